Background: an optimization exercise with open tools, aiming at small area, a short achievable clock period and few clock cycles per item. Do not read the settings as production practice. Function was checked by simulation only, so behaviour that the tests miss may differ from the original. Runs are listed by start time; runs that overlapped did not see each other's results, and the first one shown may already differ from the original design. Some runs may be left out. An edit can pass the tests and still lose a function that they never use. Power and IR drop assume default switching activity.

`flow/design.v`:
```
`timescale 1ns / 1ps
package salc_pkg;
  localparam int CNT_W = 16;
  localparam logic [CNT_W-1:0] CNT_MAX = '1;
  localparam int FUNC_W = 2;
  typedef enum logic [FUNC_W-1:0] {
    FUNC_LOAD   = 2'd0,
    FUNC_STORE  = 2'd1,
    FUNC_MODIFY = 2'd2,
    FUNC_NOP    = 2'd3
  } func_t;
  localparam int CFG_IDX_W  = 2;
  localparam int CFG_DATA_W = 5;
  typedef enum logic [CFG_IDX_W-1:0] {
    CFG_SET_BITS   = 2'd0,
    CFG_BLOCK_BITS = 2'd1,
    CFG_WAYS       = 2'd2
  } cfg_idx_t;
  localparam int SET_BITS_W   = 3;
  localparam int BLOCK_BITS_W = 5;
  localparam int WAYS_W       = 4;
  localparam logic [SET_BITS_W-1:0]   SET_BITS_RST   = 3'd4;
  localparam logic [BLOCK_BITS_W-1:0] BLOCK_BITS_RST = 5'd4;
  localparam logic [WAYS_W-1:0]       WAYS_RST       = 4'd1;
endpackage
`timescale 1ns / 1ps
`timescale 1ns / 1ps
`timescale 1ns / 1ps
module set_assoc_lru_cache_model #(
  parameter int MAX_SET_BITS = 3,
  parameter int MAX_WAYS     = 8,
  parameter int ADDR_WIDTH   = 32
) (
  input  logic                              clk,
  input  logic                              rst_n,
  input  logic                              in_valid,
  output logic                              in_ready,
  input  logic [salc_pkg::FUNC_W-1:0]       in_func,
  input  logic [ADDR_WIDTH-1:0]             in_address,
  output logic                              out_valid,
  input  logic                              out_ready,
  output logic                              out_was_hit,
  output logic                              out_was_miss,
  output logic                              out_was_eviction,
  output logic [salc_pkg::CNT_W-1:0]        out_hit_total,
  output logic [salc_pkg::CNT_W-1:0]        out_miss_total,
  output logic [salc_pkg::CNT_W-1:0]        out_eviction_total,
  input  logic                              cfg_we,
  input  logic [salc_pkg::CFG_IDX_W-1:0]    cfg_index,
  input  logic [salc_pkg::CFG_DATA_W-1:0]   cfg_wdata
);
  localparam int NSETS = 1 << MAX_SET_BITS;
  localparam int NW    = MAX_WAYS;
  localparam int CNT_W = salc_pkg::CNT_W;
  localparam logic [CNT_W-1:0] CMAX = '1;
  logic [salc_pkg::SET_BITS_W-1:0]   set_bits_r;
  logic [salc_pkg::BLOCK_BITS_W-1:0] block_bits_r;
  logic [salc_pkg::WAYS_W-1:0]       ways_r;
  logic [1:0]                        sb_eff;
  logic [NW-1:0]                     inuse;
  always_ff @(posedge clk) begin
    if (!rst_n) begin
      set_bits_r   <= salc_pkg::SET_BITS_RST;
      block_bits_r <= salc_pkg::BLOCK_BITS_RST;
      ways_r       <= salc_pkg::WAYS_RST;
    end else if (cfg_we) begin
      case (cfg_index)
        salc_pkg::CFG_SET_BITS:   set_bits_r   <= cfg_wdata[salc_pkg::SET_BITS_W-1:0];
        salc_pkg::CFG_BLOCK_BITS: block_bits_r <= cfg_wdata[salc_pkg::BLOCK_BITS_W-1:0];
        salc_pkg::CFG_WAYS:       ways_r       <= cfg_wdata[salc_pkg::WAYS_W-1:0];
        default: begin
        end
      endcase
    end
  end
  assign sb_eff = (set_bits_r > 3'd3) ? 2'd3 : set_bits_r[1:0];
  always_comb begin
    for (int w = 0; w < NW; w++) begin
      inuse[w] = (w == 0) || (ways_r > 4'(w));
    end
  end
  logic [2:0]            n_r;         
  logic                  in_ready_r;
  logic                  accept, take;
  logic                  a_valid;
  logic [1:0]            a_func;
  logic [NSETS-1:0]      a_set_oh;
  logic [2:0]            a_set;
  logic [ADDR_WIDTH-1:0] a_tag;
  logic [ADDR_WIDTH-1:0] addr_shifted;
  logic [2:0]            set_calc;
  logic [5:0]            tag_shift;
  logic [ADDR_WIDTH-1:0] tag_calc;
  assign accept = in_valid && in_ready_r;
  assign take   = out_valid && out_ready;
  assign addr_shifted = in_address >> block_bits_r;
  assign set_calc     = addr_shifted[2:0] & ~(3'b111 << sb_eff);
  assign tag_shift    = {1'b0, block_bits_r} + {4'b0, sb_eff};
  assign tag_calc     = tag_shift[5] ? '0 : (in_address >> tag_shift[4:0]);
  always_ff @(posedge clk) begin
    if (!rst_n) begin
      a_valid <= 1'b0;
    end else begin
      a_valid <= accept;
    end
    if (accept) begin
      a_func   <= in_func;
      a_set    <= set_calc;
      a_tag    <= tag_calc;
      for (int s = 0; s < NSETS; s++) a_set_oh[s] <= (set_calc == 3'(s));
    end
  end
  logic                  vld_q [NSETS][NW];
  logic                  sat_q [NSETS][NW];
  logic [ADDR_WIDTH-1:0] tag_q [NSETS][NW];
  logic                  old_q [NSETS][NW][NW];   
  logic                  b_do;
  logic [NSETS-1:0]      b_set_oh;
  logic [2:0]            b_set;
  logic [NW-1:0]         b_way;
  logic [ADDR_WIDTH-1:0] b_tag;
  logic                  b_evict, b_ge1, b_ge2;
  logic [NW-1:0]         b_rsat;
  logic                  b_sat;
  logic [NW-1:0]         b_kold;    
  assign b_sat  = b_evict ? b_ge2 : b_ge1;
  assign b_kold = b_sat ? b_rsat : '0;
  logic                  s_vld [NW];
  logic                  s_sat [NW];
  logic [ADDR_WIDTH-1:0] s_tag [NW];
  logic                  s_old [NW][NW];
  logic                  r_vld [NW];
  logic                  r_sat [NW];
  logic                  r_old [NW][NW];
  logic [NW-1:0]         eq, inv, vic, hit_oh, inv_oh, way_oh, fwd_way;
  logic                  fwd, ab_eq;
  logic                  hit, inv_found, evict, nop, do_acc;
  logic [CNT_W-1:0]      tot_r;
  logic                  ge1, ge2;
  always_comb begin
    for (int w = 0; w < NW; w++) begin
      s_vld[w] = vld_q[a_set][w];
      s_sat[w] = sat_q[a_set][w];
      s_tag[w] = tag_q[a_set][w];
      for (int j = 0; j < NW; j++) s_old[w][j] = old_q[a_set][w][j];
    end
  end
  assign fwd     = b_do && (b_set == a_set);
  assign fwd_way = fwd ? b_way : '0;
  assign ab_eq   = (a_tag == b_tag);
  always_comb begin
    for (int w = 0; w < NW; w++) begin
      r_vld[w] = s_vld[w] || fwd_way[w];
      r_sat[w] = fwd_way[w] ? b_sat : s_sat[w];
      for (int j = 0; j < NW; j++) begin
        if (fwd_way[j])      r_old[w][j] = 1'b1;
        else if (fwd_way[w]) r_old[w][j] = b_kold[j];
        else                 r_old[w][j] = s_old[w][j];
      end
    end
  end
  always_comb begin
    for (int w = 0; w < NW; w++) begin
      if (fwd_way[w]) eq[w] = inuse[w] && ab_eq;
      else            eq[w] = inuse[w] && s_vld[w] && (s_tag[w] == a_tag);
      inv[w] = inuse[w] && !r_vld[w];
      vic[w] = inuse[w];
      for (int j = 0; j < NW; j++) begin
        if (j < w) vic[w] = vic[w] && (!inuse[j] || !r_old[j][w]);
        if (j > w) vic[w] = vic[w] && (!inuse[j] || r_old[w][j]);
      end
    end
    hit_oh = eq & ~(eq - 1'b1);
    inv_oh = inv & ~(inv - 1'b1);
  end
  assign nop       = (a_func == salc_pkg::FUNC_NOP);
  assign do_acc    = a_valid && !nop;
  assign hit       = |eq;
  assign inv_found = |inv;
  assign evict     = !hit && !inv_found;
  assign way_oh    = hit ? hit_oh : (inv_found ? inv_oh : vic);
  assign ge1 = (tot_r >= CMAX - 16'd1);
  assign ge2 = (tot_r >= CMAX - 16'd2);
  always_ff @(posedge clk) begin
    if (!rst_n) begin
      b_do <= 1'b0;
    end else begin
      b_do <= do_acc;
    end
    b_set_oh <= a_set_oh;
    b_set    <= a_set;
    b_way    <= way_oh;
    b_tag    <= a_tag;
    b_evict  <= evict;
    b_ge1    <= ge1;
    b_ge2    <= ge2;
    for (int j = 0; j < NW; j++) b_rsat[j] <= r_sat[j];
  end
  always_ff @(posedge clk) begin
    if (!rst_n) begin
      for (int s = 0; s < NSETS; s++)
        for (int w = 0; w < NW; w++) vld_q[s][w] <= 1'b0;
    end else begin
      for (int s = 0; s < NSETS; s++)
        for (int w = 0; w < NW; w++)
          if (b_do && b_set_oh[s] && b_way[w]) vld_q[s][w] <= 1'b1;
    end
  end
  always_ff @(posedge clk) begin
    for (int s = 0; s < NSETS; s++) begin
      for (int w = 0; w < NW; w++) begin
        if (b_do && b_set_oh[s] && b_way[w]) begin
          tag_q[s][w] <= b_tag;
          sat_q[s][w] <= b_sat;
        end
        for (int j = w + 1; j < NW; j++) begin
          if (b_do && b_set_oh[s] && b_way[j]) old_q[s][w][j] <= 1'b1;
          if (b_do && b_set_oh[s] && b_way[w]) old_q[s][w][j] <= b_kold[j];
        end
      end
    end
  end
  logic [CNT_W-1:0] tp1, tp2, tp3;
  assign tp1 = (tot_r >= CMAX - 16'd0) ? CMAX : tot_r + 16'd1;
  assign tp2 = (tot_r >= CMAX - 16'd1) ? CMAX : tot_r + 16'd2;
  assign tp3 = (tot_r >= CMAX - 16'd2) ? CMAX : tot_r + 16'd3;
  always_ff @(posedge clk) begin
    if (!rst_n) begin
      tot_r <= '0;
    end else if (do_acc) begin
      if (a_func == salc_pkg::FUNC_MODIFY) tot_r <= evict ? tp3 : tp2;
      else                                 tot_r <= evict ? tp2 : tp1;
    end
  end
  localparam int FD = 3;
  logic       r_v;
  logic [3:0] r_flags;
  logic [3:0] fifo_q [FD];
  logic [1:0] fifo_n;
  logic       head_v, out_free, out_load, push, pop;
  logic [3:0] ld_flags;
  logic [1:0] hinc;
  always_ff @(posedge clk) begin
    if (!rst_n) begin
      r_v <= 1'b0;
    end else begin
      r_v <= a_valid;
    end
    r_flags <= do_acc ? {a_func == salc_pkg::FUNC_MODIFY, evict, !hit, hit} : 4'b0000;
  end
  assign head_v   = (fifo_n != 2'd0);
  assign out_free = !out_valid || out_ready;
  assign out_load = out_free && (head_v || r_v);
  assign ld_flags = head_v ? fifo_q[0] : r_flags;
  assign pop      = out_load && head_v;
  assign push     = r_v && !(out_free && !head_v);
  assign hinc     = {1'b0, ld_flags[0]} + {1'b0, ld_flags[3]};
  function automatic logic [CNT_W-1:0] sat_add1(input logic [CNT_W-1:0] v);
    sat_add1 = (v == CMAX) ? CMAX : v + 16'd1;
  endfunction
  function automatic logic [CNT_W-1:0] sat_add2(input logic [CNT_W-1:0] v);
    sat_add2 = (v >= CMAX - 16'd1) ? CMAX : v + 16'd2;
  endfunction
  logic [CNT_W-1:0] hp1, hp2, mp1, ep1;
  assign hp1 = sat_add1(out_hit_total);
  assign hp2 = sat_add2(out_hit_total);
  assign mp1 = sat_add1(out_miss_total);
  assign ep1 = sat_add1(out_eviction_total);
  always_ff @(posedge clk) begin
    if (!rst_n) begin
      fifo_n             <= '0;
      out_valid          <= 1'b0;
      out_hit_total      <= '0;
      out_miss_total     <= '0;
      out_eviction_total <= '0;
      n_r                <= '0;
      in_ready_r         <= 1'b1;
    end else begin
      n_r        <= n_r + 3'(accept) - 3'(take);
      in_ready_r <= (n_r + 3'(accept) - 3'(take)) <= 3'(FD);
      if (out_load) begin
        out_valid          <= 1'b1;
        out_was_hit        <= ld_flags[0];
        out_was_miss       <= ld_flags[1];
        out_was_eviction   <= ld_flags[2];
        out_hit_total      <= hinc[1] ? hp2 : (hinc[0] ? hp1 : out_hit_total);
        out_miss_total     <= ld_flags[1] ? mp1 : out_miss_total;
        out_eviction_total <= ld_flags[2] ? ep1 : out_eviction_total;
      end else if (take) begin
        out_valid <= 1'b0;
      end
      for (int i = 0; i < FD; i++) begin
        if (push && 2'(i) == fifo_n - 2'(pop)) fifo_q[i] <= r_flags;
        else if (pop && i + 1 < FD)            fifo_q[i] <= fifo_q[(i + 1) % FD];
      end
      fifo_n <= fifo_n + 2'(push) - 2'(pop);
    end
  end
  assign in_ready = in_ready_r;
endmodule
```
`flow/run.sh`:
```
#!/bin/bash
# synth_recipe.tcl (not shown) runs the flow's synth.tcl, then flattens the netlist and writes it again
# the make line also repeats each setting of config.mk as NAME=value (left out here)
make -C /OpenROAD-flow-scripts/flow DESIGN_CONFIG=/design/flow/config.mk WORK_HOME=/design/flow/orfs CLKGATE_MAP_FILE= SYNTH_SCRIPT=/design/flow/synth_recipe.tcl finish
```
`flow/config.mk`:
```
export PLATFORM = sky130hd
export DESIGN_NAME = set_assoc_lru_cache_model
export DESIGN_NICKNAME = set_assoc_lru_cache_model
export VERILOG_FILES = /design/flow/design.v
export SDC_FILE = /design/flow/constraint.sdc
export NUM_CORES = 4
export LEC_CHECK = 0
export ABC_CLOCK_PERIOD_IN_PS = 3000
export CAP_MARGIN = 20
export CORE_MARGIN = 2
export CORE_UTILIZATION = 45
export PLACE_DENSITY = 0.6
export SETUP_SLACK_MARGIN = 5
export SLEW_MARGIN = 20
```
`flow/constraint.sdc`:
```
create_clock -name core_clock -period 9.0 [get_ports {clk}]
set_input_delay 1.8000 -clock core_clock [delete_from_list [all_inputs] [get_ports {clk}]]
set_output_delay 1.8000 -clock core_clock [all_outputs]
set_load 0.01 [all_outputs]
```
==> results.txt, run 1 <==
- Remaining global-route overflow: 0
* Clock sink total: 2603
* Setup slack after layout: 4.52 ns
- The floorplan has 180 rows.
* Yosys warnings: 301
- For this configuration, the core starts out at a cell density of 0.453.
* WL per Instance: 37.6 µm
- Routed wl met3: 54700 µm
- The worst setup path is captured at a flop.
- Sequential cell area fraction in the yosys report: 0.698
- Leakage power: 44.6 nW
- After synthesis, the share of flip-flops with an asynchronous set or reset is 0.
- Count of maximum capacitance violations: 0
* Worst hold-check path type: flop to flop
* Global-route wire length before repair: 561000 µm
- IR analysis of the VDD net gives a maximum drop of 0.000221 V.
* Cells after synthesis: 7187
* Via count: 73.1k
- By startpoint and endpoint, the worst setup path is classified as flop to flop.
- CTS tree: built
- Number of distinct library cell variants in the gate-level netlist after synthesis: 91
- Number of global-route vias before repair: 68.8k
- OpenSTA, run right after detailed placement, puts the worst setup slack at 2.49 ns.
- After routing the design area is 0.128 mm².
- Summed over all nets, wire length on met2 after detailed routing comes to 180000 µm.
- DIE HEIGHT: 496 µm
- In the global route stage, overall resource usage came out at 0.330.
* Largest fanout on the critical path: 7
- Buffers inserted during clock tree synthesis total 291.
- Die Span X: 496 µm
- Number of nets in the layout: 7686
- In the routed layout, each cell is associated on average with a via count of 6.62.
* Period utilisation layout: 0.498
- Entering global routing, the biggest net connects 75 pins.
* Hold bufs inserted after CTS: 0
- Main area contributors after synthesis: sky130_fd_sc_hd__edfxtp_1 (66%), sky130_fd_sc_hd__dfxtp_1 (4.0%), sky130_fd_sc_hd__mux2i_1 (3.8%), sky130_fd_sc_hd__mux4_2 (3.5%), sky130_fd_sc_hd__nand2_1 (2.6%)
* Primary flip-flop cell chosen by synthesis mapping: sky130_fd_sc_hd__edfxtp_1
* Placeable core area: 0.241 mm²
* Share of the core filled with cells: 0.533
- Syn Std Cell Area: 0.109 mm²
- Setup violations remaining at the end of the flow were counted as 0.
* Avg Inst Size Synth: 15.1 µm²
- The flow ran to the end and the layout has no timing, DRC or antenna violations.
* H-tree depth: 5
- Relative to the synthesized area, the layout overhead comes to 17.8%.
- Startpoint kind of the worst setup timing path: flop
- The synthesized design contains 2603 register bits.
* DRC marker count from the first detailed-route iteration: 11.9k
- First-pass DRT Iterations: 6
* Most common library cells after synthesis: sky130_fd_sc_hd__edfxtp_1 (2388), sky130_fd_sc_hd__nand2_1 (757), sky130_fd_sc_hd__mux2i_1 (417)
* Transition at the pin with the smallest max-transition slack: 1.21 ns
- Routability-driven placement finished with a final weighted congestion of 1.04.
- The tree is rooted in a sky130_fd_sc_hd__clkbuf_16.
* Synth top area share: 0.659
- STA puts the critical path data required time at 9.80 ns.
* Top routing layer in use: met5
- Leading area contributor after synthesis: sky130_fd_sc_hd__edfxtp_1
- Ratio of cells with drive above 1 in the final layout: 0.198
- The number of pins with negative max-slew slack in the final report was 0.
- Post-placement cell area: 0.114 mm²
* Top-count cell post-synth: sky130_fd_sc_hd__edfxtp_1
- The initial antenna violation count was 26.
* Shortest period the worst path allows: 4.48 ns
- Clock latency on the worst-skew pair: 0.97 ns
- Setup repair after global routing could not meet its margin everywhere.
* Clock transition at path regs: 0.06 ns
- Setup total negative slack on the finished layout was measured at 0 ns.
- At the worst endpoint, the arrival time is 5.28 ns.
* Final clock skew: 0.0679 ns
- After detailed routing, the wire length on met1 is 151000 µm.
- Number of synthesized flops with an enable pin: 2388
* Total Die Area: 0.246 mm²
- Port-buffer cells: 98
* Count of endpoints failing hold in the final timing report: 0
* HPWL after DPL: 222000 µm
- The detail route stage leaves a number of antenna-violating nets equal to 0.
- Power spread over the standard cell area amounts to 250 mW/mm².
* Clk buf depth: 4
- Wires add up to 415000 µm.
* Total nets after synthesis: 7253
* Upper clock frequency limit: 223 MHz
* Number of top-level pins: 99
- Normalized max-slew margin: 0.194
* DRC Markers: 0
[state kept, by name, summed over array words and instances (netlist names), 32 cells and up]
| name | count |
|---|---|
| tag_q | 2048 |
| old_q | 224 |
| a_tag | 32 |
| sat_q | 56 |
| b_tag | 32 |
| vld_q | 64 |
[per-layer routing]
layer / global-route usage / vias to the layer above
met5: 0.0153 / -
met4: 0.196 / 10
met3: 0.104 / 1277
met2: 0.484 / 5414
met1: 0.430 / 37300
li1: - / 29100
[metrics by stage]
| step | hold slack (ns) | power [mW] | cells |
|---|---|---|---|
| finish | 0.340 | 32.0 | 11000 |
| CTS | 0.342 | 31.7 | 11000 |
| global route | 0.354 | 32.6 | 11000 |
| global placement | 0.328 | 19.5 | 10300 |
| detailed placement | 0.328 | 19.5 | 10300 |
| floorplan | 0.323 | 17.2 | 7187 |
[worst max-delay path, cell delays in order (launching register included)]
cell	delay [ns]
sky130_fd_sc_hd__edfxtp_1	0.40
sky130_fd_sc_hd__buf_6	0.18
sky130_fd_sc_hd__buf_16	0.17
sky130_fd_sc_hd__buf_12	0.15
sky130_fd_sc_hd__nor2b_4	0.26
sky130_fd_sc_hd__clkbuf_16	0.27
sky130_fd_sc_hd__buf_4	0.14
sky130_fd_sc_hd__buf_12	0.15
sky130_fd_sc_hd__a221oi_1	0.11
sky130_fd_sc_hd__o22ai_2	0.20
sky130_fd_sc_hd__xor2_2	0.21
sky130_fd_sc_hd__o211ai_1	0.18
sky130_fd_sc_hd__or3_1	0.46
sky130_fd_sc_hd__nor3_4	0.24
sky130_fd_sc_hd__buf_4	0.18
sky130_fd_sc_hd__a41oi_4	0.20
sky130_fd_sc_hd__o211a_4	0.24
sky130_fd_sc_hd__nand4_4	0.13
sky130_fd_sc_hd__nor3b_2	0.07
sky130_fd_sc_hd__or3_1	0.32
[kinds of logic after synthesis]
group / after synthesis / synth area share
compound gates: 1285 / 0.0873
flops: 2603 / 0.698
simple gates: 1596 / 0.0670
buf+inv: 594 / 0.0263
mux: 791 / 0.0946
xor+xnor: 298 / 0.0240
fa+ha+maj: 20 / 0.00244
[final cells by class]
class / count / area (µm²)
fillers: 19500 / 112000
clock buffers: 370 / 7830
well taps: 3185 / 3990
repair buffers: 599 / 7420
flip-flops and latches: 2603 / 76100
repair inverters: 2 / 17.5
inverters: 129 / 564
diodes: 24 / 60.1
clock inverters: 130 / 1130
multi-input cells: 3994 / 31100
[worst paths after layout]
check	from	end	slack, ns	cells after the start
setup reg to reg	a_set[2]	b_way[1]	4.52	19
hold / removal	a_set_oh[7]	b_set_oh[7]	0.34	0
hold reg to reg	a_set_oh[7]	b_set_oh[7]	0.34	0
setup / recovery	a_set[2]	b_way[1]	4.52	19
[cells in the final DEF, fill, tap and decap left out, types with 53 or more instances in the layout]
master | netlist | routed
sky130_fd_sc_hd__a21oi_1 | 190 | 188
sky130_fd_sc_hd__a221o_1 | 92 | 92
sky130_fd_sc_hd__a221oi_1 | 182 | 167
sky130_fd_sc_hd__a22o_1 | 53 | 53
sky130_fd_sc_hd__a22oi_1 | 184 | 182
sky130_fd_sc_hd__buf_12 | 0 | 54
sky130_fd_sc_hd__buf_4 | 40 | 305
sky130_fd_sc_hd__clkbuf_1 | 196 | 60
sky130_fd_sc_hd__clkbuf_16 | 0 | 303
sky130_fd_sc_hd__clkdlybuf4s50_1 | 0 | 97
sky130_fd_sc_hd__clkinv_1 | 17 | 57
sky130_fd_sc_hd__dfxtp_1 | 215 | 182
sky130_fd_sc_hd__edfxtp_1 | 2388 | 2388
sky130_fd_sc_hd__inv_1 | 108 | 57
sky130_fd_sc_hd__inv_2 | 4 | 62
sky130_fd_sc_hd__mux2_2 | 192 | 191
sky130_fd_sc_hd__mux2i_1 | 417 | 403
sky130_fd_sc_hd__mux4_2 | 169 | 169
sky130_fd_sc_hd__nand2_1 | 757 | 747
sky130_fd_sc_hd__nand3_1 | 75 | 74
sky130_fd_sc_hd__nand4_1 | 54 | 54
sky130_fd_sc_hd__nor2_1 | 339 | 334
sky130_fd_sc_hd__nor4_1 | 68 | 57
sky130_fd_sc_hd__o21ai_0 | 135 | 125
sky130_fd_sc_hd__o22ai_1 | 104 | 100
sky130_fd_sc_hd__xnor2_1 | 211 | 208
sky130_fd_sc_hd__xor2_1 | 87 | 83
[where the power goes]
part	switching (mW)	internal, mW
Sequential	0.177	13.8
Combinational	4.36	2.17
Clock	4.80	6.70
[repair_timing]
item / 4_1_cts / 5_1_grt
gates cloned: 53 / 6
setup buffers: 142 / 49
gates resized for setup: 351 / 86
pin swaps: 70 / 85
endpoints found under the setup margin: 29 / 30
Testbench counts, summed over its fixed seeds: cycles 16,024, items 16,000.
==> inputs of run 2 (changes only) <==
==> flow/design.v (replaced) <==
`timescale 1ns / 1ps
package salc_pkg;
  localparam int CNT_W = 16;
  localparam logic [CNT_W-1:0] CNT_MAX = '1;
  localparam int FUNC_W = 2;
  typedef enum logic [FUNC_W-1:0] {
    FUNC_LOAD   = 2'd0,
    FUNC_STORE  = 2'd1,
    FUNC_MODIFY = 2'd2,
    FUNC_NOP    = 2'd3
  } func_t;
  localparam int CFG_IDX_W  = 2;
  localparam int CFG_DATA_W = 5;
  typedef enum logic [CFG_IDX_W-1:0] {
    CFG_SET_BITS   = 2'd0,
    CFG_BLOCK_BITS = 2'd1,
    CFG_WAYS       = 2'd2
  } cfg_idx_t;
  localparam int SET_BITS_W   = 3;
  localparam int BLOCK_BITS_W = 5;
  localparam int WAYS_W       = 4;
  localparam logic [SET_BITS_W-1:0]   SET_BITS_RST   = 3'd4;
  localparam logic [BLOCK_BITS_W-1:0] BLOCK_BITS_RST = 5'd4;
  localparam logic [WAYS_W-1:0]       WAYS_RST       = 4'd1;
endpackage
`timescale 1ns / 1ps
`timescale 1ns / 1ps
`timescale 1ns / 1ps
module set_assoc_lru_cache_model #(
  parameter int MAX_SET_BITS = 3,
  parameter int MAX_WAYS     = 8,
  parameter int ADDR_WIDTH   = 32
) (
  input  logic                              clk,
  input  logic                              rst_n,
  input  logic                              in_valid,
  output logic                              in_ready,
  input  logic [salc_pkg::FUNC_W-1:0]       in_func,
  input  logic [ADDR_WIDTH-1:0]             in_address,
  output logic                              out_valid,
  input  logic                              out_ready,
  output logic                              out_was_hit,
  output logic                              out_was_miss,
  output logic                              out_was_eviction,
  output logic [salc_pkg::CNT_W-1:0]        out_hit_total,
  output logic [salc_pkg::CNT_W-1:0]        out_miss_total,
  output logic [salc_pkg::CNT_W-1:0]        out_eviction_total,
  input  logic                              cfg_we,
  input  logic [salc_pkg::CFG_IDX_W-1:0]    cfg_index,
  input  logic [salc_pkg::CFG_DATA_W-1:0]   cfg_wdata
);
  localparam int NSETS = 1 << MAX_SET_BITS;
  localparam int NW    = MAX_WAYS;
  localparam int CNT_W = salc_pkg::CNT_W;
  localparam logic [CNT_W-1:0] CMAX = '1;
  logic [1:0]                        sb_eff_r;
  logic [salc_pkg::BLOCK_BITS_W-1:0] block_bits_r;
  logic [5:0]                        tag_shift_r;
  logic [NW-1:1]                     inuse_r;
  logic [NW-1:0]                     inuse;
  logic [1:0]                        wsb_eff;
  assign wsb_eff = (cfg_wdata[2:0] > 3'd3) ? 2'd3 : cfg_wdata[1:0];
  always_ff @(posedge clk) begin
    if (!rst_n) begin
      sb_eff_r     <= 2'd3;
      block_bits_r <= salc_pkg::BLOCK_BITS_RST;
      tag_shift_r  <= 6'd3 + 6'(salc_pkg::BLOCK_BITS_RST);
      inuse_r      <= '0;
    end else if (cfg_we) begin
      case (cfg_index)
        salc_pkg::CFG_SET_BITS: begin
          sb_eff_r    <= wsb_eff;
          tag_shift_r <= {1'b0, block_bits_r} + {4'b0, wsb_eff};
        end
        salc_pkg::CFG_BLOCK_BITS: begin
          block_bits_r <= cfg_wdata[salc_pkg::BLOCK_BITS_W-1:0];
          tag_shift_r  <= {1'b0, cfg_wdata[salc_pkg::BLOCK_BITS_W-1:0]} + {4'b0, sb_eff_r};
        end
        salc_pkg::CFG_WAYS: begin
          for (int w = 1; w < NW; w++) inuse_r[w] <= (cfg_wdata[salc_pkg::WAYS_W-1:0] > 4'(w));
        end
        default: begin
        end
      endcase
    end
  end
  assign inuse = {inuse_r, 1'b1};
  logic [2:0]            n_r;         
  logic                  in_ready_r;
  logic                  accept, take;
  logic                  p_valid;
  logic [1:0]            p_func;
  logic [ADDR_WIDTH-1:0] p_addr;
  logic                  a_valid;
  logic [1:0]            a_func;
  logic [NSETS-1:0]      a_set_oh;
  logic [ADDR_WIDTH-1:0] a_tag;
  logic [ADDR_WIDTH-1:0] addr_shifted;
  logic [2:0]            set_calc;
  logic [ADDR_WIDTH-1:0] tag_calc;
  assign accept = in_valid && in_ready_r;
  assign take   = out_valid && out_ready;
  assign addr_shifted = p_addr >> block_bits_r;
  assign set_calc     = addr_shifted[2:0] & ~(3'b111 << sb_eff_r);
  assign tag_calc     = tag_shift_r[5] ? '0 : (p_addr >> tag_shift_r[4:0]);
  always_ff @(posedge clk) begin
    if (!rst_n) begin
      p_valid <= 1'b0;
      a_valid <= 1'b0;
    end else begin
      p_valid <= accept;
      a_valid <= p_valid;
    end
    p_func <= in_func;
    p_addr <= in_address;
    a_func <= p_func;
    a_tag  <= tag_calc;
    for (int s = 0; s < NSETS; s++) a_set_oh[s] <= (set_calc == 3'(s));
  end
  logic                  vld_q [NSETS][NW];
  logic                  sat_q [NSETS][NW];
  logic [ADDR_WIDTH-1:0] tag_q [NSETS][NW];
  logic                  old_q [NSETS][NW][NW];   
  logic                  b_v, b_do, b_mod;
  logic [NSETS-1:0]      b_set_oh;
  logic [ADDR_WIDTH-1:0] b_tag;
  logic [NW-1:0]         b_eq, b_mway, b_rsat;    
  logic                  b_hit, b_invf, b_evict, b_sat;
  logic [NW-1:0]         b_way, b_kold;    
  logic [CNT_W-1:0]      tot_r;
  assign b_hit   = |b_eq;
  assign b_evict = !b_hit && !b_invf;
  assign b_way   = b_hit ? (b_eq & ~(b_eq - 1'b1)) : b_mway;
  assign b_sat  = b_evict ? (tot_r >= CMAX - 16'd2) : (tot_r >= CMAX - 16'd1);
  assign b_kold = b_sat ? b_rsat : '0;
  logic                  s_vld [NW];
  logic                  s_sat [NW];
  logic [ADDR_WIDTH-1:0] s_tag [NW];
  logic                  s_old [NW][NW];
  logic                  r_vld [NW];
  logic                  r_sat [NW];
  logic                  r_old [NW][NW];
  logic [NW-1:0]         eq, inv, vic, fwd_way;
  logic                  inv_found;
  logic                  fwd, ab_eq, do_acc;
  always_comb begin
    for (int w = 0; w < NW; w++) begin
      s_vld[w] = 1'b0;
      s_sat[w] = 1'b0;
      s_tag[w] = '0;
      for (int j = 0; j < NW; j++) s_old[w][j] = 1'b0;
      for (int s = 0; s < NSETS; s++) begin
        s_vld[w] = s_vld[w] | (a_set_oh[s] & vld_q[s][w]);
        s_sat[w] = s_sat[w] | (a_set_oh[s] & sat_q[s][w]);
        s_tag[w] = s_tag[w] | ({ADDR_WIDTH{a_set_oh[s]}} & tag_q[s][w]);
        for (int j = 0; j < NW; j++) s_old[w][j] = s_old[w][j] | (a_set_oh[s] & old_q[s][w][j]);
      end
    end
  end
  assign fwd     = b_do && ((b_set_oh & a_set_oh) != '0);
  assign fwd_way = fwd ? b_way : '0;
  assign ab_eq   = (a_tag == b_tag);
  always_comb begin
    for (int w = 0; w < NW; w++) begin
      r_vld[w] = s_vld[w] || fwd_way[w];
      r_sat[w] = fwd_way[w] ? b_sat : s_sat[w];
      for (int j = 0; j < NW; j++) begin
        if (fwd_way[j])      r_old[w][j] = 1'b1;
        else if (fwd_way[w]) r_old[w][j] = b_kold[j];
        else                 r_old[w][j] = s_old[w][j];
      end
    end
  end
  always_comb begin
    for (int w = 0; w < NW; w++) begin
      if (fwd_way[w]) eq[w] = inuse[w] && ab_eq;
      else            eq[w] = inuse[w] && s_vld[w] && (s_tag[w] == a_tag);
      inv[w] = inuse[w] && !r_vld[w];
      vic[w] = inuse[w];
      for (int j = 0; j < NW; j++) begin
        if (j < w) vic[w] = vic[w] && (!inuse[j] || !r_old[j][w]);
        if (j > w) vic[w] = vic[w] && (!inuse[j] || r_old[w][j]);
      end
    end
  end
  assign do_acc    = a_valid && (a_func != salc_pkg::FUNC_NOP);
  assign inv_found = (inv != '0);
  always_ff @(posedge clk) begin
    if (!rst_n) begin
      b_v  <= 1'b0;
      b_do <= 1'b0;
    end else begin
      b_v  <= a_valid;
      b_do <= do_acc;
    end
    b_mod    <= (a_func == salc_pkg::FUNC_MODIFY);
    b_set_oh <= a_set_oh;
    b_tag    <= a_tag;
    b_eq     <= eq;
    b_invf   <= inv_found;
    b_mway   <= inv_found ? (inv & ~(inv - 1'b1)) : vic;
    for (int j = 0; j < NW; j++) b_rsat[j] <= r_sat[j];
  end
  always_ff @(posedge clk) begin
    if (!rst_n) begin
      for (int s = 0; s < NSETS; s++)
        for (int w = 0; w < NW; w++) vld_q[s][w] <= 1'b0;
    end else begin
      for (int s = 0; s < NSETS; s++)
        for (int w = 0; w < NW; w++)
          if (b_do && b_set_oh[s] && b_way[w]) vld_q[s][w] <= 1'b1;
    end
  end
  always_ff @(posedge clk) begin
    for (int s = 0; s < NSETS; s++) begin
      for (int w = 0; w < NW; w++) begin
        if (b_do && b_set_oh[s] && b_way[w]) begin
          tag_q[s][w] <= b_tag;
          sat_q[s][w] <= b_sat;
        end
        for (int j = w + 1; j < NW; j++) begin
          if (b_do && b_set_oh[s] && b_way[j]) old_q[s][w][j] <= 1'b1;
          if (b_do && b_set_oh[s] && b_way[w]) old_q[s][w][j] <= b_kold[j];
        end
      end
    end
  end
  logic [CNT_W-1:0] tp1, tp2, tp3;
  assign tp1 = (tot_r >= CMAX - 16'd0) ? CMAX : tot_r + 16'd1;
  assign tp2 = (tot_r >= CMAX - 16'd1) ? CMAX : tot_r + 16'd2;
  assign tp3 = (tot_r >= CMAX - 16'd2) ? CMAX : tot_r + 16'd3;
  always_ff @(posedge clk) begin
    if (!rst_n) begin
      tot_r <= '0;
    end else if (b_do) begin
      if (b_mod) tot_r <= b_evict ? tp3 : tp2;
      else       tot_r <= b_evict ? tp2 : tp1;
    end
  end
  localparam int FD = 4;
  logic [3:0] c_flags;
  logic [3:0] fifo_q [FD];
  logic [2:0] fifo_n;
  logic       head_v, out_load, push, pop, out_clr;
  logic [3:0] ld_flags;
  logic [1:0] hinc;
  logic [CNT_W-1:0] h0, m0, e0, nv_h, nv_m, nv_e;
  assign c_flags  = b_do ? {b_mod, b_evict, !b_hit, b_hit} : 4'b0000;
  assign head_v   = (fifo_n != 3'd0);
  assign out_load = (!out_valid || out_ready) && (head_v || b_v);
  assign ld_flags = head_v ? fifo_q[0] : c_flags;
  assign pop      = out_load && head_v;
  assign push     = b_v && !(!out_valid && !head_v) && !(out_ready && !head_v);
  assign hinc     = {1'b0, ld_flags[0]} + {1'b0, ld_flags[3]};
  assign h0   = out_clr ? '0 : out_hit_total;
  assign m0   = out_clr ? '0 : out_miss_total;
  assign e0   = out_clr ? '0 : out_eviction_total;
  assign nv_h = hinc[1] ? ((h0 >= CMAX - 16'd1) ? CMAX : h0 + 16'd2) :
                hinc[0] ? ((h0 == CMAX) ? CMAX : h0 + 16'd1) : h0;
  assign nv_m = ld_flags[1] ? ((m0 == CMAX) ? CMAX : m0 + 16'd1) : m0;
  assign nv_e = ld_flags[2] ? ((e0 == CMAX) ? CMAX : e0 + 16'd1) : e0;
  always_ff @(posedge clk) begin
    if (out_load) begin
      out_was_hit        <= ld_flags[0];
      out_was_miss       <= ld_flags[1];
      out_was_eviction   <= ld_flags[2];
      out_hit_total      <= nv_h;
      out_miss_total     <= nv_m;
      out_eviction_total <= nv_e;
    end
  end
  always_ff @(posedge clk) begin
    if (!rst_n) begin
      fifo_n     <= '0;
      out_valid  <= 1'b0;
      out_clr    <= 1'b1;
      n_r        <= '0;
      in_ready_r <= 1'b1;
    end else begin
      n_r        <= n_r + 3'(accept) - 3'(take);
      in_ready_r <= (n_r + 3'(accept) - 3'(take)) <= 3'(FD);
      if (out_load) begin
        out_valid <= 1'b1;
        out_clr   <= 1'b0;
      end else if (take) begin
        out_valid <= 1'b0;
      end
      for (int i = 0; i < FD; i++) begin
        if (push && 3'(i) == fifo_n - 3'(pop)) fifo_q[i] <= c_flags;
        else if (pop && i + 1 < FD)            fifo_q[i] <= fifo_q[(i + 1) % FD];
      end
      fifo_n <= fifo_n + 3'(push) - 3'(pop);
    end
  end
  assign in_ready = in_ready_r;
endmodule
==> flow/flow/run.sh (new file) <==
#!/bin/bash
# The standard layout (standard.sh: standard synthesis, then ORFS to finish) with two
# changes to how the layout is made:
# - ports are buffered with buf_4 rather than the delay cell that buffer_ports picks
#   on its own (every port still gets its buffer);
# - clock tree synthesis clusters up to 30 sinks per leaf buffer and inserts no dummy
#   loads.
# make's full output goes to flow_make.log here; each ORFS step's log is under orfs/logs.
set -euo pipefail
export BUFFER_PORTS_ARGS="-buffer_cell sky130_fd_sc_hd__buf_4"
export CTS_ARGS="-sink_clustering_enable -repair_clock_nets -dont_use_dummy_load -sink_clustering_size 30 -sink_clustering_max_diameter 70 -buf_list {sky130_fd_sc_hd__clkbuf_8 sky130_fd_sc_hd__clkbuf_16}"
bash standard.sh finish > flow_make.log 2>&1
==> flow/standard.sh (new file) <==
#!/bin/bash
# synth_recipe.tcl (not shown) runs the flow's synth.tcl, then flattens the netlist and writes it again
# the make line also repeats each setting of config.mk as NAME=value (left out here)
make -C /OpenROAD-flow-scripts/flow DESIGN_CONFIG=/design/flow/config.mk WORK_HOME=/design/flow/orfs CLKGATE_MAP_FILE= SYNTH_SCRIPT=/design/flow/synth_recipe.tcl "${@:-finish}"
--- a/flow/config.mk
+++ b/flow/config.mk
@@ -8,7 +8,7 @@
 export ABC_CLOCK_PERIOD_IN_PS = 3000
 export CAP_MARGIN = 20
 export CORE_MARGIN = 2
-export CORE_UTILIZATION = 45
-export PLACE_DENSITY = 0.6
+export CORE_UTILIZATION = 55
+export PLACE_DENSITY = 0.65
 export SETUP_SLACK_MARGIN = 5
 export SLEW_MARGIN = 20
removed: flow/run.sh
==> run 2 against run 1 <==
Effect of this change: critical path type unchanged; global-route usage about the same; utilization is 6.2 points higher; still clean on timing, DRC and antenna; flip-flop and latch count up 46; first-iteration DRC count fell by 16%; register-to-register slack improved by 0.42 ns.
==> results.txt, run 2 <==
- Syn Std Cell Area: 0.103 mm² (-5.3%)
* Clock transition at path regs: 0.11 ns (+0.05 ns)
* H-tree depth: 4 (-1)
- Class of the most critical setup path: flop to flop
- The largest registers in the layout are tag_q: 2048 flops, old_q: 224 flops, vld_q: 64 flops.
- Status: timing/DRC/antenna clean
- Count of endpoints failing hold in the final timing report: 0 (unchanged)
* Final non-filler cell area: 0.111 mm² (-14%)
- In this run the most used layer during global routing was met2.
- The flop and latch count out of synthesis is 2649 (+1.8%).
- The fraction of power consumed by the clock network came to 0.260 (-0.099).
- The pin count of the biggest net entering global routing is 117 (+56%).
- Shortest period the worst path allows: 4.07 ns (-0.417 ns)
- The cell internal power dissipation was 17.9 mW (-21%).
- Normalized max-slew margin: 0.178 (-0.0161)
* DRC Markers: 0 (unchanged)
* Clock buffers created by TritonCTS: 137 (-53%)
- Setup slack after layout: 4.93 ns (+0.417 ns)
- Gpl congestion: 1.04 (-0.87%)
- Clock sink total: 2649 (+1.8%)
- Ratio of cells with drive above 1 in the final layout: 0.0928 (-0.105)
* DRC marker count from the first detailed-route iteration: 9923 (-16%)
- The latest clock arrival within the worst-skew pair came to 0.83 ns (-0.14 ns).
* Remaining global-route overflow: 0 (unchanged)
- Final clock skew: 0.0800 ns (+0.0121 ns)
- Number of synthesized flops with an enable pin: 2395 (+0.29%)
- The number of nets produced by synthesis came to 6805 (-6.2%).
- The global-route track usage on met3 came to 0.0707 (-0.0329).
* Number of nets in the layout: 6799 (-12%)
* Filler cell count in the final layout: 14.1k (-28%)
- TritonCTS built the clock tree.
- Switching Share: 0.272 (-0.0199)
* Hold Crit Depth: 0 (unchanged)
* Proportion of register bits with asynchronous set or reset after synthesis: 0 (unchanged)
- The depth of the most critical reg-to-reg path was 8 (-11).
- Cell seen most often among critical-path stages: sky130_fd_sc_hd__nand2_1
- The warning count from the yosys run was 13 (-96%).
- Number of top-level pins: 99 (unchanged)
- The length of the first detailed-routing pass in iterations was 8 (+2).
* Startpoint kind of the worst setup timing path: flop
* Synth top area share: 0.698 (+0.0393)
- The net switching power came to 6.68 mW (-28%).
- Largest fanout on the critical path: 34 (+27)
- Global-route wire length before repair: 450000 µm (-20%)
* Part of the total power dissipated in combinational logic: 0.159 (-0.045)
- Sequential cell area fraction in the yosys report: 0.747 (+0.0491)
- Ranked by total cell area, the synthesized netlist is headed by sky130_fd_sc_hd__edfxtp_1 (70%), sky130_fd_sc_hd__a22oi_1 (8.7%), sky130_fd_sc_hd__dfxtp_1 (4.9%), sky130_fd_sc_hd__nand2_1 (2.4%), sky130_fd_sc_hd__nand4_1 (2.0%).
- The maximum cell stage delay along the critical path was 0.73 ns (+0.27 ns).
- Number of placement rows: 158 (-12%)
- The ratio of final minimum period to clock period is 0.452 (-0.0463).
* WL per Instance: 34.8 µm (-7.6%)
* Avg Inst Size Synth: 15.3 µm² (+1.0%)
- The count of different cell masters after synthesis was 87 (-4.4%).
* Port-buffer cells: 98 (unchanged)
* Share of power burned in registers: 0.581 (+0.144)
* Arrival time reported for the critical path endpoint: 4.77 ns (-0.51 ns)
- The initial antenna violation count came to 7 (-73%).
- Yosys instantiated no cell more often than sky130_fd_sc_hd__edfxtp_1.
* Endpoint of the worst-slack reg-to-reg timing path: b_mway[4]
* Global-route met1 utilization: 0.452 (+0.0223)
* Clk buf depth: 3 (-1)
* Via count: 64.1k (-12%)
- The power density over the cells came to 222 mW/mm² (-11%).
- Total of endpoints with negative setup slack in the final report: 0 (unchanged)
- Transition at the pin with the smallest max-transition slack: 1.23 ns (+0.0184 ns)
- The signal on the critical path passes through a22o_1, o41a_1, nand2_1, nand3_1, nor3b_1, nand2_1, or4_1, o22ai_2.
* Cells after synthesis: 6733 (-6.3%)
* Met2 layer usage reported by global route: 0.514 (+0.0303)
* Fin Setup TNS: 0 ns (unchanged)
- DIE HEIGHT: 437 µm (-12%)
* Placeable core area: 0.186 mm² (-23%)
- The top cell types in the final layout, fill and taps aside, are sky130_fd_sc_hd__edfxtp_1 (2395), sky130_fd_sc_hd__a22oi_1 (1193), sky130_fd_sc_hd__nand2_1 (645), sky130_fd_sc_hd__nand4_1 (332), sky130_fd_sc_hd__buf_4 (253).
* Nature of the critical path endpoint: flop
- Area grow syn2layout: 7.29%
- The worst register-to-register path begins at a_set_oh[2].
- Register-to-register setup slack: 4.93 ns (+0.42 ns)
* Number of flip-flops under the largest register name: 2048 (unchanged)
- Count of maximum capacitance violations: 0 (unchanged)
- VDD IR-drop max: 0.000218 V (-1.3%)
- Initial Utilization: 0.554 (+0.102)
- HPWL after DPL: 169000 µm (-24%)
- Die Span X: 437 µm (-12%)
- The post-placement cell area is 0.107 mm² (-6.1%).
* Upper clock frequency limit: 246 MHz (+10%)
- Terminating pin of the worst hold path: a_func[0]
* Worst hold-check path type: flop to flop
- Overall global routing resource usage: 0.330 (about the same)
- The number of pins with negative max-slew slack in the final report is 0 (unchanged).
* Setup Slack @ Placement: 4.52 ns (+2.02 ns)
- Worst path slowest cell: sky130_fd_sc_hd__dfxtp_4
* Leading area contributor after synthesis: sky130_fd_sc_hd__edfxtp_1
- More flip-flops sit in one register than any other, and that register is tag_q.
- DRT Wirelength: 320000 µm (-23%)
- Number of global-route vias before repair: 61.9k (-10%)
* Leakage power: 36.3 nW (-19%)
* Vias per cell: 6.96 (+5.1%)
- RSZ-0062 raised after global routing: true
* Total Die Area: 0.191 mm² (-22%)
- The residual antenna-violating net count after detailed routing is 0 (unchanged).
* Final Power: 24.6 mW (-23%)
- The required time at the worst-slack endpoint came to 9.70 ns (-0.10 ns).
* Primary flip-flop cell chosen by synthesis mapping: sky130_fd_sc_hd__edfxtp_1
- Commonest non-fill, non-tap cell in the layout: sky130_fd_sc_hd__edfxtp_1
- The commonest cells after synthesis are sky130_fd_sc_hd__edfxtp_1 (2395), sky130_fd_sc_hd__a22oi_1 (1193), sky130_fd_sc_hd__nand2_1 (645).
* Root buffer cell: sky130_fd_sc_hd__clkbuf_16
- The worst hold path begins at p_func[0].
-- run 2: changes by cell type after synthesis, moves of 124 or more --
cell,delta
sky130_fd_sc_hd__buf_2,-124
sky130_fd_sc_hd__a221oi_1,-172
sky130_fd_sc_hd__mux2i_1,-376
sky130_fd_sc_hd__mux2_2,-169
sky130_fd_sc_hd__a22oi_1,+1009
sky130_fd_sc_hd__mux4_2,-127
sky130_fd_sc_hd__nor2_1,-195
sky130_fd_sc_hd__nand4_1,+278
-- run 2: what timing repair did --
action                                  4_1_cts  5_1_grt
endpoints found under the hold margin         0        0
hold buffers                                  0        0
resized for setup                            15       22
setup buffers                                 1        3
gates cloned                                  0        2
endpoints found under the setup margin       10       56
-- run 2: stage by stage --
| stage | util | std cells | hold WS (ns) |
|---|---|---|---|
| after detailed placement | 0.575 | 9061 | 0.327 |
| after floorplan | - | 6733 | 0.310 |
| final | 0.595 | 9209 | 0.287 |
| after global routing | 0.595 | 9205 | 0.289 |
| after global placement | 0.575 | 9061 | 0.333 |
| after CTS | 0.594 | 9199 | 0.292 |
-- run 2: how the worst max path moves through the flow --
stage	startpoint	to	slack, ns	depth (start not counted)
2_1_floorplan	out_ready	fifo_q[0][0]	5.14	9
3_3_place_gp	a_set_oh[4]	b_eq[7]	4.58	9
3_5_place_dp	a_set_oh[4]	b_eq[7]	4.52	9
4_1_cts	a_set_oh[5]	b_eq[7]	4.87	9
5_1_grt	a_set_oh[2]	b_mway[4]	4.83	9
6_report	a_set_oh[2]	b_mway[4]	4.93	8
-- run 2: area by class of cell --
class | instances | area, µm² | area share
clock buffer | 137 | 3430 | 0.0310
inverter | 98 | 389 | 0.00352
sequential | 2649 | 77100 | 0.697
multi-input combinational | 3558 | 24100 | 0.218
antenna | 4 | 10.0 | 0.0000906
timing repair buffer | 283 | 2460 | 0.0222
tap | 2480 | 3100 | 0.0281
-- run 2: critical path: cells and delay by family, from the launching register on --
family / cells / cell delay (ns)
flops: 1 / 0.73
simple gates: 5 / 2.10
compound gates: 3 / 1.10
-- run 2: cell families (layout without fill, tap and decap cells) --
kind of cell / Yosys count / count (layout) / share of synthesized area
AOI/OAI and AO/OA: 1653 / 1653 / 0.117
xor gates and xnor gates: 326 / 326 / 0.0277
adders and majority gates: 26 / 26 / 0.00345
buffers and inverters: 526 / 518 / 0.0198
DFF: 2649 / 2649 / 0.747
muxes: 106 / 106 / 0.0157
other: 0 / 4 / 0
and+or+nand+nor: 1447 / 1447 / 0.0693
-- run 2: power by group through the flow --
stage               Sequential [mW]  Clock [mW]  Combinational (mW)
global route                   14.3        6.80                4.11
global placement               14.6           0                3.76
finish                         14.3        6.38                3.91
detailed placement             14.6           0                3.80
floorplan                      14.7           0                1.90
CTS                            14.3        6.41                3.83
-- run 2: layer usage --
layer	part of all wire	vias up
met3	0.12	714
met2	0.46	4002
met1	0.38	32900
met4	0.051	2
met5	0.000047	-
li1	-	26500
Testbench counts for the RTL of run 2, summed over its fixed seeds: cycles 16,032, items 16,000.
==> inputs of run 3 (changes only) <==
--- a/flow/design.v
+++ b/flow/design.v
@@ -88,9 +88,6 @@
   logic [2:0]            n_r;         
   logic                  in_ready_r;
   logic                  accept, take;
-  logic                  p_valid;
-  logic [1:0]            p_func;
-  logic [ADDR_WIDTH-1:0] p_addr;
   logic                  a_valid;
   logic [1:0]            a_func;
   logic [NSETS-1:0]      a_set_oh;
@@ -100,20 +97,16 @@
   logic [ADDR_WIDTH-1:0] tag_calc;
   assign accept = in_valid && in_ready_r;
   assign take   = out_valid && out_ready;
-  assign addr_shifted = p_addr >> block_bits_r;
+  assign addr_shifted = in_address >> block_bits_r;
   assign set_calc     = addr_shifted[2:0] & ~(3'b111 << sb_eff_r);
-  assign tag_calc     = tag_shift_r[5] ? '0 : (p_addr >> tag_shift_r[4:0]);
-  always_ff @(posedge clk) begin
-    if (!rst_n) begin
-      p_valid <= 1'b0;
+  assign tag_calc     = tag_shift_r[5] ? '0 : (in_address >> tag_shift_r[4:0]);
+  always_ff @(posedge clk) begin
+    if (!rst_n) begin
       a_valid <= 1'b0;
     end else begin
-      p_valid <= accept;
-      a_valid <= p_valid;
-    end
-    p_func <= in_func;
-    p_addr <= in_address;
-    a_func <= p_func;
+      a_valid <= accept;
+    end
+    a_func <= in_func;
     a_tag  <= tag_calc;
     for (int s = 0; s < NSETS; s++) a_set_oh[s] <= (set_calc == 3'(s));
   end
@@ -237,16 +230,16 @@
       else       tot_r <= b_evict ? tp2 : tp1;
     end
   end
-  localparam int FD = 4;
+  localparam int FD = 3;
   logic [3:0] c_flags;
   logic [3:0] fifo_q [FD];
-  logic [2:0] fifo_n;
+  logic [1:0] fifo_n;
   logic       head_v, out_load, push, pop, out_clr;
   logic [3:0] ld_flags;
   logic [1:0] hinc;
   logic [CNT_W-1:0] h0, m0, e0, nv_h, nv_m, nv_e;
   assign c_flags  = b_do ? {b_mod, b_evict, !b_hit, b_hit} : 4'b0000;
-  assign head_v   = (fifo_n != 3'd0);
+  assign head_v   = (fifo_n != 2'd0);
   assign out_load = (!out_valid || out_ready) && (head_v || b_v);
   assign ld_flags = head_v ? fifo_q[0] : c_flags;
   assign pop      = out_load && head_v;
@@ -286,10 +279,10 @@
         out_valid <= 1'b0;
       end
       for (int i = 0; i < FD; i++) begin
-        if (push && 3'(i) == fifo_n - 3'(pop)) fifo_q[i] <= c_flags;
+        if (push && 2'(i) == fifo_n - 2'(pop)) fifo_q[i] <= c_flags;
         else if (pop && i + 1 < FD)            fifo_q[i] <= fifo_q[(i + 1) % FD];
       end
-      fifo_n <= fifo_n + 3'(push) - 3'(pop);
+      fifo_n <= fifo_n + 2'(push) - 2'(pop);
     end
   end
   assign in_ready = in_ready_r;
==> flow/flow/run.sh (replaced) <==
#!/bin/bash
# The standard layout (standard.sh: standard synthesis, then ORFS to finish) with
# these changes to how the layout is made:
# - ports are buffered with buf_4 rather than the delay cell that buffer_ports picks
#   on its own (every port still gets its buffer);
# - clock tree synthesis clusters up to 30 sinks per leaf buffer and inserts no dummy
#   loads;
# - timing repair may resize a gate to a cell of another footprint
#   (MATCH_CELL_FOOTPRINT=0; sky130hd's platform config sets 1) and aims at 5.8 ns of
#   setup slack at the design's 9 ns clock (the SDC is unchanged).
# make's full output goes to flow_make.log here; each ORFS step's log is under orfs/logs.
set -euo pipefail
export BUFFER_PORTS_ARGS="-buffer_cell sky130_fd_sc_hd__buf_4"
export CTS_ARGS="-sink_clustering_enable -repair_clock_nets -dont_use_dummy_load -sink_clustering_size 30 -sink_clustering_max_diameter 70 -buf_list {sky130_fd_sc_hd__clkbuf_8 sky130_fd_sc_hd__clkbuf_16}"
bash standard.sh MATCH_CELL_FOOTPRINT=0 SETUP_SLACK_MARGIN=5.8 finish > flow_make.log 2>&1
==> run 3 against run 2 <==
Effect of this change: highest routed layer unchanged; still clean; sequential share of layout area shrank 1.7 points; fmax grew 18%; non-clock buffer count grew 116; clock power shrank 2%; hold slack gained 0.14 ns.
==> results.txt, run 3 <==
- Ranked by flip-flop count, first place goes to tag_q.
- The clock period minus worst slack was 3.43 ns (-0.634 ns).
* VDD IR-drop max: 0.000173 V (-21%)
- Die Span X: 435 µm (-0.38%)
- Largest fanout on the critical path: 34 (unchanged)
- The ratio of final minimum period to clock period is 0.381 (-0.0705).
- Maximum number of pins on one net before global-route repair: 91 (-22%)
- Registers with the highest flip-flop counts: tag_q: 2048 flops, old_q: 224 flops, vld_q: 64 flops
* Count of state elements after synthesis: 2609 (-1.5%)
- Number of global-route vias before repair: 63.7k (+2.9%)
- Register-to-register setup slack: 5.57 ns (+0.63 ns)
- The maximum cell stage delay along the critical path was 0.71 ns (-0.02 ns).
- Worst path slowest cell: sky130_fd_sc_hd__nand2_1
- The library cell used most frequently in the layout, excluding fill and tap cells, is sky130_fd_sc_hd__edfxtp_1.
* Overall global routing resource usage: 0.351 (+0.0209)
* Count of endpoints failing hold in the final timing report: 0 (unchanged)
- Leading area contributor after synthesis: sky130_fd_sc_hd__edfxtp_1
* Total Die Area: 0.189 mm² (-0.75%)
* Clock latency on the worst-skew pair: 0.84 ns (about the same)
- The worst hold path terminates at b_do.
- The count of cell instances traversed by the critical path came to 5 (-3).
- Via count: 66.4k (+3.6%)
* Share of the core filled with cells: 0.606 (+0.0109)
* Startpoint kind of the worst setup timing path: flop
- Number of antenna violations at the first check in global routing: 17 (+10)
- Most frequent cells in the layout: sky130_fd_sc_hd__edfxtp_1 (2391), sky130_fd_sc_hd__a22oi_1 (1186), sky130_fd_sc_hd__nand2_1 (640), sky130_fd_sc_hd__nand4_1 (341), sky130_fd_sc_hd__nor2_1 (273)
- The worst setup path is captured at a flop.
* Hold Crit Depth: 1 (+1)
- The number of pins with negative max-slew slack in the final report came to 0 (unchanged).
* Clock buffers created by TritonCTS: 134 (-2.2%)
- The total global routing overflow is 0 (unchanged).
- Normalized max-slew margin: 0.248 (+0.0700)
- The level count of the clock H-tree came to 4 (unchanged).
- Count of maximum capacitance violations: 0 (unchanged)
- Area grow syn2layout: 9.63%
* Upper clock frequency limit: 291 MHz (+18%)
* Number of flip-flops under the largest register name: 2048 (unchanged)
- Total nets after synthesis: 6845 (+0.59%)
* Class of the most critical setup path: flop to flop
- The required time at the worst-slack endpoint came to 9.45 ns (-0.25 ns).
- Gpl congestion: 1.04 (+0.60%)
* Clock transition at path regs: 0.11 ns (about the same)
- Clock sink total: 2609 (-1.5%)
- Filler cell count in the final layout: 14.0k (-0.93%)
- The flow ran to the end and the layout has no timing, DRC or antenna violations.
* DRC Markers: 0 (unchanged)
- The synthesized area divided by synthesized cell count came to 15.1 µm² (-1.4%).
- The setup violation total in the final timing report was 0 (unchanged).
- Leakage power: 36.8 nW (+1.5%)
* Placeable core area: 0.185 mm² (-0.43%)
- CTS tree: built
* DRC marker count from the first detailed-route iteration: 11.1k (+11%)
* Top-count cell post-synth: sky130_fd_sc_hd__edfxtp_1
* Startpoint of the tightest hold check path: a_func[1]
- The HPWL reported at the end of detailed placement came to 175000 µm (+3.9%).
- Endpoint of the worst-slack reg-to-reg timing path: tag_q[31][28]
- The total of hold buffers inserted after clock tree synthesis was 0 (unchanged).
- Beginning of the worst register-to-register path: b_eq[3]
* Transition at the pin with the smallest max-transition slack: 1.13 ns (-0.101 ns)
- The share of cells above drive strength 1 is 0.121 (+0.0285).
* Vias per cell: 7.09 (+1.9%)
- Path depth of the worst reg2reg path: 5 (-3)
- Fin Setup TNS: 0 ns (unchanged)
- The min-delay analysis places its worst path in the category flop to flop.
* Global-route wire length before repair: 473000 µm (+5.0%)
- Top delay family on crit path: simple AND/OR/NAND/NOR gates
- Number of nets in the layout: 6948 (+2.2%)
- Yosys attributes the largest share of cell area to sky130_fd_sc_hd__edfxtp_1 (70%), sky130_fd_sc_hd__a22oi_1 (8.7%), sky130_fd_sc_hd__dfxtp_1 (4.3%), sky130_fd_sc_hd__nand2_1 (2.4%), sky130_fd_sc_hd__nand4_1 (2.1%).
* Initial Utilization: 0.553 (-0.00187)
- Port-buffer cells: 98 (unchanged)
* Clk buf depth: 3 (unchanged)
- Remaining antenna violation count after routing: 0 (unchanged)
- Yosys warnings: 13 (unchanged)
- The final wirelength is 340000 µm (+6.1%).
- The number of standard cells after synthesis is 6775 (+0.62%).
* Power Dens Cells: 221 mW/mm² (-0.70%)
- The count of different cell masters after synthesis was 86 (-1.1%).
* Syn Std Cell Area: 0.102 mm² (-0.76%)
- The cell area after layout was 0.112 mm² (+1.4%).
* RSZ-0062 raised after global routing: true
- The height of the chip came to 435 µm (-0.38%).
- After synthesis, the most frequently instantiated cells are sky130_fd_sc_hd__edfxtp_1 (2391), sky130_fd_sc_hd__a22oi_1 (1186), sky130_fd_sc_hd__nand2_1 (664).
- Walking the worst path, the cells encountered are or4_4, buf_4, nor4_4, nand2_1, inv_6.
* Number of placement rows: 158 (unchanged)
- Post-placement cell area: 0.106 mm² (-0.62%)
- First-pass DRT Iterations: 8 (unchanged)
* Root buffer cell: sky130_fd_sc_hd__clkbuf_16
- The average routed wire per standard cell is 36.3 µm (+4.4%).
- Arrival time reported for the critical path endpoint: 3.88 ns (-0.89 ns)
* Final clock skew: 0.0770 ns (-0.00296 ns)
- Primary flip-flop cell chosen by synthesis mapping: sky130_fd_sc_hd__edfxtp_1
* Worst Path Buf+Inv: 2 (+2)
* Proportion of register bits with asynchronous set or reset after synthesis: 0 (unchanged)
* Sequential cell area fraction in the yosys report: 0.745 (-0.00249)
- Synth top area share: 0.702 (+0.00418)
* Number of top-level pins: 99 (unchanged)
- Number of synthesized flops with an enable pin: 2391 (-0.17%)
==> run 3: changes by cell type after synthesis, moves of 8 or more <==
cell                       previous run  this run
sky130_fd_sc_hd__nand2_1            645       664
sky130_fd_sc_hd__o21ai_1              4        13
sky130_fd_sc_hd__dfxtp_1            254       218
sky130_fd_sc_hd__xor2_1             205       180
sky130_fd_sc_hd__o21a_1              71         8
sky130_fd_sc_hd__mux2i_1             41        32
sky130_fd_sc_hd__nor2_1             144       282
sky130_fd_sc_hd__clkbuf_1           254       262
sky130_fd_sc_hd__xnor2_1            121       147
sky130_fd_sc_hd__nand4_1            332       341
sky130_fd_sc_hd__o21ai_0             89        76
==> run 3: worst max-delay path by stage <==
| stage | from | end |
|---|---|---|
| after floorplan | cfg_wdata[2] | tag_shift_r[4] |
| after global placement | a_set_oh[6] | b_eq[1] |
| after detailed placement | a_set_oh[4] | b_eq[1] |
| after CTS | out_hit_total[4] | out_hit_total[4] |
| after global routing | b_eq[3] | tag_q[31][28] |
| final | b_eq[3] | tag_q[31][28] |
==> run 3: timing repair <==
item,4_1_cts,5_1_grt
gates resized for setup,259,69
endpoints found under the hold margin,0,0
pin swaps,5,16
setup buffers,76,31
setup endpoints to repair,1662,640
gates cloned,14,6
==> run 3: per-stage QoR <==
stage          setup slack (ns)  power, mW  std cells  hold slack (ns)
2_1_floorplan              5.70       16.4       6775            0.329
3_5_place_dp               4.49       18.2       9095            0.429
3_3_place_gp               4.46       18.1       9093            0.424
6_report                   5.57       24.8       9364            0.423
5_1_grt                    5.66       25.3       9356            0.475
4_1_cts                    5.72       24.6       9319            0.429
==> run 3: logic make-up after synthesis <==
family	Yosys count	synth area share
simple gates	1599	0.0752
buf+inv	537	0.0201
fa+ha+maj	24	0.00316
flops	2609	0.745
xor+xnor	327	0.0280
compound gates	1579	0.113
mux	100	0.0158
==> run 3: power by group <==
group          leakage [nW]  switching [mW]  internal (mW)
Combinational          11.2            3.02           1.46
Clock                  1.65            3.61           2.66
Sequential             24.0           0.184           13.8
==> run 3: layout make-up <==
class | instances | area, µm² | area share
diodes | 8 | 20.0 | 0.000179
well taps | 2480 | 3100 | 0.0277
multi-input cells | 3630 | 24500 | 0.219
repair buffers | 399 | 4320 | 0.0386
flip-flops and latches | 2609 | 76300 | 0.680
inverters | 104 | 526 | 0.00469
clock buffers | 134 | 3350 | 0.0299
==> run 3: worst register-to-register path, delay by kind of cell, from the launching register on <==
family | cells | cell delay (ns)
and+or+nand+nor | 3 | 1.80
DFF | 1 | 0.36
buffers and inverters | 2 | 0.87
==> run 3: per-layer routing <==
layer,vias up,track usage,wire length [µm]
li1,26800,-,-
met1,34000,0.478,126000
met2,4766,0.534,153000
met3,799,0.0896,44000
met4,6,0.161,17600
met5,-,0,45
Testbench counts for the RTL of run 3, summed over its fixed seeds: cycles 16,024, items 16,000.
==> inputs of run 4 (changes only) <==
--- a/flow/design.v
+++ b/flow/design.v
@@ -211,23 +211,18 @@
           tag_q[s][w] <= b_tag;
           sat_q[s][w] <= b_sat;
         end
-        for (int j = w + 1; j < NW; j++) begin
-          if (b_do && b_set_oh[s] && b_way[j]) old_q[s][w][j] <= 1'b1;
-          if (b_do && b_set_oh[s] && b_way[w]) old_q[s][w][j] <= b_kold[j];
-        end
-      end
-    end
-  end
-  logic [CNT_W-1:0] tp1, tp2, tp3;
-  assign tp1 = (tot_r >= CMAX - 16'd0) ? CMAX : tot_r + 16'd1;
-  assign tp2 = (tot_r >= CMAX - 16'd1) ? CMAX : tot_r + 16'd2;
-  assign tp3 = (tot_r >= CMAX - 16'd2) ? CMAX : tot_r + 16'd3;
+        for (int j = w + 1; j < NW; j++)
+          if (b_do && b_set_oh[s] && (b_way[w] || b_way[j])) old_q[s][w][j] <= b_way[j] || b_kold[j];
+      end
+    end
+  end
+  logic [CNT_W:0] tot_sum;
+  assign tot_sum = {1'b0, tot_r} + (CNT_W+1)'({1'b0, b_evict} + {1'b0, b_mod} + 2'd1);
   always_ff @(posedge clk) begin
     if (!rst_n) begin
       tot_r <= '0;
     end else if (b_do) begin
-      if (b_mod) tot_r <= b_evict ? tp3 : tp2;
-      else       tot_r <= b_evict ? tp2 : tp1;
+      tot_r <= tot_sum[CNT_W] ? CMAX : tot_sum[CNT_W-1:0];
     end
   end
   localparam int FD = 3;
==> flow/flow/run.sh (replaced) <==
#!/bin/bash
# The standard layout (standard.sh: standard synthesis, then ORFS to finish) with
# these changes to how the layout is made:
# - ports are buffered with buf_4 rather than the delay cell that buffer_ports picks
#   on its own (every port still gets its buffer);
# - clock tree synthesis clusters up to 25 sinks within 60 um per leaf buffer and inserts no dummy
#   loads;
# - timing repair may resize a gate to a cell of another footprint
#   (MATCH_CELL_FOOTPRINT=0; sky130hd's platform config sets 1) and aims at 5.8 ns of
#   setup slack at the design's 9 ns clock (the SDC is unchanged).
# make's full output goes to flow_make.log here; each ORFS step's log is under orfs/logs.
set -euo pipefail
export BUFFER_PORTS_ARGS="-buffer_cell sky130_fd_sc_hd__buf_4"
export CTS_ARGS="-sink_clustering_enable -repair_clock_nets -dont_use_dummy_load -sink_clustering_size 25 -sink_clustering_max_diameter 60 -buf_list {sky130_fd_sc_hd__clkbuf_8 sky130_fd_sc_hd__clkbuf_16}"
bash standard.sh MATCH_CELL_FOOTPRINT=0 SETUP_SLACK_MARGIN=5.8 finish > flow_make.log 2>&1
--- a/flow/config.mk
+++ b/flow/config.mk
@@ -8,7 +8,7 @@
 export ABC_CLOCK_PERIOD_IN_PS = 3000
 export CAP_MARGIN = 20
 export CORE_MARGIN = 2
-export CORE_UTILIZATION = 55
-export PLACE_DENSITY = 0.65
+export CORE_UTILIZATION = 65
+export PLACE_DENSITY = 0.75
 export SETUP_SLACK_MARGIN = 5
 export SLEW_MARGIN = 20
==> run 4 against run 3 <==
Effect of this change: still clean on timing, DRC and antenna; die area shrank 17%; register-to-register slack gained 0.18 ns; count of clock-buffer cells in the layout grew 12; power grew 0.72%; critical endpoint is now b_mway[7]; largest cell class unchanged; highest routed layer unchanged.
==> results.txt, run 4 <==
- Port-buffer cells: 98 (unchanged)
- The depth of the most critical reg-to-reg path came to 10 (+5).
- Part of the total power dissipated in combinational logic: 0.177 (-0.004)
- The initial antenna violation count is 15 (-2).
- Root buffer cell: sky130_fd_sc_hd__clkbuf_16
- The core outline area was 0.154 mm² (-17%).
- By startpoint and endpoint, the worst setup path is classified as flop to flop.
* Gpl congestion: 1.03 (-0.90%)
- Startpoint kind of the worst setup timing path: flop
- The clock sink count is 2609 (unchanged).
- Clk buf depth: 3 (unchanged)
- Sequential cell area fraction in the yosys report: 0.759 (+0.0145)
- Count of endpoints failing hold in the final timing report: 0 (unchanged)
- Ratio of cells with drive above 1 in the final layout: 0.112 (-0.00915)
- VDD IR-drop max: 0.000247 V (+43%)
- The number of cells on the worst hold path was 1 (unchanged).
- The number of rows in the core area came to 144 (-8.9%).
- By count the netlist is led by sky130_fd_sc_hd__edfxtp_1 (2391), sky130_fd_sc_hd__a22oi_1 (1174), sky130_fd_sc_hd__nand2_1 (420).
* Number of synthesized flops with an enable pin: 2391 (unchanged)
- Number of top-level pins: 99 (unchanged)
* H-tree depth: 4 (unchanged)
- Setup repair after global routing could not meet its margin everywhere.
* Leakage power: 36.1 nW (-1.9%)
- Number of nets in the layout: 6571 (-5.4%)
- Syn Std Cell Area: 0.100 mm² (-1.9%)
- The number of standard cells after synthesis is 6349 (-6.3%).
- The fraction of registers with async set/reset is 0 (unchanged).
- The height of the chip is 397 µm (-8.8%).
* Initial Utilization: 0.653 (+0.100)
- The ratio of final minimum period to clock period came to 0.362 (-0.0196).
* Shortest period the worst path allows: 3.25 ns (-0.176 ns)
- DRT Wirelength: 310000 µm (-8.8%)
* Avg Inst Size Synth: 15.8 µm² (+4.7%)
- Yosys warnings: 13 (unchanged)
- Clock transition at path regs: 0.08 ns (-0.03 ns)
- The width of the chip is 397 µm (-8.8%).
* Maximum number of pins on one net before global-route repair: 106 (+16%)
- The latest clock arrival within the worst-skew pair came to 0.83 ns (about the same).
* Final clock skew: 0.0951 ns (+0.0181 ns)
* Status: timing/DRC/antenna clean
- The worst register-to-register path begins at a_set_oh[0].
* Total nets after synthesis: 6417 (-6.3%)
* Number of global-route vias before repair: 60.2k (-5.5%)
* Count of maximum capacitance violations: 0 (unchanged)
- The count of different cell masters after synthesis was 78 (-9.3%).
- Fin Setup TNS: 0 ns (unchanged)
- Clock buffers created by TritonCTS: 146 (+9.0%)
* Final non-filler cell area: 0.109 mm² (-2.4%)
- The share of Yosys cell area claimed by the top area cell type was 0.716 (+0.0137).
- Vias per cell: 7.38 (+4.2%)
* Register-to-register setup slack: 5.75 ns (+0.18 ns)
- Launching element of the worst setup path: a_set_oh[0]
* Remaining global-route overflow: 0 (unchanged)
* Post-placement cell area: 0.104 mm² (-2.2%)
- The average routed wire per standard cell is 36.3 µm (-0.14%).
- The maximum frequency from static timing analysis came to 307 MHz (+5.4%).
* DRC Markers: 0 (unchanged)
- Normalized max-slew margin: 0.223 (-0.0257)
- Top-count cell post-synth: sky130_fd_sc_hd__edfxtp_1
- The total number of vias came to 63.2k (-4.8%).
- Pins over their slew limit: 0 (unchanged)
* Most flops, register: tag_q
* Share of power burned in registers: 0.562 (-0.004)
- Global-route wire length before repair: 431000 µm (-8.8%)
- The worst setup path is captured at a flop.
- Worst hold-check path type: flop to flop
* HPWL after DPL: 154000 µm (-12%)
- DRC marker count from the first detailed-route iteration: 10.6k (-4.5%)
- Total Die Area: 0.157 mm² (-17%)
- CTS tree: built
- After synthesis, the cell types taking the most area are sky130_fd_sc_hd__edfxtp_1 (72%), sky130_fd_sc_hd__a22oi_1 (8.8%), sky130_fd_sc_hd__dfxtp_1 (4.4%), sky130_fd_sc_hd__nand4_1 (2.1%), sky130_fd_sc_hd__xnor2_1 (1.7%).
- Registers with the highest flip-flop counts: tag_q: 2048 flops, old_q: 224 flops, vld_q: 64 flops
- Switching Share: 0.272 (-0.00338)
- The length of the first detailed-routing pass in iterations came to 6 (-2).
- Number of flip-flops under the largest register name: 2048 (unchanged)
- Area grow syn2layout: 9.08%
- The actual slew at the worst max-slew pin was 1.17 ns (+0.0401 ns).
- Commonest non-fill, non-tap cell in the layout: sky130_fd_sc_hd__edfxtp_1
- The power density over the cells came to 228 mW/mm² (+3.2%).
* Count of state elements after synthesis: 2609 (unchanged)
- In this run the most critical hold path is launched from a_func[0].
- Clock power share: 0.260 (+0.007)
- Switching power total: 6.78 mW (-0.52%)
- The required time at the worst-slack endpoint is 9.70 ns (+0.25 ns).
- Largest fanout on the critical path: 16 (-53%)
- Post-Route Hold Slack: 0.419 ns (-0.00353 ns)
- Most frequent cells in the layout: sky130_fd_sc_hd__edfxtp_1 (2391), sky130_fd_sc_hd__a22oi_1 (1174), sky130_fd_sc_hd__nand2_1 (416), sky130_fd_sc_hd__nand4_1 (342), sky130_fd_sc_hd__buf_4 (289)
- Among all flip-flop cells after synthesis, the most frequent one is sky130_fd_sc_hd__edfxtp_1.
- Internal power contribution: 18.2 mW (+1.2%)
- The setup violation total in the final timing report is 0 (unchanged).
- Leading area contributor after synthesis: sky130_fd_sc_hd__edfxtp_1
- Arrival time reported for the critical path endpoint: 3.96 ns (+0.08 ns)
* Overall global routing resource usage: 0.388 (+0.0372)
- Remaining antenna violation count after routing: 0 (unchanged)
[run 4: cell types whose count changed after synthesis, sizes merged, moves of 12 or more]
cell / delta
xnor2: +51
o21ai: -32
nor4: -17
o211ai: -12
clkinv: -18
a22oi: -12
clkbuf: -17
buf: -37
xor2: -46
nand2: -243
inv: +20
[run 4: cell families (layout without fill, tap and decap cells)]
family,after synthesis,after routing,share of synthesized area
adder cells (fa/ha/maj),22,22,0.00304
XOR/XNOR,332,332,0.0290
other,0,11,0
multiplexers,101,101,0.0164
flip-flops,2609,2609,0.759
AND/OR/NAND/NOR,1313,1314,0.0649
buffers and inverters,485,636,0.0185
AO/OA/AOI/OAI,1487,1487,0.109
[run 4: final timing paths]
| kind | end |
|---|---|
| setup reg to reg | b_mway[7] |
| hold / removal | b_mod |
| setup / recovery | b_mway[7] |
| hold reg to reg | b_mod |
[run 4: timing repair]
item | in CTS | in global routing
pin swaps | 7 | 3
hold buffers | 0 | 0
setup buffers | 75 | 15
cloned | 12 | 4
setup endpoints to repair | 470 | 168
resized for setup | 142 | 53
[run 4: metrics by stage]
| step | cells | setup slack, ns | power [mW] | utilization |
|---|---|---|---|---|
| floorplan | 6349 | 5.43 | 16.4 | - |
| global placement | 8293 | 4.66 | 18.0 | 0.675 |
| detailed placement | 8293 | 4.66 | 18.1 | 0.675 |
| CTS | 8526 | 5.73 | 24.6 | 0.709 |
| global route | 8545 | 5.72 | 25.4 | 0.712 |
| finish | 8556 | 5.75 | 24.9 | 0.712 |
[run 4: power by group through the flow]
stage / clock network, mW / registers, mW / logic [mW]
2_1_floorplan: 0 / 14.5 / 1.92
3_3_place_gp: 0 / 14.4 / 3.67
3_5_place_dp: 0 / 14.4 / 3.74
4_1_cts: 6.45 / 14.0 / 4.17
5_1_grt: 6.83 / 14.0 / 4.57
6_report: 6.49 / 14.0 / 4.42
[run 4: final cells by class]
type / instances / area, µm²
clock buffer: 146 / 3650
tap: 2044 / 2560
sequential: 2609 / 76200
multi-input combinational: 3256 / 22600
timing repair buffer: 384 / 3930
inverter: 106 / 402
antenna: 11 / 27.5
fill: 9504 / 44300
[run 4: routing by layer]
metal  track usage  vias to the layer above  part of all wire
met3         0.120                      993              0.15
met2         0.586                     5148              0.45
li1              -                    25400                 -
met5             0                        -           0.00095
met4         0.211                       14             0.064
met1         0.509                    31600              0.34
[run 4: critical path, stage by stage (launching register included)]
cell                      delay [ns]
sky130_fd_sc_hd__dfxtp_4        0.54
sky130_fd_sc_hd__buf_4          0.26
sky130_fd_sc_hd__a22o_1         0.23
sky130_fd_sc_hd__o41ai_2        0.10
sky130_fd_sc_hd__buf_4          0.24
sky130_fd_sc_hd__nor2_1         0.53
sky130_fd_sc_hd__mux2i_1        0.50
sky130_fd_sc_hd__a21oi_1        0.13
sky130_fd_sc_hd__nor4_1         0.21
sky130_fd_sc_hd__a31oi_1        0.21
sky130_fd_sc_hd__nor3b_1        0.21
Testbench counts for the RTL of run 4, summed over its fixed seeds: cycles 16,024, items 16,000.
==> inputs of run 5 (changes only) <==
--- a/flow/design.v
+++ b/flow/design.v
@@ -110,12 +110,12 @@
     a_tag  <= tag_calc;
     for (int s = 0; s < NSETS; s++) a_set_oh[s] <= (set_calc == 3'(s));
   end
-  logic                  vld_q [NSETS][NW];
+  logic [3:0]            cnt_q [NSETS];
   logic                  sat_q [NSETS][NW];
   logic [ADDR_WIDTH-1:0] tag_q [NSETS][NW];
   logic                  old_q [NSETS][NW][NW];   
   logic                  b_v, b_do, b_mod;
-  logic [NSETS-1:0]      b_set_oh;
+  logic [NSETS-1:0]      b_wset;    
   logic [ADDR_WIDTH-1:0] b_tag;
   logic [NW-1:0]         b_eq, b_mway, b_rsat;    
   logic                  b_hit, b_invf, b_evict, b_sat;
@@ -136,21 +136,23 @@
   logic [NW-1:0]         eq, inv, vic, fwd_way;
   logic                  inv_found;
   logic                  fwd, ab_eq, do_acc;
+  logic [3:0]            s_cnt;
   always_comb begin
+    s_cnt = '0;
+    for (int s = 0; s < NSETS; s++) s_cnt = s_cnt | ({4{a_set_oh[s]}} & cnt_q[s]);
     for (int w = 0; w < NW; w++) begin
-      s_vld[w] = 1'b0;
+      s_vld[w] = (s_cnt > 4'(w));
       s_sat[w] = 1'b0;
       s_tag[w] = '0;
       for (int j = 0; j < NW; j++) s_old[w][j] = 1'b0;
       for (int s = 0; s < NSETS; s++) begin
-        s_vld[w] = s_vld[w] | (a_set_oh[s] & vld_q[s][w]);
         s_sat[w] = s_sat[w] | (a_set_oh[s] & sat_q[s][w]);
         s_tag[w] = s_tag[w] | ({ADDR_WIDTH{a_set_oh[s]}} & tag_q[s][w]);
         for (int j = 0; j < NW; j++) s_old[w][j] = s_old[w][j] | (a_set_oh[s] & old_q[s][w][j]);
       end
     end
   end
-  assign fwd     = b_do && ((b_set_oh & a_set_oh) != '0);
+  assign fwd     = ((b_wset & a_set_oh) != '0);
   assign fwd_way = fwd ? b_way : '0;
   assign ab_eq   = (a_tag == b_tag);
   always_comb begin
@@ -181,13 +183,14 @@
   always_ff @(posedge clk) begin
     if (!rst_n) begin
       b_v  <= 1'b0;
-      b_do <= 1'b0;
+      b_do   <= 1'b0;
+      b_wset <= '0;
     end else begin
       b_v  <= a_valid;
-      b_do <= do_acc;
+      b_do   <= do_acc;
+      b_wset <= do_acc ? a_set_oh : '0;
     end
     b_mod    <= (a_func == salc_pkg::FUNC_MODIFY);
-    b_set_oh <= a_set_oh;
     b_tag    <= a_tag;
     b_eq     <= eq;
     b_invf   <= inv_found;
@@ -196,23 +199,19 @@
   end
   always_ff @(posedge clk) begin
     if (!rst_n) begin
+      for (int s = 0; s < NSETS; s++) cnt_q[s] <= '0;
+    end else begin
       for (int s = 0; s < NSETS; s++)
-        for (int w = 0; w < NW; w++) vld_q[s][w] <= 1'b0;
-    end else begin
-      for (int s = 0; s < NSETS; s++)
-        for (int w = 0; w < NW; w++)
-          if (b_do && b_set_oh[s] && b_way[w]) vld_q[s][w] <= 1'b1;
+        if (b_wset[s] && !b_hit && b_invf) cnt_q[s] <= cnt_q[s] + 4'd1;
     end
   end
   always_ff @(posedge clk) begin
     for (int s = 0; s < NSETS; s++) begin
       for (int w = 0; w < NW; w++) begin
-        if (b_do && b_set_oh[s] && b_way[w]) begin
-          tag_q[s][w] <= b_tag;
-          sat_q[s][w] <= b_sat;
-        end
+        if (b_wset[s] && !b_hit && b_mway[w]) tag_q[s][w] <= b_tag;
+        if (b_wset[s] && b_way[w])            sat_q[s][w] <= b_sat;
         for (int j = w + 1; j < NW; j++)
-          if (b_do && b_set_oh[s] && (b_way[w] || b_way[j])) old_q[s][w][j] <= b_way[j] || b_kold[j];
+          if (b_wset[s] && (b_way[w] || b_way[j])) old_q[s][w][j] <= b_way[j] || b_kold[j];
       end
     end
   end
==> run 5 against run 4 <==
Effect of this change: synthesized area rose by 0.50%; critical path depth fell by 9; critical path type is now flop to output port; fmax rose by 0.88%; wire length fell by 1.4%; combinational power barely moved.
==> results.txt, run 5 <==
- The CTS clock-pin slew for the worst setup and hold paths was 0.07 ns (about the same).
* Gpl congestion: 0.936 (-9.3%)
- Nature of the critical path endpoint: output port
* Top-count cell post-synth: sky130_fd_sc_hd__edfxtp_1
- The worst hold path begins at tot_r[6].
- Sequential cell area fraction in the yosys report: 0.749 (-0.0101)
* Primary flip-flop cell chosen by synthesis mapping: sky130_fd_sc_hd__edfxtp_1
- Synth top area share: 0.712 (-0.00357)
- Total of endpoints with negative setup slack in the final report: 0 (unchanged)
- The summed negative setup slack over all endpoints is 0 ns (unchanged).
* Area grow syn2layout: 8.74%
- The length of the first detailed-routing pass in iterations is 9 (+3).
* CTS tree: built
* Area occupied by registers: 0.0756 mm² (-0.83%)
* Worst path cell trace: buf_6
- Remaining global-route overflow: 0 (unchanged)
- The hold violation total from the final report is 0 (unchanged).
* Post-placement cell area: 0.104 mm² (+0.14%)
* Number of synthesized flops with an enable pin: 2391 (unchanged)
* Worst Path Buf+Inv: 1 (-1)
* VDD IR-drop max: 0.000252 V (+2.1%)
- Summed over all instances, the cell type with the most area after synthesis is sky130_fd_sc_hd__edfxtp_1.
- The power density over the cells is 226 mW/mm² (-0.76%).
- Multi-input combinational cell area: 0.0238 mm² (+5.6%)
- The maximum cell stage delay along the critical path came to 0.46 ns (-0.08 ns).
* H-tree depth: 4 (unchanged)
* Cells after synthesis: 6400 (+0.80%)
- Number of antenna violations at the first check in global routing: 20 (+5)
- The first-pass GRT wire length was 429000 µm (-0.45%).
- The count of different cell masters after synthesis came to 82 (+5.1%).
- The most critical setup path has its startpoint at out_miss_total[14].
* Number of top-level pins: 99 (unchanged)
* Hold bufs inserted after CTS: 0 (unchanged)
- Count of state elements after synthesis: 2577 (-1.2%)
* Most common library cells after synthesis: sky130_fd_sc_hd__edfxtp_1 (2391), sky130_fd_sc_hd__a22oi_1 (1175), sky130_fd_sc_hd__nand2_1 (359)
* Share of the core filled with cells: 0.711 (about the same)
* Shortest period the worst path allows: 3.23 ns (-0.0283 ns)
- Largest fanout on the critical path: 5 (-11)
* Startpoint kind of the worst setup timing path: flop
- Clk buf depth: 3 (unchanged)
- The average routed wire per standard cell is 35.8 µm (-1.1%).
* Yosys warnings: 13 (unchanged)
* Number of nets in the layout: 6559 (-0.18%)
- Remaining antenna violation count after routing: 0 (unchanged)
- Among cell families on the critical path, the largest total delay comes from flip-flops.
- Setup repair after global routing could not meet its margin everywhere.
- Proportion of register bits with asynchronous set or reset after synthesis: 0 (unchanged)
* DRC marker count from the first detailed-route iteration: 12.1k (+15%)
- The mean number of vias per cell was 7.45 (+0.86%).
* Clock sink total: 2577 (-1.2%)
* Setup Slack @ Placement: 4.45 ns (-0.204 ns)
* Overall global routing resource usage: 0.382 (-0.00592)
- The pin count of the biggest net entering global routing came to 124 (+17%).
- The total number of vias came to 63.5k (+0.59%).
- The ratio of final minimum period to clock period came to 0.359 (-0.00314).
- Most frequent cells in the layout: sky130_fd_sc_hd__edfxtp_1 (2391), sky130_fd_sc_hd__a22oi_1 (1174), sky130_fd_sc_hd__nand2_1 (356), sky130_fd_sc_hd__nand4_1 (327), sky130_fd_sc_hd__buf_4 (260)
- In the final layout, the registers with the most flip-flops are tag_q: 2048 flops, old_q: 224 flops, sat_q: 56 flops.
- Setup slack after layout: 5.77 ns (+0.0283 ns)
- Beginning of the worst register-to-register path: a_set_oh[6]
- Commonest non-fill, non-tap cell in the layout: sky130_fd_sc_hd__edfxtp_1
* Number of global-route vias before repair: 60.4k (+0.38%)
- The maximum frequency from static timing analysis is 310 MHz (+0.88%).
- The HPWL reported at the end of detailed placement is 154000 µm (-0.35%).
- The leakage component of the power came to 36.0 nW (-0.48%).
* Worst path slowest cell: sky130_fd_sc_hd__edfxtp_1
- Counting flops per register, the top entry is tag_q.
* Pins over their slew limit: 0 (unchanged)
* Number of placement rows: 144 (unchanged)
* Arrival time reported for the critical path endpoint: 1.43 ns (-2.53 ns)
* Main area contributors after synthesis: sky130_fd_sc_hd__edfxtp_1 (71%), sky130_fd_sc_hd__a22oi_1 (8.8%), sky130_fd_sc_hd__dfxtp_1 (3.7%), sky130_fd_sc_hd__nand4_1 (2.0%), sky130_fd_sc_hd__xor2_1 (1.8%)
- The final wirelength came to 306000 µm (-1.4%).
* Status: timing/DRC/antenna clean
* DIE HEIGHT: 398 µm (+0.25%)
* Root buffer cell: sky130_fd_sc_hd__clkbuf_16
- The actual slew at the worst max-slew pin came to 1.13 ns (-0.0349 ns).
- Syn Std Cell Area: 0.101 mm² (+0.50%)
- The worst hold path belongs to the class flop to flop.
- The latest clock arrival within the worst-skew pair came to 0.83 ns (about the same).
- The number of nets produced by synthesis is 6476 (+0.92%).
* DRC Markers: 0 (unchanged)
* Initial Utilization: 0.654 (+0.00174)
* Post-Route Hold Slack: 0.496 ns (+0.0769 ns)
- Normalized max-slew margin: 0.245 (+0.0222)
* Count of maximum capacitance violations: 0 (unchanged)
* Die Span X: 398 µm (+0.25%)
- The core outline area came to 0.154 mm² (+0.23%).
* Class of the most critical setup path: flop to output port
- The share of cells above drive strength 1 is 0.115 (+0.00312).
- The required time at the worst-slack endpoint came to 7.20 ns (-2.50 ns).
- Number of flip-flops under the largest register name: 2048 (unchanged)
- Final clock skew: 0.110 ns (+0.0153 ns)
- The synthesized area divided by synthesized cell count came to 15.7 µm² (-0.30%).
* Filler cell count in the final layout: 9537 (+0.35%)
- The total clock buffers created by CTS is 149 (+2.1%).
- The cell area after layout came to 0.110 mm² (+0.19%).
- Port-buffer cells: 98 (unchanged)
* Total Die Area: 0.158 mm² (+0.49%)
-- run 5: changes by cell type after synthesis, moves of 16 or more --
cell                       previous run  this run
sky130_fd_sc_hd__nor2_1             280       114
sky130_fd_sc_hd__nor4_1              37        53
sky130_fd_sc_hd__nand3_1             47        85
sky130_fd_sc_hd__clkbuf_1           246       294
sky130_fd_sc_hd__a21boi_0             1        31
sky130_fd_sc_hd__o21ai_0             58        99
sky130_fd_sc_hd__xnor2_1            198       149
sky130_fd_sc_hd__a21oi_1             88        64
sky130_fd_sc_hd__and2_1              25        99
sky130_fd_sc_hd__nand2_1            420       359
sky130_fd_sc_hd__dfxtp_1            218       186
sky130_fd_sc_hd__xor2_1             134       202
sky130_fd_sc_hd__and3_1              10        82
-- run 5: worst paths after layout --
| check | slack [ns] | end | depth (start not counted) |
|---|---|---|---|
| max | 5.77 | out_miss_total[14] | 1 |
| min | 0.50 | tot_r[6] | 1 |
| max reg2reg | 5.78 | b_mway[6] | 9 |
| min reg2reg | 0.50 | tot_r[6] | 1 |
-- run 5: cell type report --
cell class                      instances  share of cell area
Tap cell                             2044              0.0233
Inverter                              102             0.00349
Antenna cell                            8            0.000183
Timing Repair Buffer                  345              0.0316
Clock buffer                          149              0.0340
Sequential cell                      2577               0.690
Multi-Input combinational cell       3308               0.217
-- run 5: per-stage QoR --
stage               power [mW]  cells
global route              25.3   8525
finish                    24.8   8533
global placement          17.9   8265
detailed placement        18.0   8266
floorplan                 16.3   6400
CTS                       24.5   8503
-- run 5: where the power goes --
part | switching (mW) | leakage (nW) | internal (mW)
clock | 3.57 | 1.84 | 2.94
combinational | 2.96 | 10.9 | 1.44
sequential | 0.201 | 23.2 | 13.7
total | 6.74 | 36.0 | 18.1
-- run 5: logic make-up after synthesis --
logic type      count (synthesis)  synth area share
mux                           115            0.0177
buf+inv                       515            0.0196
xor+xnor                      351            0.0305
fa+ha+maj                      30           0.00402
simple gates                 1286            0.0684
compound gates               1526             0.110
flops                        2577             0.749
-- run 5: timing repair --
| action | 4_1_cts | 5_1_grt |
|---|---|---|
| gates cloned | 10 | 2 |
| pin swaps | 6 | 4 |
| resized for setup | 143 | 52 |
| endpoints found under the setup margin | 1425 | 163 |
| setup buffers | 78 | 19 |
-- run 5: per-layer routing --
| metal | part of all wire | track usage | routed length [µm] |
|---|---|---|---|
| met5 | 0.00037 | 0.00454 | 112 |
| met4 | 0.060 | 0.193 | 18400 |
| met3 | 0.16 | 0.121 | 48800 |
| met2 | 0.44 | 0.560 | 135000 |
| met1 | 0.34 | 0.521 | 103000 |
Testbench counts for the RTL of run 5, summed over its fixed seeds: cycles 16,024, items 16,000.
==> inputs of run 6 (changes only) <==
--- a/flow/design.v
+++ b/flow/design.v
@@ -55,7 +55,6 @@
   localparam logic [CNT_W-1:0] CMAX = '1;
   logic [1:0]                        sb_eff_r;
   logic [salc_pkg::BLOCK_BITS_W-1:0] block_bits_r;
-  logic [5:0]                        tag_shift_r;
   logic [NW-1:1]                     inuse_r;
   logic [NW-1:0]                     inuse;
   logic [1:0]                        wsb_eff;
@@ -64,17 +63,14 @@
     if (!rst_n) begin
       sb_eff_r     <= 2'd3;
       block_bits_r <= salc_pkg::BLOCK_BITS_RST;
-      tag_shift_r  <= 6'd3 + 6'(salc_pkg::BLOCK_BITS_RST);
       inuse_r      <= '0;
     end else if (cfg_we) begin
       case (cfg_index)
         salc_pkg::CFG_SET_BITS: begin
-          sb_eff_r    <= wsb_eff;
-          tag_shift_r <= {1'b0, block_bits_r} + {4'b0, wsb_eff};
+          sb_eff_r <= wsb_eff;
         end
         salc_pkg::CFG_BLOCK_BITS: begin
           block_bits_r <= cfg_wdata[salc_pkg::BLOCK_BITS_W-1:0];
-          tag_shift_r  <= {1'b0, cfg_wdata[salc_pkg::BLOCK_BITS_W-1:0]} + {4'b0, sb_eff_r};
         end
         salc_pkg::CFG_WAYS: begin
           for (int w = 1; w < NW; w++) inuse_r[w] <= (cfg_wdata[salc_pkg::WAYS_W-1:0] > 4'(w));
@@ -99,7 +95,7 @@
   assign take   = out_valid && out_ready;
   assign addr_shifted = in_address >> block_bits_r;
   assign set_calc     = addr_shifted[2:0] & ~(3'b111 << sb_eff_r);
-  assign tag_calc     = tag_shift_r[5] ? '0 : (in_address >> tag_shift_r[4:0]);
+  assign tag_calc     = addr_shifted >> sb_eff_r;
   always_ff @(posedge clk) begin
     if (!rst_n) begin
       a_valid <= 1'b0;
--- a/flow/flow/run.sh
+++ b/flow/flow/run.sh
@@ -3,8 +3,8 @@
 # these changes to how the layout is made:
 # - ports are buffered with buf_4 rather than the delay cell that buffer_ports picks
 #   on its own (every port still gets its buffer);
-# - clock tree synthesis clusters up to 25 sinks within 60 um per leaf buffer and inserts no dummy
-#   loads;
+# - clock tree synthesis clusters up to 25 sinks within 60 um per leaf buffer and
+#   inserts no dummy loads;
 # - timing repair may resize a gate to a cell of another footprint
 #   (MATCH_CELL_FOOTPRINT=0; sky130hd's platform config sets 1) and aims at 5.8 ns of
 #   setup slack at the design's 9 ns clock (the SDC is unchanged).
==> run 6 against run 5 <==
Effect of this change: synthesized area shrank 0.63%; sequential power about the same; critical path depth up 7; via count down 1.5%; first-iteration DRC count shrank 14%; final area is 0.70% lower; critical path type is now flop to flop; critical endpoint is now b_eq[3]; largest cell class unchanged; highest routed layer unchanged.
==> results.txt, run 6 <==
- The HPWL reported at the end of detailed placement came to 152000 µm (-1.3%).
* First-pass DRT Iterations: 6 (-3)
- Top-count cell post-synth: sky130_fd_sc_hd__edfxtp_1
- Filler cell count in the final layout: 9684 (+1.5%)
- Number of synthesized flops with an enable pin: 2391 (unchanged)
- WP data required: 9.64 ns (+2.44 ns)
- The pin count of the biggest net entering global routing is 115 (-7.3%).
- The worst setup path is captured at a flop.
- Top delay family on crit path: simple AND/OR/NAND/NOR gates
- The mean number of vias per cell was 7.38 (-0.93%).
- The height of the chip came to 397 µm (-0.31%).
* Highest cell delay on the worst timing path: 0.67 ns (+0.21 ns)
- Worst path slowest cell: sky130_fd_sc_hd__nand4_1
- The total clock buffers created by CTS came to 144 (-3.4%).
* Cells after synthesis: 6364 (-0.56%)
* Overall global routing resource usage: 0.375 (-0.00652)
- The maximum VDD drop is 0.000214 V (-15%).
* Avg Inst Size Synth: 15.7 µm² (about the same)
- Ratio of cells with drive above 1 in the final layout: 0.116 (+0.000961)
- Fin Setup TNS: 0 ns (unchanged)
* Number of nets in the layout: 6508 (-0.78%)
- Worst path cell trace: buf_12, buf_8, a22oi_1, nand4_1, xor2_1, nor4_2, nand4_1, o41ai_2
- The core outline area was 0.154 mm² (-0.35%).
- The area added between synthesis and finish was 8.66% (about the same).
- The largest fanout on the critical path was 46 (+41).
* DRT Wirelength: 300000 µm (-1.9%)
- The ratio of final minimum period to clock period came to 0.363 (+0.00471).
- The first-pass GRT wire length was 420000 µm (-2.0%).
* Sequential cell area fraction in the yosys report: 0.753 (+0.00357)
- Clock latency on the worst-skew pair: 0.81 ns (-0.02 ns)
- Remaining antenna violation count after routing: 0 (unchanged)
- Normalized max-slew margin: 0.308 (+0.0630)
- Final Power: 24.0 mW (-3.1%)
- Pins over their slew limit: 0 (unchanged)
* Registers with the highest flip-flop counts: tag_q: 2048 flops, old_q: 224 flops, sat_q: 56 flops
* DRC marker count from the first detailed-route iteration: 10.4k (-14%)
- H-tree depth: 4 (unchanged)
* Startpoint kind of the worst setup timing path: flop
* Total Die Area: 0.157 mm² (-0.63%)
- Leakage power: 35.6 nW (-1.0%)
- Shortest period the worst path allows: 3.27 ns (+0.0424 ns)
- Counting instances in the post-synthesis netlist gives the leading cell types as sky130_fd_sc_hd__edfxtp_1 (2391), sky130_fd_sc_hd__a22oi_1 (1155), sky130_fd_sc_hd__nand2_1 (371).
- Class of the most critical setup path: flop to flop
- The most numerous cell type found on the critical path is sky130_fd_sc_hd__nand4_1.
* Clk buf depth: 3 (unchanged)
- The clock sink count was 2571 (-0.23%).
* Synth top area share: 0.717 (+0.00453)
* Arrival time reported for the critical path endpoint: 3.91 ns (+2.48 ns)
* Yosys warnings: 13 (unchanged)
- Total nets after synthesis: 6434 (-0.65%)
- Ranked by flip-flop count, first place goes to tag_q.
- The count of unresolved DRC violations after routing came to 0 (unchanged).
* Via count: 62.6k (-1.5%)
- Upper clock frequency limit: 306 MHz (-1.3%)
* Status: timing/DRC/antenna clean
* RSZ-0062 raised after global routing: true
* Power Dens Cells: 221 mW/mm² (-2.4%)
- Number of placement rows: 144 (unchanged)
- The max-capacitance violation count was 0 (unchanged).
- The hold violation total from the final report came to 0 (unchanged).
- Number of top-level pins: 99 (unchanged)
* Port-buffer cells: 98 (unchanged)
- The initial antenna violation count was 13 (-35%).
- Number of global-route vias before repair: 60.0k (-0.62%)
* Total of endpoints with negative setup slack in the final report: 0 (unchanged)
* Main area contributors after synthesis: sky130_fd_sc_hd__edfxtp_1 (72%), sky130_fd_sc_hd__a22oi_1 (8.7%), sky130_fd_sc_hd__dfxtp_1 (3.6%), sky130_fd_sc_hd__nand4_1 (2.1%), sky130_fd_sc_hd__xor2_1 (1.7%)
- Worst Path Buf+Inv: 2 (+1)
- Clock transition at path regs: 0.10 ns (+0.03 ns)
- Transition at the pin with the smallest max-transition slack: 1.04 ns (-0.0944 ns)
* Number of distinct library cell variants in the gate-level netlist after synthesis: 93 (+13%)
- TritonCTS built the clock tree.
- WL per Instance: 35.4 µm (-1.4%)
- Remaining global-route overflow: 0 (unchanged)
- Leading area contributor after synthesis: sky130_fd_sc_hd__edfxtp_1
* Syn Std Cell Area: 0.100 mm² (-0.63%)
* Number of flip-flops under the largest register name: 2048 (unchanged)
* Final clock skew: 0.0988 ns (-0.0116 ns)
- Most frequent cells in the layout: sky130_fd_sc_hd__edfxtp_1 (2391), sky130_fd_sc_hd__a22oi_1 (1153), sky130_fd_sc_hd__nand2_1 (369), sky130_fd_sc_hd__nand4_1 (339), sky130_fd_sc_hd__buf_4 (253)
- Initial Utilization: 0.652 (-0.00185)
* Root buffer cell: sky130_fd_sc_hd__clkbuf_16
* Worst hold-check path type: flop to flop
* Gpl congestion: 0.962 (+2.8%)
- The flop and latch count out of synthesis was 2571 (-0.23%).
* Die Span X: 397 µm (-0.31%)
* Primary flip-flop cell chosen by synthesis mapping: sky130_fd_sc_hd__edfxtp_1
- Proportion of register bits with asynchronous set or reset after synthesis: 0 (unchanged)
- Commonest non-fill, non-tap cell in the layout: sky130_fd_sc_hd__edfxtp_1
run 6: worst paths after layout:
| kind | start | to | slack, ns | cells after the start |
|---|---|---|---|---|
| setup / recovery | a_set_oh[1] | b_eq[3] | 5.73 | 8 |
| hold / removal | a_func[0] | b_mod | 0.44 | 1 |
| setup reg to reg | a_set_oh[1] | b_eq[3] | 5.73 | 8 |
| hold reg to reg | a_func[0] | b_mod | 0.44 | 1 |
run 6: logic make-up (layout without fill, tap and decap cells):
kind of cell | count (synthesis) | in the layout | synth area share
xor gates and xnor gates | 343 | 343 | 0.0300
and+or+nand+nor | 1308 | 1310 | 0.0687
muxes | 115 | 115 | 0.0159
buffers and inverters | 502 | 572 | 0.0195
adders and majority gates | 24 | 24 | 0.00315
DFF | 2571 | 2571 | 0.753
other | 0 | 8 | 0
AOI/OAI and AO/OA | 1501 | 1501 | 0.110
run 6: repair_timing:
action | 4_1_cts | 5_1_grt
setup buffers | 74 | 21
setup endpoints to repair | 2125 | 139
cloned | 9 | 5
resized for setup | 140 | 38
hold buffers | 0 | 0
pin swaps | 4 | 10
run 6: area by class of cell:
type                            instances  area, µm²  area share
Tap cell                             2044       2560      0.0235
Inverter                               96        360     0.00331
Multi-Input combinational cell       3293      23500       0.216
Sequential cell                      2571      75500       0.694
Antenna cell                            8       20.0    0.000184
Clock buffer                          144       3600      0.0331
Timing Repair Buffer                  332       3290      0.0302
run 6: through the flow:
step           instances   util  hold WS [ns]  cell area, µm²  setup WS [ns]
2_1_floorplan       6364      -         0.329          100000           5.43
3_3_place_gp        8226  0.673         0.398          103000           4.69
3_5_place_dp        8227  0.673         0.433          103000           4.77
4_1_cts             8454  0.706         0.438          108000           5.66
5_1_grt             8481  0.709         0.479          109000           5.72
6_report            8488  0.709         0.435          109000           5.73
run 6: where the power goes:
part	internal [mW]	leakage [nW]	switching, mW
clock network	2.85	1.77	3.54
logic	1.33	10.6	2.56
registers	13.5	23.2	0.228
run 6: per-layer routing:
metal  up-vias  routed length, µm  part of all wire  track usage
met1     31200             105000              0.35        0.504
met3       910              40700              0.14       0.0928
met4        10              18100             0.060        0.196
met2      4996             136000              0.45        0.576
li1      25400                  -                 -            -
met5         -                 80           0.00027            0
Testbench counts for the RTL of run 6, summed over its fixed seeds: cycles 16,024, items 16,000.
==> inputs of run 7 (changes only) <==
--- a/flow/config.mk
+++ b/flow/config.mk
@@ -8,7 +8,7 @@
 export ABC_CLOCK_PERIOD_IN_PS = 3000
 export CAP_MARGIN = 20
 export CORE_MARGIN = 2
-export CORE_UTILIZATION = 65
-export PLACE_DENSITY = 0.75
+export CORE_UTILIZATION = 75
+export PLACE_DENSITY = 0.85
 export SETUP_SLACK_MARGIN = 5
 export SLEW_MARGIN = 20
==> run 7 against run 6 <==
Effect of this change: global-route usage increased by 5.4 points; power fell by 0.20%; count of clock-buffer cells in the layout shrank 2; setup slack got worse by 0.16 ns; register-to-register slack got worse by 0.16 ns; non-clock buffer count decreased by 15; critical path depth decreased by 4; synthesized area unchanged; clock skew is 0.021 ns lower; fmax is 4.6% lower.
==> results.txt, run 7 <==
- The post-layout worst setup margin was 5.57 ns (-0.158 ns).
- The worst setup path is launched from a flop.
- Synth top area share: 0.717 (unchanged)
- Number of nets in the layout: 6489 (-0.29%)
- The worst-case setup slack after placement was 4.79 ns (+0.0277 ns).
* Largest fanout on the critical path: 64 (+39%)
* Via count: 64.8k (+3.4%)
* Worst Path Buf+Inv: 1 (-1)
- WL per Instance: 36.0 µm (+1.9%)
* Most flops, register: tag_q
- The largest registers in the layout are tag_q: 2048 flops, old_q: 224 flops, sat_q: 56 flops.
* Total of endpoints with negative setup slack in the final report: 0 (unchanged)
- Total Die Area: 0.136 mm² (-13%)
- The starting density of the core is 0.753 (+0.101).
- VDD IR-drop max: 0.000203 V (-5.0%)
- Final clock skew: 0.0775 ns (-0.0213 ns)
- Leakage power: 35.5 nW (-0.19%)
- Overall global routing resource usage: 0.430 (+0.0542)
- DRT Wirelength: 295000 µm (-1.6%)
* Hold Crit Depth: 1 (unchanged)
- Hold bufs inserted after CTS: 0 (unchanged)
- Post-placement cell area: 0.103 mm² (-0.36%)
- The CTS clock-pin slew for the worst setup and hold paths is 0.09 ns (about the same).
- Global-route wire length before repair: 418000 µm (-0.65%)
- Highest cell delay on the worst timing path: 1.02 ns (+0.35 ns)
- Maximum number of pins on one net before global-route repair: 67 (-42%)
- Upper clock frequency limit: 292 MHz (-4.6%)
- Proportion of register bits with asynchronous set or reset after synthesis: 0 (unchanged)
- The level count of the clock H-tree is 4 (unchanged).
- Most frequent cells in the layout: sky130_fd_sc_hd__edfxtp_1 (2391), sky130_fd_sc_hd__a22oi_1 (1154), sky130_fd_sc_hd__nand2_1 (367), sky130_fd_sc_hd__nand4_1 (339), sky130_fd_sc_hd__buf_4 (239)
- Number of flip-flops under the largest register name: 2048 (unchanged)
* Worst path slowest cell: sky130_fd_sc_hd__and3_2
- Of all cell types, the one taking the most synthesized area is sky130_fd_sc_hd__edfxtp_1.
- The actual slew at the worst max-slew pin came to 1.08 ns (+0.0433 ns).
* Fin Setup TNS: 0 ns (unchanged)
- The flow ran to the end and the layout has no timing, DRC or antenna violations.
* Arrival time reported for the critical path endpoint: 3.87 ns (-0.04 ns)
- The required time at the worst-slack endpoint is 9.44 ns (-0.20 ns).
* Worst hold-check path type: flop to flop
* Final non-filler cell area: 0.108 mm² (-0.59%)
- Commonest non-fill, non-tap cell in the layout: sky130_fd_sc_hd__edfxtp_1
- Traced cell by cell, the critical path runs through or4_1, nor2_4, buf_4, and3_2.
* Gpl congestion: 1.01 (+5.4%)
- The ratio of final minimum period to clock period came to 0.381 (+0.0176).
- The width of the chip was 369 µm (-6.8%).
- Power Dens Cells: 222 mW/mm² (+0.39%)
- Area grow syn2layout: 8.02%
- The HPWL reported at the end of detailed placement is 152000 µm (+0.29%).
- Root buffer cell: sky130_fd_sc_hd__clkbuf_16
- Sorting the synthesized cells by area gives the leading types as sky130_fd_sc_hd__edfxtp_1 (72%), sky130_fd_sc_hd__a22oi_1 (8.7%), sky130_fd_sc_hd__dfxtp_1 (3.6%), sky130_fd_sc_hd__nand4_1 (2.1%), sky130_fd_sc_hd__xor2_1 (1.7%).
* Clk buf depth: 3 (unchanged)
* Clock sink total: 2571 (unchanged)
- Number of global-route vias before repair: 62.2k (+3.6%)
* Most common library cells after synthesis: sky130_fd_sc_hd__edfxtp_1 (2391), sky130_fd_sc_hd__a22oi_1 (1155), sky130_fd_sc_hd__nand2_1 (371)
- Remaining global-route overflow: 0 (unchanged)
- Path depth of the worst reg2reg path: 4 (-4)
- DRC Markers: 0 (unchanged)
* Shortest period the worst path allows: 3.43 ns (+0.158 ns)
* Syn Std Cell Area: 0.100 mm² (unchanged)
- The kind of cell with the highest combined delay along the critical path is simple AND/OR/NAND/NOR gates.
* Normalized max-slew margin: 0.273 (-0.0346)
- First-pass DRT Iterations: 12 (+6)
- The share of cells above drive strength 1 was 0.113 (-0.00340).
* Number of antenna violations at the first check in global routing: 13 (unchanged)
- Total nets after synthesis: 6434 (unchanged)
- Class of the most critical setup path: flop to flop
* Count of endpoints failing hold in the final timing report: 0 (unchanged)
- The latest clock arrival within the worst-skew pair came to 0.82 ns (about the same).
- Cell depth of the worst setup path: 4 (-4)
* Avg Inst Size Synth: 15.7 µm² (unchanged)
- For this run, the leading register cell type out of synthesis is sky130_fd_sc_hd__edfxtp_1.
- The total clock buffers created by CTS came to 142 (-1.4%).
- Port-buffer cells: 98 (unchanged)
- The max-capacitance violation count came to 0 (unchanged).
* Nature of the critical path endpoint: flop
- By instance count, the leading cell after synthesis is sky130_fd_sc_hd__edfxtp_1.
- Dpl cells: 7955 (-3.3%)
- TritonCTS built the clock tree.
- The number of standard cells after synthesis was 6364 (unchanged).
* Vias per cell: 7.90 (+7.1%)
- Remaining antenna violation count after routing: 0 (unchanged)
- The portion of the post-synthesis area used by sequential elements was 0.753 (unchanged).
- The height of the chip is 369 µm (-6.8%).
* Number of placement rows: 134 (-6.9%)
- Number of top-level pins: 99 (unchanged)
- RSZ-0062 raised after global routing: true
- DRC marker count from the first detailed-route iteration: 12.7k (+22%)
- The final cell count without fillers was 8201 (-3.4%).
- The core outline area was 0.133 mm² (-13%).
- Filler cell count in the final layout: 6252 (-35%)
- The warning count from the yosys run was 13 (unchanged).
* Number of synthesized flops with an enable pin: 2391 (unchanged)
- Pins over their slew limit: 0 (unchanged)
- Number of distinct library cell variants in the gate-level netlist after synthesis: 93 (unchanged)
- The flop and latch count out of synthesis came to 2571 (unchanged).
run 7: cell counts after synthesis:
No cell type changed its count.
run 7: cells by family after synthesis:
family          synth area share
compound gates             0.110
simple gates              0.0687
flops                      0.753
xor+xnor                  0.0300
mux                       0.0159
fa+ha+maj                0.00315
buf+inv                   0.0195
run 7: per-layer routing:
layer  up-vias  wire length, µm  GRT usage
met5         -               44          0
met4         6            22300      0.279
met3      1369            47700      0.131
met2      6610           133000      0.644
met1     31400            92800      0.553
li1      25400                -          -
run 7: area by class of cell:
cell class              count  area, µm²  share of cell area
repair buffers            317       3170              0.0293
multi-input cells        3291      23400               0.216
well taps                1768       2210              0.0204
flip-flops and latches   2571      75500               0.698
diodes                     16       40.0            0.000370
inverters                  96        360             0.00333
clock buffers             142       3550              0.0328
run 7: where the power goes:
| group | leakage (nW) | total, mW | internal [mW] | switching (mW) |
|---|---|---|---|---|
| logic | 10.5 | 3.91 | 1.33 | 2.58 |
| registers | 23.2 | 13.7 | 13.5 | 0.185 |
| clock network | 1.75 | 6.35 | 2.81 | 3.54 |
| total | 35.5 | 24.0 | 17.7 | 6.31 |
run 7: per-stage QoR:
stage               utilization  hold slack, ns  total power [mW]
floorplan                     -           0.329              15.9
global placement          0.774           0.416              17.2
detailed placement        0.774           0.431              17.3
CTS                       0.810           0.438              23.6
global route              0.813           0.442              24.4
finish                    0.814           0.437              24.0
run 7: timing repair:
action                     in CTS  in global routing
gates cloned                    7                  2
pin swaps                       2                  0
gates resized for setup       137                 58
setup endpoints to repair    2130               1045
setup buffers                  55                 24
run 7: worst register-to-register path: cells and delay by family, from the launching register on:
family / cells / cell delay (ns)
flops: 1 / 0.44
simple gates: 3 / 1.98
buf+inv: 1 / 0.60
run 7: final timing paths:
path                            slack (ns)             to  startpoint
worst max-delay path                  5.57  tag_q[45][26]     b_eq[3]
worst min-delay path                  0.44          b_mod   a_func[0]
worst max register to register        5.57  tag_q[45][26]     b_eq[3]
worst min register to register        0.44          b_mod   a_func[0]

-- separate check: timing with driven ports --
The results above use ideal ports. As a check the final layouts listed here were re-extracted and re-timed, cells and wires unchanged. Step 1 (the two cells are an assumption about what drives the block):
set clk [get_ports {clk}]
set_driving_cell -lib_cell sky130_fd_sc_hd__clkbuf_16 $clk
set_driving_cell -lib_cell sky130_fd_sc_hd__buf_2 [delete_from_list [all_inputs] $clk]
Step 2, shift: input delay + t, output delay - t, t = (earliest + latest rising clock arrival at the registers) / 2. This alone moves slack from input paths to output paths. a / b / c = ideal ports / drivers / drivers and shift; a / b = the first two.
| run | shift t [ns] | slack for setup (ns) | clock arrival spread, ns |
|---|---|---|---|
| run 1 | 1.049 | 4.517 / 4.517 / 4.517 | 0.072 / 0.072 |
| run 2 | 0.884 | 4.934 / 4.934 / 4.576 | 0.092 / 0.092 |
| run 3 | 0.891 | 5.569 / 5.569 / 5.173 | 0.083 / 0.084 |
| run 4 | 0.865 | 5.745 / 5.675 / 5.383 | 0.095 / 0.096 |
| run 5 | 0.872 | 5.773 / 5.679 / 5.128 | 0.124 / 0.124 |
| run 6 | 0.849 | 5.731 / 5.663 / 5.278 | 0.110 / 0.111 |
| run 7 | 0.869 | 5.573 / 5.573 / 5.177 | 0.094 / 0.093 |
After both steps every run listed still meets setup and hold. For run 5, which loses most, drivers alone change the setup slack by -0.094 ns; drivers and shift together by -0.645 ns.
